Source: an optimization exercise on an open RTL-to-GDS flow (aim: small area). Production flows keep margins and buffers that such runs may drop. Only simulation tests tie the RTL to the original design; equivalence was not proved. Order is by start time. A run may have started before the one above it ended, and the first run may already hold edits. Not every run is shown, and edits may drop behaviour that the tests do not exercise. No activity file was given, so power comes from the tool's default toggle rates.

==> design.v <==
package ipdc_pkg;
	localparam int CHAN_W = 8;
	localparam int PIX_W  = 3 * CHAN_W;
	localparam int ADDR_W = 6;
	typedef logic [CHAN_W-1:0] chan_t;
	typedef logic [PIX_W-1:0]  pixel_t;
	typedef logic [ADDR_W-1:0] pix_addr_t;
	typedef enum logic [2:0] {
		OP_LOAD        = 3'd0,
		OP_SHIFT_RIGHT = 3'd1,
		OP_SHIFT_DOWN  = 3'd2,
		OP_DEFAULT     = 3'd3,
		OP_ZOOM        = 3'd4,
		OP_FILTER      = 3'd5,
		OP_YCBCR       = 3'd6,
		OP_RGB         = 3'd7
	} op_mode_t;
	typedef struct packed {
		logic      valid;
		pix_addr_t addr;
		logic      ycbcr;
	} rd_req_t;
	typedef struct packed {
		logic   valid;
		pixel_t pixel;
		logic   ycbcr;
	} pix_beat_t;
	localparam pix_addr_t ZOOM_ORIGIN = 6'd18;
endpackage
module image_buffer #(
	parameter int IMG_SIDE = 8
) (
	input  logic                i_clk,
	input  logic                i_rst_n,
	input  logic                i_wr_en,
	input  ipdc_pkg::pix_addr_t i_wr_addr,
	input  ipdc_pkg::pixel_t    i_wr_data,
	input  ipdc_pkg::rd_req_t   i_rd_req,
	output ipdc_pkg::pix_beat_t o_beat
);
	localparam int NPIX = IMG_SIDE * IMG_SIDE;
	ipdc_pkg::pixel_t mem [NPIX];
	always_ff @(posedge i_clk or negedge i_rst_n) begin
		if (!i_rst_n) begin
			for (int i = 0; i < NPIX; i++)
				mem[i] <= '0;
		end else if (i_wr_en) begin
			mem[i_wr_addr] <= i_wr_data;
		end
	end
	always_ff @(posedge i_clk or negedge i_rst_n) begin
		if (!i_rst_n) begin
			o_beat <= '0;
		end else begin
			o_beat.valid <= i_rd_req.valid;
			o_beat.ycbcr <= i_rd_req.ycbcr;
			o_beat.pixel <= mem[i_rd_req.addr];
		end
	end
endmodule
module pixel_formatter (
	input  logic                i_clk,
	input  logic                i_rst_n,
	input  ipdc_pkg::pix_beat_t i_beat,
	output logic                o_out_valid,
	output ipdc_pkg::pixel_t    o_out_data
);
	function automatic logic [ipdc_pkg::CHAN_W-1:0] clamp8(input logic signed [11:0] v);
		if (v < 0)
			clamp8 = '0;
		else if (v > 255)
			clamp8 = 8'hff;
		else
			clamp8 = v[7:0];
	endfunction
	ipdc_pkg::chan_t r, g, b;
	logic signed [11:0] r_s, g_s, b_s;
	logic signed [11:0] y_sum, cb_sum, cr_sum;
	logic signed [11:0] y_pre, cb_pre, cr_pre;
	ipdc_pkg::pixel_t ycc_pix;
	ipdc_pkg::pixel_t fmt_pix;
	assign r = i_beat.pixel[7:0];
	assign g = i_beat.pixel[15:8];
	assign b = i_beat.pixel[23:16];
	assign r_s = $signed({4'b0, r});
	assign g_s = $signed({4'b0, g});
	assign b_s = $signed({4'b0, b});
	assign y_sum = (r_s <<< 1) + g_s * 12'sd5 + 12'sd4;
	assign cb_sum = (b_s <<< 2) - r_s - (g_s <<< 1) + 12'sd4;
	assign cr_sum = (r_s <<< 2) - g_s * 12'sd3 - b_s + 12'sd4;
	assign y_pre  = y_sum >>> 3;
	assign cb_pre = (cb_sum >>> 3) + 12'sd128;
	assign cr_pre = (cr_sum >>> 3) + 12'sd128;
	assign ycc_pix = {clamp8(cr_pre), clamp8(cb_pre), clamp8(y_pre)};
	assign fmt_pix = i_beat.ycbcr ? ycc_pix : i_beat.pixel;
	always_ff @(posedge i_clk or negedge i_rst_n) begin
		if (!i_rst_n) begin
			o_out_valid <= 1'b0;
			o_out_data  <= '0;
		end else begin
			o_out_valid <= i_beat.valid;
			o_out_data  <= i_beat.valid ? fmt_pix : '0;
		end
	end
endmodule
module ipdc_ctrl #(
	parameter int IMG_SIDE = 8,
	parameter int WIN_SIDE = 4
) (
	input  logic                i_clk,
	input  logic                i_rst_n,
	input  logic                i_op_valid,
	input  ipdc_pkg::op_mode_t  i_op_mode,
	input  logic                i_in_valid,
	input  ipdc_pkg::pixel_t    i_in_data,
	output logic                o_in_ready,
	output logic                o_wr_en,
	output ipdc_pkg::pix_addr_t o_wr_addr,
	output ipdc_pkg::pixel_t    o_wr_data,
	output ipdc_pkg::rd_req_t   o_rd_req
);
	localparam int NPIX  = IMG_SIDE * IMG_SIDE;
	localparam int COL_W = $clog2(IMG_SIDE);
	localparam int WB    = $clog2(WIN_SIDE);
	localparam int WIN_W = 2 * WB;
	localparam int EDGE  = IMG_SIDE - WIN_SIDE;
	typedef enum logic [1:0] {
		IDLE,
		LOAD,
		SHOW
	} state_t;
	state_t              state;
	ipdc_pkg::pix_addr_t load_cnt;
	ipdc_pkg::pix_addr_t origin;
	logic                ycbcr_mode;
	logic [WIN_W-1:0]    win_cnt;
	logic                op_acc;
	logic                pix_acc;
	logic [COL_W-1:0]    org_col;
	logic [ipdc_pkg::ADDR_W-COL_W-1:0] org_row;
	logic [WB-1:0]       win_row;
	logic [WB-1:0]       win_col;
	ipdc_pkg::pix_addr_t rd_addr;
	assign o_in_ready = (state != SHOW);
	assign op_acc     = (state == IDLE) && i_op_valid;
	assign pix_acc    = (state == LOAD) && i_in_valid;
	assign o_wr_en   = pix_acc;
	assign o_wr_addr = load_cnt;
	assign o_wr_data = i_in_data;
	assign org_col = origin[COL_W-1:0];
	assign org_row = origin[ipdc_pkg::ADDR_W-1:COL_W];
	assign win_row = win_cnt[WIN_W-1:WB];
	assign win_col = win_cnt[WB-1:0];
	assign rd_addr = origin + ipdc_pkg::pix_addr_t'({win_row, {COL_W{1'b0}}})
		+ ipdc_pkg::pix_addr_t'(win_col);
	always_ff @(posedge i_clk or negedge i_rst_n) begin
		if (!i_rst_n) begin
			state      <= IDLE;
			load_cnt   <= '0;
			origin     <= '0;
			ycbcr_mode <= 1'b0;
			win_cnt    <= '0;
			o_rd_req   <= '0;
		end else begin
			o_rd_req.valid <= 1'b0;
			case (state)
				IDLE: begin
					if (op_acc) begin
						win_cnt <= '0;
						case (i_op_mode)
							ipdc_pkg::OP_LOAD: begin
								load_cnt <= '0;
								state    <= LOAD;
							end
							ipdc_pkg::OP_SHIFT_RIGHT: begin
								if (int'(org_col) < EDGE)
									origin <= origin + 1'b1;
								state <= SHOW;
							end
							ipdc_pkg::OP_SHIFT_DOWN: begin
								if (int'(org_row) < EDGE)
									origin <= origin + ipdc_pkg::pix_addr_t'(IMG_SIDE);
								state <= SHOW;
							end
							ipdc_pkg::OP_DEFAULT: begin
								origin <= '0;
								state  <= SHOW;
							end
							ipdc_pkg::OP_ZOOM: begin
								origin <= ipdc_pkg::ZOOM_ORIGIN;
								state  <= SHOW;
							end
							ipdc_pkg::OP_FILTER: state <= IDLE;
							ipdc_pkg::OP_YCBCR: begin
								ycbcr_mode <= 1'b1;
								state      <= SHOW;
							end
							ipdc_pkg::OP_RGB: begin
								ycbcr_mode <= 1'b0;
								state      <= SHOW;
							end
						endcase
					end
				end
				LOAD: begin
					if (pix_acc) begin
						load_cnt <= load_cnt + 1'b1;
						if (int'(load_cnt) == NPIX - 1) begin
							load_cnt <= '0;
							state    <= IDLE;
						end
					end
				end
				SHOW: begin
					o_rd_req.valid <= 1'b1;
					o_rd_req.addr  <= rd_addr;
					o_rd_req.ycbcr <= ycbcr_mode;
					win_cnt        <= win_cnt + 1'b1;
					if (&win_cnt)
						state <= IDLE;
				end
				default: state <= IDLE;
			endcase
		end
	end
endmodule
module ipdc_top #(
	parameter int IMG_SIDE = 8,
	parameter int WIN_SIDE = 4
) (
	input  logic               i_clk,
	input  logic               i_rst_n,
	input  logic               i_op_valid,
	input  ipdc_pkg::op_mode_t i_op_mode,
	input  logic               i_in_valid,
	input  ipdc_pkg::pixel_t   i_in_data,
	output logic               o_in_ready,
	output logic               o_out_valid,
	output ipdc_pkg::pixel_t   o_out_data
);
	logic                wr_en;
	ipdc_pkg::pix_addr_t wr_addr;
	ipdc_pkg::pixel_t    wr_data;
	ipdc_pkg::rd_req_t   rd_req;
	ipdc_pkg::pix_beat_t beat;
	ipdc_ctrl #(
		.IMG_SIDE(IMG_SIDE),
		.WIN_SIDE(WIN_SIDE)
	) u_ctrl (
		.i_clk      (i_clk),
		.i_rst_n    (i_rst_n),
		.i_op_valid (i_op_valid),
		.i_op_mode  (i_op_mode),
		.i_in_valid (i_in_valid),
		.i_in_data  (i_in_data),
		.o_in_ready (o_in_ready),
		.o_wr_en    (wr_en),
		.o_wr_addr  (wr_addr),
		.o_wr_data  (wr_data),
		.o_rd_req   (rd_req)
	);
	image_buffer #(
		.IMG_SIDE(IMG_SIDE)
	) u_buf (
		.i_clk     (i_clk),
		.i_rst_n   (i_rst_n),
		.i_wr_en   (wr_en),
		.i_wr_addr (wr_addr),
		.i_wr_data (wr_data),
		.i_rd_req  (rd_req),
		.o_beat    (beat)
	);
	pixel_formatter u_fmt (
		.i_clk       (i_clk),
		.i_rst_n     (i_rst_n),
		.i_beat      (beat),
		.o_out_valid (o_out_valid),
		.o_out_data  (o_out_data)
	);
endmodule
==> run.sh <==
#!/bin/bash
# synth_recipe.tcl (not shown) runs the flow's synth.tcl, then flattens the netlist and writes it again
# the make line also repeats each setting of config.mk as NAME=value (left out here)
make -C /OpenROAD-flow-scripts/flow DESIGN_CONFIG=/design/flow/config.mk WORK_HOME=/design/flow/orfs CLKGATE_MAP_FILE= SYNTH_SCRIPT=/design/flow/synth_recipe.tcl finish
==> config.mk <==
export PLATFORM = sky130hd
export DESIGN_NAME = ipdc_top
export DESIGN_NICKNAME = ipdc_top
export VERILOG_FILES = /design/flow/design.v
export SDC_FILE = /design/flow/constraint.sdc
export NUM_CORES = 4
export LEC_CHECK = 0
export CAP_MARGIN = 20
export CORE_MARGIN = 2
export CORE_UTILIZATION = 40
export SLEW_MARGIN = 20
==> constraint.sdc <==
create_clock -name core_clock -period 6.0 [get_ports {i_clk}]
set_input_delay 1.2000 -clock core_clock [delete_from_list [all_inputs] [get_ports {i_clk}]]
set_output_delay 1.2000 -clock core_clock [all_outputs]
set_load 0.01 [all_outputs]
==> results.cfg, run 1 <==
[floorplanning]
core_um2 = 181000
initial_core_util_pct = 40.3
row_count = 156
die_area_um2 = 186000
die_w_um = 431
die_height_um = 431
ios = 57

[yosys]
synth_seq_cells = 1614
synthCells = 5481
synth_comb_area_leader = multiplexers
synthMuxAreaShare_pct = 23.7
synth-adder-area-share_pct = 1.81
synth_top_area_share_pct = 55.3
netlist_top_cells_area = dfrtp_1 (55%), mux2_2 (24%), a22oi_1 (7.3%), buf_2 (1.6%), ha_1 (1.5%)
seq_area_frac_synth_pct = 55.3
synth_edf_count = 0
yosysUniqueCellTypes = 75
yosys.area.top_type = dfrtp_1
synth-simple-area-share_pct = 5.65
synth_ff_type = dfrtp_1
async_reset_ff_share_pct = 100
syn_area_um2 = 73000
synth_compound_area_share_pct = 9.25
syn_avg_cell_area_um2 = 13.3
synth_xor_area_share_pct = 0.420
yosys_warnings = 4

[global_route]
grt_pass1_wl_um = 413000
grt_use_total_pct = 31.9
grt_pass1_vias = 50200
overflow = 0
grt_antenna_before_repair = 17
grt_max_degree = 176

[setup_path]
critPathArrivalTime_ns = 5.20
rr_worst_depth = 7
endpoint = u_buf.o_beat[8]
reg2reg_from = u_ctrl.o_rd_req[3]
cp.required_ns = 6.60
r2r_end = u_buf.o_beat[8]
worstSetupStartpointType = flip-flop
worst-setup-path-type = flip-flop to flip-flop
critPathLaunch = u_ctrl.o_rd_req[3]
worstSetupEndpointType = flip-flop
critPathMaxFanout = 17
r2r_slack_ns = 1.40

[power_and_ir_drop]
power_density_nw_per_um2 = 444
power_leakage_uw = 0.0387
vdd_drop_max_uv = 438

[sta]
worstMarginPinSlew_ns = 1.33
setup_slack_ns = 1.40
period_share_pct = 76.7
slew_headroom_pct = 11.4
hold_ws_ns = 0.296
slew_viol_final = 0
max_freq_mhz = 217
setup_violations = 0
tns_ns = 0
fin_crit_ns = 4.60
skew_ns = 0.0389
hold_viol = 0
grt_setup_unrepaired = no

[clock_tree]
cts.clk_slew.worst_paths_ns = 0.06
tritoncts = built
clock-sinks = 1614
root_buffer = clkbuf_16
cts.path.max_buffers = 3
worstSkewPairLatency_ns = 0.85
ctsResizeCount = 0
postCtsSetupBuffers = 0
h-tree-depth = 4
cts_buffers = 173
postCtsHoldBufs = 0

[route]
drc = 0
num_vias = 52400
drtIter0Drc = 7565
wirelength_um = 302000
drtAntennaViolNets = 0
viasPerCell = 6.66
firstDrtPassIters = 6
wl_per_cell_um = 38.3

[placed_design]
hpwlAfterDp_um = 176000
gp_congestion = 0.896
dpl.cell_count = 7562
port_buffers = 56
place_ws_ns = 1.47

[final_layout]
area_delta_synth_final_pct = 11.7
layout.nets = 5499
drive_above_1_share_pct = 39.1
final_cells = 7875

[job]
drv_cap = 0

[hold_path]
min_path_type = input pin to asynchronous set/reset pin

[status]
status = no timing/DRC/antenna violations
worst min-delay path by stage:
stage	startpoint	endpoint	slack, ns
5_1_grt	i_rst_n	u_buf.mem[12][10]	0.35
3_5_place_dp	u_buf.mem[6][22]	u_buf.mem[6][22]	0.47
4_1_cts	i_rst_n	u_buf.mem[22][10]	0.38
6_report	i_rst_n	u_buf.mem[12][10]	0.30
2_1_floorplan	u_ctrl.o_rd_req[7]	u_buf.o_beat[25]	0.33
3_3_place_gp	u_buf.mem[6][22]	u_buf.mem[6][22]	0.46
cell usage in the layout, fill, tap and decap left out, types with 11 or more instances in the layout:
cell type | netlist | final
clkinv_2 | 0 | 14
a31oi_1 | 16 | 16
mux2_2 | 1525 | 1525
dfrtp_1 | 1614 | 1614
fa_1 | 11 | 11
ha_1 | 88 | 88
buf_12 | 0 | 17
nand2_1 | 109 | 106
clkbuf_8 | 0 | 42
a22oi_1 | 708 | 708
xor2_1 | 13 | 13
nand3_1 | 46 | 34
and2_2 | 0 | 46
xnor2_1 | 22 | 22
buf_2 | 231 | 15
mux2_1 | 11 | 11
nor4_1 | 44 | 44
clkdlybuf4s50_1 | 0 | 31
nand3_2 | 18 | 30
nor2_1 | 72 | 65
inv_1 | 62 | 62
a21oi_1 | 68 | 68
o21ai_0 | 55 | 55
and2_4 | 1 | 18
a2111oi_0 | 15 | 14
nor3_1 | 27 | 27
diode_2 | 0 | 11
buf_4 | 4 | 164
nor2_4 | 0 | 22
clkbuf_1 | 210 | 42
clkbuf_16 | 0 | 176
and3_1 | 55 | 55
nand4_1 | 158 | 158
cell usage after synthesis (all sizes together), types with 4 or more instances:
cell,instances
buf,308
dfrtp,1614
nand3,64
clkbuf,211
a21o,10
nor4b,5
a221oi,5
o21bai,8
nor4bb,4
xor2,13
mux2,1536
o21ai,60
a22oi,710
ha,88
inv,62
fa,11
o2111ai,4
or4,4
nor4,45
nor2,98
nand2,110
or3,8
nand4,158
nand2b,6
o31ai,8
nor2b,8
a21oi,68
a31oi,16
a2111oi,17
and4b,5
o21a,6
nor3,27
and3,55
and2,70
xnor2,22
sequential cells by signal, indices dropped and copies added, names as in the netlist:
| name | cells |
|---|---|
| u_buf.o_beat | 26 |
| u_ctrl.origin | 6 |
| u_ctrl.win_cnt | 4 |
| u_ctrl.o_rd_req | 8 |
| u_buf.mem | 1536 |
| u_fmt.o_out_valid | 1 |
| u_ctrl.state | 2 |
| u_ctrl.load_cnt | 6 |
| u_ctrl.ycbcr_mode | 1 |
| u_fmt.o_out_data | 24 |
cell families after synthesis:
| family | count (synthesis) |
|---|---|
| compound gates | 935 |
| xor+xnor | 35 |
| fa+ha+maj | 99 |
| buf+inv | 581 |
| flops | 1614 |
| mux | 1537 |
| simple gates | 680 |
report_power, final:
group | switching [µW] | internal (µW) | leakage [µW] | total [µW]
Combinational | 6000 | 4380 | 0.0140 | 10400
Sequential | 1530 | 13300 | 0.0219 | 14900
Clock | 4650 | 6300 | 0.00279 | 11000
metrics by stage:
stage	total power (µW)	cell area, µm²	utilization (%)
6_report	36200	81600	45.0
4_1_cts	35900	81400	45.0
3_5_place_dp	25100	75800	41.8
3_3_place_gp	24900	75600	41.7
5_1_grt	37600	81500	45.0
2_1_floorplan	21600	73000	-
metal layers:
| metal | global-route usage [%] | vias up | wire, µm |
|---|---|---|---|
| met3 | 9.69 | 798 | 34900 |
| met4 | 15.4 | 16 | 15800 |
| met1 | 42.6 | 28200 | 119000 |
| met2 | 47.3 | 3345 | 131000 |
| met5 | 0 | - | 92 |
| li1 | - | 20100 | - |
area by class of cell:
cell class | instances | area, µm²
fillers | 16400 | 99600
flip-flops and latches | 1614 | 40400
multi-input cells | 3286 | 30100
clock buffers | 260 | 5140
well taps | 2370 | 2970
repair buffers | 232 | 2090
clock inverters | 40 | 556
inverters | 62 | 233
diodes | 11 | 27.5
critical path, stage by stage (launching register included):
cell,delay (ns)
dfrtp_1,0.86
nor4bb_4,0.79
and2_2,0.99
buf_4,0.48
a22oi_1,0.16
nand4_1,0.15
nor4_1,0.08
a21oi_1,0.84
==> inputs of run 2 (changes only) <==
==> design.v (replaced) <==
package ipdc_pkg;
	localparam int CHAN_W = 8;
	localparam int PIX_W  = 3 * CHAN_W;
	localparam int ADDR_W = 6;
	typedef logic [CHAN_W-1:0] chan_t;
	typedef logic [PIX_W-1:0]  pixel_t;
	typedef logic [ADDR_W-1:0] pix_addr_t;
	typedef enum logic [2:0] {
		OP_LOAD        = 3'd0,
		OP_SHIFT_RIGHT = 3'd1,
		OP_SHIFT_DOWN  = 3'd2,
		OP_DEFAULT     = 3'd3,
		OP_ZOOM        = 3'd4,
		OP_FILTER      = 3'd5,
		OP_YCBCR       = 3'd6,
		OP_RGB         = 3'd7
	} op_mode_t;
	typedef struct packed {
		logic      valid;
		pix_addr_t addr;
		logic      ycbcr;
	} rd_req_t;
	typedef struct packed {
		logic   valid;
		pixel_t pixel;
		logic   ycbcr;
	} pix_beat_t;
	localparam pix_addr_t ZOOM_ORIGIN = 6'd18;
endpackage
module image_buffer (
	input  logic             i_clk,
	input  logic             i_rot,
	input  logic             i_ins,
	input  ipdc_pkg::pixel_t i_data,
	input  logic [4:0]       i_tap,
	output ipdc_pkg::pixel_t o_pixel
);
	ipdc_pkg::pixel_t ring [64];
	always_ff @(posedge i_clk) begin
		if (i_rot) begin
			for (int i = 0; i < 63; i++)
				ring[i] <= ring[i+1];
			ring[63] <= i_ins ? i_data : ring[0];
		end
	end
	assign o_pixel = ring[{i_tap, 1'b0}];
endmodule
module pixel_formatter (
	input  logic             i_clk,
	input  logic             i_rst_n,
	input  logic             i_valid,
	input  logic             i_loaded,
	input  logic             i_ycbcr,
	input  ipdc_pkg::pixel_t i_pixel,
	output logic             o_out_valid,
	output ipdc_pkg::pixel_t o_out_data
);
	function automatic logic [ipdc_pkg::CHAN_W-1:0] clamp8(input logic signed [11:0] v);
		if (v < 0)
			clamp8 = '0;
		else if (v > 255)
			clamp8 = 8'hff;
		else
			clamp8 = v[7:0];
	endfunction
	ipdc_pkg::pixel_t   pix;
	ipdc_pkg::chan_t    r, g, b;
	logic signed [11:0] r_s, g_s, b_s;
	logic signed [11:0] y_sum, cb_sum, cr_sum;
	logic signed [11:0] y_pre, cb_pre, cr_pre;
	ipdc_pkg::pixel_t   ycc_pix;
	ipdc_pkg::pixel_t   fmt_pix;
	assign pix = i_loaded ? i_pixel : '0;
	assign r = pix[7:0];
	assign g = pix[15:8];
	assign b = pix[23:16];
	assign r_s = $signed({4'b0, r});
	assign g_s = $signed({4'b0, g});
	assign b_s = $signed({4'b0, b});
	assign y_sum  = (r_s <<< 1) + g_s * 12'sd5 + 12'sd4;
	assign cb_sum = (b_s <<< 2) - r_s - (g_s <<< 1) + 12'sd4;
	assign cr_sum = (r_s <<< 2) - g_s * 12'sd3 - b_s + 12'sd4;
	assign y_pre  = y_sum >>> 3;
	assign cb_pre = (cb_sum >>> 3) + 12'sd128;
	assign cr_pre = (cr_sum >>> 3) + 12'sd128;
	assign ycc_pix = {clamp8(cr_pre), clamp8(cb_pre), clamp8(y_pre)};
	assign fmt_pix = i_ycbcr ? ycc_pix : pix;
	always_ff @(posedge i_clk or negedge i_rst_n) begin
		if (!i_rst_n) begin
			o_out_valid <= 1'b0;
			o_out_data  <= '0;
		end else begin
			o_out_valid <= i_valid;
			o_out_data  <= i_valid ? fmt_pix : '0;
		end
	end
endmodule
module ipdc_ctrl #(
	parameter int IMG_SIDE = 8,
	parameter int WIN_SIDE = 4
) (
	input  logic               i_clk,
	input  logic               i_rst_n,
	input  logic               i_op_valid,
	input  ipdc_pkg::op_mode_t i_op_mode,
	input  logic               i_in_valid,
	output logic               o_in_ready,
	output logic               o_rot,
	output logic               o_ins,
	output logic [4:0]         o_tap,
	output logic               o_loaded,
	output logic               o_rd_act,
	output logic               o_rd_ycc
);
	localparam int COL_W = $clog2(IMG_SIDE);
	localparam int EDGE  = IMG_SIDE - WIN_SIDE;
	typedef enum logic [1:0] {
		IDLE,
		LOAD,
		SHOW
	} state_t;
	state_t              state;
	logic [3:0]          win_cnt;
	ipdc_pkg::pix_addr_t origin;
	logic                ycbcr_mode;
	ipdc_pkg::pix_addr_t ring_pos;
	logic                rd_pre;
	logic [1:0]          rd_col;
	ipdc_pkg::pix_addr_t rd_off;
	logic                op_acc;
	logic                align;
	logic [COL_W-1:0]    org_col;
	logic [ipdc_pkg::ADDR_W-COL_W-1:0] org_row;
	assign o_in_ready = (state != SHOW);
	assign op_acc     = (state == IDLE) && i_op_valid;
	assign o_ins      = (state == LOAD) && i_in_valid;
	assign org_col = origin[COL_W-1:0];
	assign org_row = origin[ipdc_pkg::ADDR_W-1:COL_W];
	assign align = origin[0] ^ ring_pos[0];
	assign o_rot = (state == LOAD) ? o_ins : (o_rd_act | align);
	assign rd_off = origin - ring_pos;
	always_ff @(posedge i_clk or negedge i_rst_n) begin
		if (!i_rst_n) begin
			state      <= IDLE;
			win_cnt    <= '0;
			origin     <= '0;
			ycbcr_mode <= 1'b0;
			ring_pos   <= '0;
			o_loaded   <= 1'b0;
			rd_pre     <= 1'b0;
			o_rd_act   <= 1'b0;
			rd_col     <= '0;
			o_tap      <= '0;
			o_rd_ycc   <= 1'b0;
		end else begin
			if (state == LOAD)
				ring_pos <= ring_pos + ipdc_pkg::pix_addr_t'(o_ins);
			else if (op_acc && i_op_mode == ipdc_pkg::OP_LOAD)
				ring_pos <= '0;
			else
				ring_pos <= ring_pos + ipdc_pkg::pix_addr_t'(o_rot);
			rd_pre   <= (state == SHOW);
			o_rd_act <= rd_pre;
			if (rd_pre && !o_rd_act) begin
				o_tap    <= rd_off[5:1];
				o_rd_ycc <= ycbcr_mode;
			end else if (o_rd_act && &rd_col) begin
				o_tap <= o_tap + 5'd2;
			end
			rd_col <= o_rd_act ? rd_col + 2'd1 : 2'd0;
			case (state)
				IDLE: begin
					if (op_acc) begin
						win_cnt <= '0;
						case (i_op_mode)
							ipdc_pkg::OP_LOAD: state <= LOAD;
							ipdc_pkg::OP_SHIFT_RIGHT: begin
								if (int'(org_col) < EDGE)
									origin <= origin + 1'b1;
								state <= SHOW;
							end
							ipdc_pkg::OP_SHIFT_DOWN: begin
								if (int'(org_row) < EDGE)
									origin <= origin + ipdc_pkg::pix_addr_t'(IMG_SIDE);
								state <= SHOW;
							end
							ipdc_pkg::OP_DEFAULT: begin
								origin <= '0;
								state  <= SHOW;
							end
							ipdc_pkg::OP_ZOOM: begin
								origin <= ipdc_pkg::ZOOM_ORIGIN;
								state  <= SHOW;
							end
							ipdc_pkg::OP_FILTER: state <= IDLE;
							ipdc_pkg::OP_YCBCR: begin
								ycbcr_mode <= 1'b1;
								state      <= SHOW;
							end
							ipdc_pkg::OP_RGB: begin
								ycbcr_mode <= 1'b0;
								state      <= SHOW;
							end
						endcase
					end
				end
				LOAD: begin
					if (o_ins && &ring_pos) begin
						o_loaded <= 1'b1;
						state    <= IDLE;
					end
				end
				SHOW: begin
					win_cnt <= win_cnt + 1'b1;
					if (&win_cnt)
						state <= IDLE;
				end
				default: state <= IDLE;
			endcase
		end
	end
endmodule
module ipdc_top #(
	parameter int IMG_SIDE = 8,
	parameter int WIN_SIDE = 4
) (
	input  logic               i_clk,
	input  logic               i_rst_n,
	input  logic               i_op_valid,
	input  ipdc_pkg::op_mode_t i_op_mode,
	input  logic               i_in_valid,
	input  ipdc_pkg::pixel_t   i_in_data,
	output logic               o_in_ready,
	output logic               o_out_valid,
	output ipdc_pkg::pixel_t   o_out_data
);
	logic             rot;
	logic             ins;
	logic [4:0]       tap;
	logic             loaded;
	logic             rd_act;
	logic             rd_ycc;
	ipdc_pkg::pixel_t rd_pix;
	ipdc_ctrl #(
		.IMG_SIDE(IMG_SIDE),
		.WIN_SIDE(WIN_SIDE)
	) u_ctrl (
		.i_clk      (i_clk),
		.i_rst_n    (i_rst_n),
		.i_op_valid (i_op_valid),
		.i_op_mode  (i_op_mode),
		.i_in_valid (i_in_valid),
		.o_in_ready (o_in_ready),
		.o_rot      (rot),
		.o_ins      (ins),
		.o_tap      (tap),
		.o_loaded   (loaded),
		.o_rd_act   (rd_act),
		.o_rd_ycc   (rd_ycc)
	);
	image_buffer u_buf (
		.i_clk   (i_clk),
		.i_rot   (rot),
		.i_ins   (ins),
		.i_data  (i_in_data),
		.i_tap   (tap),
		.o_pixel (rd_pix)
	);
	pixel_formatter u_fmt (
		.i_clk       (i_clk),
		.i_rst_n     (i_rst_n),
		.i_valid     (rd_act),
		.i_loaded    (loaded),
		.i_ycbcr     (rd_ycc),
		.i_pixel     (rd_pix),
		.o_out_valid (o_out_valid),
		.o_out_data  (o_out_data)
	);
endmodule
==> results.cfg, run 2 <==
[status]
status = no timing/DRC/antenna violations

[yosys]
yosysUniqueCellTypes = 88
synth_seq_cells = 1591
netlist_top_cells_area = edfxtp_1 (81%), a22oi_1 (3.8%), dfrtp_1 (2.4%), ha_1 (2.0%), nand2_1 (1.2%)
seq_area_frac_synth_pct = 82.9
synth_top_area_share_pct = 80.5
async_reset_ff_share_pct = 3.46
synthMostInstantiatedCell = edfxtp_1
synth_edf_count = 1536
synth_ff_type = edfxtp_1
syn_avg_cell_area_um2 = 18.8
synthCells = 3055
syn_area_um2 = 57300
yosys_warnings = 4
synth.cells.most_frequent = edfxtp_1 (1536), a22oi_1 (287), nand2_1 (178)
yosys.area.top_type = edfxtp_1

[global_route]
grt_antenna_before_repair = 2
overflow = 0
grt_pass1_vias = 29300
grt_max_degree = 140
grt_use_total_pct = 19.6
grt_pass1_wl_um = 206000

[power_and_ir_drop]
clock_power_share_pct = 23.7
switching_share_pct = 28.8
power_density_nw_per_um2 = 572
vdd_drop_max_uv = 511
p_int_uw = 27900
total_switching_power_uw = 11300
power_frac_comb_pct = 15.6
p_seq_share_pct = 60.7
power_leakage_uw = 0.0253

[hold_path]
hold-path-cell-count = 0
min_path_type = flip-flop to flip-flop

[sta]
slew_headroom_pct = 37.7
worstMarginPinSlew_ns = 0.935
slew_viol_final = 0
max_freq_mhz = 173
hold_viol = 0
setup_violations = 0
period_share_pct = 96.5
setup_slack_ns = 0.208
fin_crit_ns = 5.79
skew_ns = 0.0262

[placed_design]
place_ws_ns = -0.197
port_buffers = 56
gp_congestion = 0.870
hpwlAfterDp_um = 93100
placed_area_um2 = 62700

[route]
num_vias = 30800
drc = 0
drtIter0Drc = 3957
firstDrtPassIters = 6
drtAntennaViolNets = 0
wl_per_cell_um = 26.4
viasPerCell = 5.56
wirelength_um = 146000

[setup_path]
critPathArrivalTime_ns = 6.46
rr_worst_depth = 29
worstSetupEndpointType = flip-flop
worstSetupStartpointType = flip-flop
max_stage_delay_ns = 0.53
cp.required_ns = 6.67
cp_slowest_cell = fa_1
cpMostUsedCell = buf_4
crit_cells = 29
worst-setup-path-type = flip-flop to flip-flop
path_buf_inv = 8
crit_family = compound AO/OA/AOI/OAI gates
critPathMaxFanout = 8

[final_layout]
largest_reg_flops = 1536
layout_commonest_cell = edfxtp_1
top_register = u_buf.ring
layout.nets = 3665
reg_top3 = u_buf.ring: 1536 flops, u_fmt.o_out_data: 24 flops
n_antenna_cell = 0
drive_above_1_share_pct = 20.4
area_delta_synth_final_pct = 19.6
final_cell_mix = edfxtp_1 (1536), buf_4 (306), a22oi_1 (284)
fin_util_pct = 48.3
stdcell_area_um2 = 68500

[floorplanning]
row_count = 138
core_um2 = 142000
die_height_um = 382
die_area_um2 = 146000
ios = 57
die_w_um = 382
initial_core_util_pct = 40.4

[job]
drv_cap = 0

[clock_tree]
worstSkewPairLatency_ns = 0.78
tritoncts = built
cts.path.max_buffers = 3
h-tree-depth = 4
clock-sinks = 1591
root_buffer = clkbuf_16
cts_buffers = 155
cts.clk_slew.worst_paths_ns = 0.06
## run 2: changes by cell type in the layout (fill, tap and decap cells not counted), moves of 30 or more
cell / previous run / this run
edfxtp_1: 0 / 1536
buf_12: 17 / 47
a22oi_1: 708 / 284
clkbuf_8: 42 / 0
mux2_2: 1525 / 32
nand2_1: 106 / 176
buf_4: 164 / 306
and2_2: 46 / 1
nand4_1: 158 / 23
dfrtp_1: 1614 / 49
## run 2: worst paths after layout
| kind | startpoint | end | slack, ns |
|---|---|---|---|
| min in group asynchronous | i_rst_n | u_ctrl.origin[4] | 0.58 |
| max | u_ctrl.o_tap[1] | u_fmt.o_out_data[16] | 0.21 |
| min reg2reg | u_buf.ring[3][3] | u_buf.ring[2][3] | 0.40 |
| max in group asynchronous | i_rst_n | u_ctrl.o_tap[1] | 4.83 |
| min | u_buf.ring[3][3] | u_buf.ring[2][3] | 0.40 |
| max reg2reg | u_ctrl.o_tap[1] | u_fmt.o_out_data[16] | 0.21 |
## run 2: area by class of cell
type	count	area, µm²
flip-flops and latches	1591	47500
well taps	1890	2360
clock buffers	198	4080
inverters	69	259
repair buffers	427	4010
multi-input cells	1290	9600
clock inverters	77	674
fillers	11700	73400
## run 2: routing by layer
layer  track usage (%)  part of all wire, %  vias to the layer above
met5                 0                    0                        -
met4              6.72                  3.0                        0
met3              4.93                   10                      245
met2              28.5                   44                     1597
met1              28.7                   42                    15900
li1                  -                    -                    13100
## run 2: power by group through the flow
stage	Clock, µW	Sequential, µW	Combinational (µW)
2_1_floorplan	0	21400	2420
3_3_place_gp	0	23600	5690
3_5_place_dp	0	23800	5770
4_1_cts	9450	23700	5800
5_1_grt	9860	24200	6580
6_report	9260	23800	6130
## run 2: cell families (layout without fill, tap and decap cells)
kind of cell / Yosys count / count (layout) / synth area share [%]
compound gates: 589 / 589 / 7.33
xor+xnor: 48 / 48 / 0.734
fa+ha+maj: 100 / 100 / 2.32
buf+inv: 174 / 771 / 1.30
flops: 1591 / 1591 / 82.9
mux: 43 / 43 / 0.821
simple gates: 510 / 510 / 4.60
## run 2: metrics by stage
| step | hold WS [ns] | total power [µW] | cells | TNS [ns] |
|---|---|---|---|---|
| 6_report | 0.398 | 39200 | 5542 | 0 |
| 5_1_grt | 0.409 | 40700 | 5542 | -0.128 |
| 4_1_cts | 0.403 | 39000 | 5479 | 0 |
| 3_5_place_dp | 0.405 | 29500 | 5197 | -1.72 |
| 3_3_place_gp | 0.400 | 29300 | 5197 | -0.831 |
| 2_1_floorplan | 0.352 | 23800 | 3055 | - |
## run 2: timing repair
action                                 in CTS  in global routing
gates resized for setup                     4                 97
endpoints found under the hold margin       0                  0
setup buffers                               7                 65
pin swaps                                   2                 49
hold buffers                                0                  0
setup endpoints to repair                  14                 15
==> inputs of run 3 (changes only) <==
--- a/design.v
+++ b/design.v
@@ -43,7 +43,14 @@
 			ring[63] <= i_ins ? i_data : ring[0];
 		end
 	end
-	assign o_pixel = ring[{i_tap, 1'b0}];
+	logic [31:0] sel;
+	always_comb begin
+		for (int j = 0; j < 32; j++)
+			sel[j] = (i_tap == 5'(j));
+		o_pixel = '0;
+		for (int j = 0; j < 32; j++)
+			o_pixel = o_pixel | (ring[2*j] & {ipdc_pkg::PIX_W{sel[j]}});
+	end
 endmodule
 module pixel_formatter (
 	input  logic             i_clk,
@@ -55,36 +62,23 @@
 	output logic             o_out_valid,
 	output ipdc_pkg::pixel_t o_out_data
 );
-	function automatic logic [ipdc_pkg::CHAN_W-1:0] clamp8(input logic signed [11:0] v);
-		if (v < 0)
-			clamp8 = '0;
-		else if (v > 255)
-			clamp8 = 8'hff;
-		else
-			clamp8 = v[7:0];
-	endfunction
-	ipdc_pkg::pixel_t   pix;
-	ipdc_pkg::chan_t    r, g, b;
-	logic signed [11:0] r_s, g_s, b_s;
-	logic signed [11:0] y_sum, cb_sum, cr_sum;
-	logic signed [11:0] y_pre, cb_pre, cr_pre;
-	ipdc_pkg::pixel_t   ycc_pix;
-	ipdc_pkg::pixel_t   fmt_pix;
+	ipdc_pkg::pixel_t pix;
+	ipdc_pkg::chan_t  r, g, b;
+	logic [10:0]      y_sum;
+	logic [11:0]      cb_sum, cr_sum;
+	ipdc_pkg::chan_t  y, cb, cr;
+	ipdc_pkg::pixel_t fmt_pix;
 	assign pix = i_loaded ? i_pixel : '0;
 	assign r = pix[7:0];
 	assign g = pix[15:8];
 	assign b = pix[23:16];
-	assign r_s = $signed({4'b0, r});
-	assign g_s = $signed({4'b0, g});
-	assign b_s = $signed({4'b0, b});
-	assign y_sum  = (r_s <<< 1) + g_s * 12'sd5 + 12'sd4;
-	assign cb_sum = (b_s <<< 2) - r_s - (g_s <<< 1) + 12'sd4;
-	assign cr_sum = (r_s <<< 2) - g_s * 12'sd3 - b_s + 12'sd4;
-	assign y_pre  = y_sum >>> 3;
-	assign cb_pre = (cb_sum >>> 3) + 12'sd128;
-	assign cr_pre = (cr_sum >>> 3) + 12'sd128;
-	assign ycc_pix = {clamp8(cr_pre), clamp8(cb_pre), clamp8(y_pre)};
-	assign fmt_pix = i_ycbcr ? ycc_pix : pix;
+	assign y_sum  = {2'b0, r, 1'b0} + {1'b0, g, 2'b0} + {3'b0, g} + 11'd4;
+	assign cb_sum = {2'b0, b, 2'b0} + {4'b0, ~r} + {3'b0, ~g, 1'b0} + 12'd263;
+	assign cr_sum = {2'b0, r, 2'b0} + {3'b0, ~g, 1'b0} + {4'b0, ~g} + {4'b0, ~b} + 12'd8;
+	assign y  = y_sum[10:3];
+	assign cb = cb_sum[11] ? 8'hff : cb_sum[10:3];
+	assign cr = cr_sum[11] ? 8'hff : cr_sum[10:3];
+	assign fmt_pix = i_ycbcr ? {cr, cb, y} : pix;
 	always_ff @(posedge i_clk or negedge i_rst_n) begin
 		if (!i_rst_n) begin
 			o_out_valid <= 1'b0;
--- a/config.mk
+++ b/config.mk
@@ -8,4 +8,6 @@
 export CAP_MARGIN = 20
 export CORE_MARGIN = 2
 export CORE_UTILIZATION = 40
+export CTS_CLUSTER_DIAMETER = 80
+export CTS_CLUSTER_SIZE = 25
 export SLEW_MARGIN = 20
==> results.cfg, run 3 <==
[power_and_ir_drop]
power_density_nw_per_um2 = 563
power_frac_comb_pct = 16.2
clock_power_share_pct = 17.1
total_power_uw = 35800
p_int_uw = 25100
vdd_drop_max_uv = 357
power_leakage_uw = 0.0228
p_seq_share_pct = 66.7
total_switching_power_uw = 10700
switching_share_pct = 29.9

[sta]
period_share_pct = 96.3
max_freq_mhz = 173
setup_slack_ns = 0.223
setup_violations = 0
slew_headroom_pct = 27.3
skew_ns = 0.0452
hold_viol = 0
slew_viol_final = 0
worstMarginPinSlew_ns = 1.09
fin_crit_ns = 5.78

[global_route]
overflow = 0
grt_pass1_vias = 26900
grt_use_total_pct = 19.4
grt_max_degree = 104
grt_antenna_before_repair = 4
grt_pass1_wl_um = 198000

[clock_tree]
cts_buffers = 79
cts.clk_slew.worst_paths_ns = 0.10
postCtsHoldBufs = 0
cts.path.max_buffers = 3
h-tree-depth = 3
tritoncts = built
clock-sinks = 1591
worstSkewPairLatency_ns = 0.74
root_buffer = clkbuf_16

[setup_path]
worstSetupStartpointType = flip-flop
worstSetupEndpointType = flip-flop
max_stage_delay_ns = 0.43
critPathMaxFanout = 27
worst-setup-path-type = flip-flop to flip-flop
rr_worst_depth = 25
cp.required_ns = 6.63
r2r_end = u_fmt.o_out_data[21]
cp_slowest_cell = fa_1
r2r_slack_ns = 0.22
reg2reg_from = u_ctrl.o_tap[3]
critPathArrivalTime_ns = 6.40
cpMostUsedCell = buf_4

[final_layout]
fin_util_pct = 45.6
reg_top3 = u_buf.ring: 1536 flops, u_fmt.o_out_data: 24 flops
largest_reg_flops = 1536
n_antenna_cell = 0
top_register = u_buf.ring
layout_commonest_cell = edfxtp_1
nFillCells = 11900
stdcell_area_um2 = 63700
drive_above_1_share_pct = 13.7
final_cell_mix = edfxtp_1 (1536), a22oi_1 (331), buf_4 (178)
layout.nets = 3277
area_delta_synth_final_pct = 13.1

[hold_path]
hp-start = u_buf.ring[19][17]
hold-path-cell-count = 0
min_path_type = flip-flop to flip-flop
holdPathEnd = u_buf.ring[18][17]

[yosys]
synthMostInstantiatedCell = edfxtp_1
netlist_top_cells_area = edfxtp_1 (82%), a22oi_1 (4.4%), dfrtp_1 (2.4%), ha_1 (1.6%), nand2_1 (1.1%)
syn_area_um2 = 56300
yosys_warnings = 4
synthCells = 2907
synth_ff_type = edfxtp_1
seq_area_frac_synth_pct = 84.4
yosys.area.top_type = edfxtp_1
yosysUniqueCellTypes = 76
synth_edf_count = 1536
async_reset_ff_share_pct = 3.46
synth_seq_cells = 1591
syn_avg_cell_area_um2 = 19.4
synth_top_area_share_pct = 81.9
synth.cells.most_frequent = edfxtp_1 (1536), a22oi_1 (333), nand2_1 (159)

[route]
firstDrtPassIters = 6
viasPerCell = 5.67
drtAntennaViolNets = 0
drc = 0
num_vias = 28800
wirelength_um = 141000
drtIter0Drc = 4188
wl_per_cell_um = 27.8

[floorplanning]
core_um2 = 140000
die_height_um = 379
die_w_um = 379
initial_core_util_pct = 40.3
row_count = 137
die_area_um2 = 144000
ios = 57

[placed_design]
gp_congestion = 0.909
place_ws_ns = 0.00933
placed_area_um2 = 61100
hpwlAfterDp_um = 93400
port_buffers = 56

[job]
drv_cap = 0

[status]
status = no timing/DRC/antenna violations
[run 3: cell count changes in the layout (fill, tap and decap cells not counted), sizes merged, moves of 11 or more]
cell	delta
a21oi	-37
nand3	-26
clkinv	-46
ha	-17
nand2	-20
xnor2	-11
clkbuf	-95
nor4	-11
o21ai	-53
buf	-152
a22oi	+46
nor2	+22
and3	-24
[run 3: cell families after synthesis]
| family | after synthesis | share of synthesized area [%] |
|---|---|---|
| AOI/OAI and AO/OA | 534 | 6.91 |
| muxes | 58 | 1.13 |
| xor gates and xnor gates | 34 | 0.542 |
| DFF | 1591 | 84.4 |
| adders and majority gates | 89 | 2.19 |
| buffers and inverters | 172 | 1.20 |
| and+or+nand+nor | 429 | 3.63 |
[run 3: area by class of cell]
cell class | count | area (µm²) | area share, %
flip-flops and latches | 1591 | 47500 | 74.6
multi-input cells | 1144 | 8470 | 13.3
repair buffers | 275 | 2680 | 4.22
well taps | 1876 | 2350 | 3.69
clock buffers | 103 | 2090 | 3.28
clock inverters | 24 | 328 | 0.515
inverters | 66 | 248 | 0.389
[run 3: power groups by stage]
stage	combinational, µW	clock (µW)	sequential, µW
floorplan	2300	0	21400
global placement	5660	0	23800
detailed placement	5750	0	23900
CTS	5760	6290	23800
global route	6230	6640	24400
finish	5800	6120	23900
[run 3: how the worst max path moves through the flow]
stage          depth (start not counted)                    to  slack [ns]            start
4_1_cts                               24  u_fmt.o_out_data[22]        0.04  u_ctrl.o_tap[4]
5_1_grt                               24  u_fmt.o_out_data[23]       -0.04  u_ctrl.o_tap[0]
3_3_place_gp                          28  u_fmt.o_out_data[22]       -0.03  u_ctrl.o_tap[3]
6_report                              25  u_fmt.o_out_data[21]        0.22  u_ctrl.o_tap[3]
3_5_place_dp                          25  u_fmt.o_out_data[22]       0.009  u_ctrl.o_tap[0]
2_1_floorplan                          9    u_ctrl.ring_pos[4]      -23.97       i_in_valid
[run 3: what timing repair did]
item,in CTS,in global routing
setup buffers,3,6
gates resized for setup,1,29
pin swaps,1,6
endpoints found under the setup margin,8,15
[run 3: worst max-delay path: cells and delay by family (launching register included)]
kind | cells | cell delay [ns]
buffers and inverters | 7 | 1.31
xor gates and xnor gates | 1 | 0.26
adders and majority gates | 4 | 1.37
AOI/OAI and AO/OA | 7 | 1.33
and+or+nand+nor | 6 | 0.96
DFF | 1 | 0.41
[run 3: stage by stage]
stage          hold slack (ns)  TNS [ns]  std cells
2_1_floorplan            0.352         -       2907
3_5_place_dp             0.405         0       4943
5_1_grt                  0.392    -0.166       5079
3_3_place_gp             0.400    -0.253       4941
4_1_cts                  0.386         0       5073
6_report                 0.388         0       5079
[run 3: per-layer routing]
layer / GRT usage [%] / vias up / routed length (µm)
li1: - / 12100 / -
met1: 29.1 / 15100 / 61700
met2: 28.9 / 1395 / 63300
met3: 3.75 / 195 / 12300
met4: 4.93 / 0 / 3600
met5: 0 / - / 0
==> inputs of run 4 (changes only) <==
--- a/design.v
+++ b/design.v
@@ -64,17 +64,51 @@
 );
 	ipdc_pkg::pixel_t pix;
 	ipdc_pkg::chan_t  r, g, b;
-	logic [10:0]      y_sum;
-	logic [11:0]      cb_sum, cr_sum;
+	logic [12:0]      y_sum, cb_sum, cr_sum;
 	ipdc_pkg::chan_t  y, cb, cr;
 	ipdc_pkg::pixel_t fmt_pix;
-	assign pix = i_loaded ? i_pixel : '0;
+	logic             bt_valid;
+	ipdc_pkg::pixel_t bt_pix;
+	always_ff @(posedge i_clk or negedge i_rst_n) begin
+		if (!i_rst_n)
+			bt_valid <= 1'b0;
+		else
+			bt_valid <= i_valid;
+	end
+	always_ff @(posedge i_clk)
+		bt_pix <= i_pixel;
+	assign pix = i_loaded ? bt_pix : '0;
 	assign r = pix[7:0];
 	assign g = pix[15:8];
 	assign b = pix[23:16];
-	assign y_sum  = {2'b0, r, 1'b0} + {1'b0, g, 2'b0} + {3'b0, g} + 11'd4;
-	assign cb_sum = {2'b0, b, 2'b0} + {4'b0, ~r} + {3'b0, ~g, 1'b0} + 12'd263;
-	assign cr_sum = {2'b0, r, 2'b0} + {3'b0, ~g, 1'b0} + {4'b0, ~g} + {4'b0, ~b} + 12'd8;
+	function automatic logic [25:0] csa(input logic [12:0] a, input logic [12:0] b,
+		input logic [12:0] c);
+		logic [12:0] s, k;
+		s   = a ^ b ^ c;
+		k   = (a & b) | (a & c) | (b & c);
+		csa = {k[11:0], 1'b0, s};
+	endfunction
+	function automatic logic [12:0] rca(input logic [12:0] a, input logic [12:0] b);
+		logic        c;
+		logic [12:0] s;
+		c = 1'b0;
+		for (int i = 0; i < 13; i++) begin
+			s[i] = a[i] ^ b[i] ^ c;
+			c    = (a[i] & b[i]) | (a[i] & c) | (b[i] & c);
+		end
+		rca = s;
+	endfunction
+	logic [25:0] y_cs1, y_cs2, cb_cs1, cb_cs2, cr_cs1, cr_cs2, cr_cs3;
+	assign y_cs1  = csa({4'b0, r, 1'b0}, {3'b0, g, 2'b0}, {5'b0, g});
+	assign y_cs2  = csa(y_cs1[12:0], y_cs1[25:13], 13'd4);
+	assign y_sum  = rca(y_cs2[12:0], y_cs2[25:13]);
+	assign cb_cs1 = csa({3'b0, b, 2'b0}, {5'b0, ~r}, {4'b0, ~g, 1'b0});
+	assign cb_cs2 = csa(cb_cs1[12:0], cb_cs1[25:13], 13'd263);
+	assign cb_sum = rca(cb_cs2[12:0], cb_cs2[25:13]);
+	assign cr_cs1 = csa({3'b0, r, 2'b0}, {4'b0, ~g, 1'b0}, {5'b0, ~g});
+	assign cr_cs2 = csa(cr_cs1[12:0], cr_cs1[25:13], {5'b0, ~b});
+	assign cr_cs3 = csa(cr_cs2[12:0], cr_cs2[25:13], 13'd8);
+	assign cr_sum = rca(cr_cs3[12:0], cr_cs3[25:13]);
 	assign y  = y_sum[10:3];
 	assign cb = cb_sum[11] ? 8'hff : cb_sum[10:3];
 	assign cr = cr_sum[11] ? 8'hff : cr_sum[10:3];
@@ -84,8 +118,8 @@
 			o_out_valid <= 1'b0;
 			o_out_data  <= '0;
 		end else begin
-			o_out_valid <= i_valid;
-			o_out_data  <= i_valid ? fmt_pix : '0;
+			o_out_valid <= bt_valid;
+			o_out_data  <= bt_valid ? fmt_pix : '0;
 		end
 	end
 endmodule
@@ -118,7 +152,6 @@
 	ipdc_pkg::pix_addr_t origin;
 	logic                ycbcr_mode;
 	ipdc_pkg::pix_addr_t ring_pos;
-	logic                rd_pre;
 	logic [1:0]          rd_col;
 	ipdc_pkg::pix_addr_t rd_off;
 	logic                op_acc;
@@ -141,7 +174,6 @@
 			ycbcr_mode <= 1'b0;
 			ring_pos   <= '0;
 			o_loaded   <= 1'b0;
-			rd_pre     <= 1'b0;
 			o_rd_act   <= 1'b0;
 			rd_col     <= '0;
 			o_tap      <= '0;
@@ -153,9 +185,8 @@
 				ring_pos <= '0;
 			else
 				ring_pos <= ring_pos + ipdc_pkg::pix_addr_t'(o_rot);
-			rd_pre   <= (state == SHOW);
-			o_rd_act <= rd_pre;
-			if (rd_pre && !o_rd_act) begin
+			o_rd_act <= (state == SHOW);
+			if (state == SHOW && !o_rd_act) begin
 				o_tap    <= rd_off[5:1];
 				o_rd_ycc <= ycbcr_mode;
 			end else if (o_rd_act && &rd_col) begin
==> results.cfg, run 4 <==
[yosys]
synthMuxAreaShare_pct = 0.780
syn_area_um2 = 56600
yosys_warnings = 4
synth-simple-area-share_pct = 4.57
synth_top_area_share_pct = 81.5
synth_compound_area_share_pct = 5.54
yosysUniqueCellTypes = 66
seq_area_frac_synth_pct = 84.8
synth_comb_area_leader = compound AO/OA/AOI/OAI gates
syn_avg_cell_area_um2 = 19.9
synth-adder-area-share_pct = 2.69
synth_xor_area_share_pct = 0.139
synth.cells.most_frequent = edfxtp_1 (1536), a22oi_1 (268), and3_1 (136)
async_reset_ff_share_pct = 3.41
yosys.area.top_type = edfxtp_1
synth_edf_count = 1536
synth_seq_cells = 1615
synthCells = 2849
synthMostInstantiatedCell = edfxtp_1
netlist_top_cells_area = edfxtp_1 (82%), a22oi_1 (3.6%), dfrtp_1 (2.4%), fa_1 (1.6%), and3_1 (1.5%)
synth_ff_type = edfxtp_1

[global_route]
grt_use_total_pct = 18.6
grt_pass1_vias = 26200
grt_max_degree = 133
grt_antenna_before_repair = 15
overflow = 0
grt_pass1_wl_um = 194000

[floorplanning]
die_area_um2 = 144000
ios = 57
core_um2 = 141000
row_count = 138
die_w_um = 380
die_height_um = 380
initial_core_util_pct = 40.1

[job]
drv_cap = 0

[sta]
fin_crit_ns = 5.76
setup_violations = 0
hold_viol = 0
tns_ns = 0
skew_ns = 0.0322
slew_headroom_pct = 24.9
grt_setup_unrepaired = no
worstMarginPinSlew_ns = 1.13
hold_ws_ns = 0.400
period_share_pct = 96.0
slew_viol_final = 0
max_freq_mhz = 174

[placed_design]
port_buffers = 56
hpwlAfterDp_um = 83300
gp_congestion = 0.814

[route]
wirelength_um = 138000
drc = 0
num_vias = 28200
firstDrtPassIters = 6
drtAntennaViolNets = 0
drtIter0Drc = 4068
wl_per_cell_um = 28.1
viasPerCell = 5.75

[setup_path]
worstSetupStartpointType = flip-flop
worstSetupEndpointType = flip-flop
cp.required_ns = 6.54
critPathMaxFanout = 6
critPathArrivalTime_ns = 6.30
rr_worst_depth = 18
r2r_slack_ns = 0.24
worst-setup-path-type = flip-flop to flip-flop

[clock_tree]
root_buffer = clkbuf_16
worstSkewPairLatency_ns = 0.68
cts.path.max_buffers = 3
cts_buffers = 77
cts.clk_slew.worst_paths_ns = 0.10
h-tree-depth = 3
clock-sinks = 1615
tritoncts = built

[final_layout]
layout.nets = 3100
final_cell_mix = edfxtp_1 (1536), a22oi_1 (268), and3_1 (136)
nFillCells = 12000
drive_above_1_share_pct = 9.79
multiInputGateArea_um2 = 7960
seqCellArea_um2 = 48000
layout_commonest_cell = edfxtp_1
area_delta_synth_final_pct = 10.6
reg_top3 = u_buf.ring: 1536 flops, u_fmt.bt_pix: 24 flops, u_fmt.o_out_data: 24 flops
largest_reg_flops = 1536
top_register = u_buf.ring

[power_and_ir_drop]
power_density_nw_per_um2 = 574
power_leakage_uw = 0.0226
vdd_drop_max_uv = 384

[status]
status = no timing/DRC/antenna violations

[hold_path]
min_path_type = flip-flop to flip-flop
hold-path-cell-count = 0
-- run 4: cell families after synthesis --
family / Yosys count
flops: 1615
simple gates: 459
compound gates: 422
buf+inv: 210
fa+ha+maj: 94
mux: 40
xor+xnor: 9
-- run 4: worst max-delay path, cell delays in order (launching register included) --
cell and delay [ns]:
dfrtp_1 0.44, nand2_1 0.11, inv_1 0.05, ha_1 0.32
xnor2_2 0.19, fa_1 0.44, ha_1 0.29, nand4b_1 0.14
fa_2 0.42, fa_1 0.46, fa_2 0.41, fa_2 0.41
fa_2 0.41, fa_1 0.45, fa_1 0.42, inv_1 0.08
fa_1 0.38, nor2_1 0.10, a211oi_1 0.08
-- run 4: what timing repair did --
item,CTS,global route
endpoints found under the setup margin,1,8
hold buffers,0,0
setup buffers,0,0
gates resized for setup,2,3
hold endpoints to repair,0,0
-- run 4: stage by stage --
step / setup WS, ns / cell area (µm²) / cells / total power, µW / utilization (%)
CTS: 0.0255 / 62500 / 4901 / 35900 / 44.3
detailed placement: -0.0229 / 60200 / 4785 / 29900 / 42.7
global placement: -0.00735 / 60200 / 4785 / 29700 / 42.7
finish: 0.243 / 62600 / 4908 / 35900 / 44.4
floorplan: -23.96 / 56600 / 2849 / 23800 / -
global route: 0.0497 / 62600 / 4902 / 37200 / 44.3
-- run 4: final timing paths --
path | start | end
setup reg to reg | u_ctrl.o_loaded | u_fmt.o_out_data[23]
hold / removal | u_buf.ring[23][12] | u_buf.ring[22][12]
min in group asynchronous | i_rst_n | u_ctrl.origin[4]
hold reg to reg | u_buf.ring[23][12] | u_buf.ring[22][12]
setup / recovery | u_ctrl.o_loaded | u_fmt.o_out_data[23]
max in group asynchronous | i_rst_n | u_fmt.o_out_data[5]
-- run 4: layer usage --
metal  routed length (µm)  global-route usage (%)  part of all wire, %  up-vias
li1                     -                       -                    -    11600
met1                59400                    28.3                   43    14900
met2                62300                    28.3                   45     1511
met3                13400                    2.89                  9.7      175
met4                 2900                    4.20                  2.1        4
met5                   27                       0                0.020        -
-- run 4: layout make-up --
class | count | share of cell area, %
sequential | 1615 | 76.7
antenna | 6 | 0.0240
inverter | 95 | 0.570
multi-input combinational | 1024 | 12.7
clock inverter | 17 | 0.290
tap | 1890 | 3.78
clock buffer | 99 | 3.35
timing repair buffer | 162 | 2.59
-- run 4: where the power goes --
group	internal (µW)	total (µW)	switching, µW
clock network	2560	5980	3420
logic	1440	6020	4580
registers	21000	23900	2920
==> inputs of run 5 (changes only) <==
--- a/design.v
+++ b/design.v
@@ -32,6 +32,7 @@
 	input  logic             i_rot,
 	input  logic             i_ins,
 	input  ipdc_pkg::pixel_t i_data,
+	input  logic             i_rd_en,
 	input  logic [4:0]       i_tap,
 	output ipdc_pkg::pixel_t o_pixel
 );
@@ -43,41 +44,52 @@
 			ring[63] <= i_ins ? i_data : ring[0];
 		end
 	end
-	logic [31:0] sel;
+	localparam int NGRP = 11;
+	logic [3*NGRP-1:0] sel;
 	always_comb begin
-		for (int j = 0; j < 32; j++)
-			sel[j] = (i_tap == 5'(j));
-		o_pixel = '0;
-		for (int j = 0; j < 32; j++)
-			o_pixel = o_pixel | (ring[2*j] & {ipdc_pkg::PIX_W{sel[j]}});
+		for (int j = 0; j < 3 * NGRP; j++)
+			sel[j] = i_rd_en && (j < 32) && (i_tap == 5'(j));
 	end
+	genvar bi, gi;
+	generate
+		for (bi = 0; bi < ipdc_pkg::PIX_W; bi++) begin : g_bit
+			logic [3*NGRP-1:0] col;
+			logic [NGRP-1:0]   part;
+			for (gi = 0; gi < 3 * NGRP; gi++) begin : g_col
+				if (gi < 32) begin : g_tap
+					assign col[gi] = ring[2*gi][bi];
+				end else begin : g_pad
+					assign col[gi] = 1'b0;
+				end
+			end
+			for (gi = 0; gi < NGRP; gi++) begin : g_grp
+				sel_aoi3 u_aoi (
+					.i_a (col[3*gi +: 3]),
+					.i_s (sel[3*gi +: 3]),
+					.o_y (part[gi])
+				);
+			end
+			assign o_pixel[bi] = ~&part;
+		end
+	endgenerate
+endmodule
+module sel_aoi3 (
+	input  logic [2:0] i_a,
+	input  logic [2:0] i_s,
+	output logic       o_y
+);
+	assign o_y = ~|(i_a & i_s);
 endmodule
 module pixel_formatter (
-	input  logic             i_clk,
-	input  logic             i_rst_n,
-	input  logic             i_valid,
-	input  logic             i_loaded,
 	input  logic             i_ycbcr,
 	input  ipdc_pkg::pixel_t i_pixel,
-	output logic             o_out_valid,
-	output ipdc_pkg::pixel_t o_out_data
+	output ipdc_pkg::pixel_t o_pixel
 );
 	ipdc_pkg::pixel_t pix;
 	ipdc_pkg::chan_t  r, g, b;
 	logic [12:0]      y_sum, cb_sum, cr_sum;
 	ipdc_pkg::chan_t  y, cb, cr;
-	ipdc_pkg::pixel_t fmt_pix;
-	logic             bt_valid;
-	ipdc_pkg::pixel_t bt_pix;
-	always_ff @(posedge i_clk or negedge i_rst_n) begin
-		if (!i_rst_n)
-			bt_valid <= 1'b0;
-		else
-			bt_valid <= i_valid;
-	end
-	always_ff @(posedge i_clk)
-		bt_pix <= i_pixel;
-	assign pix = i_loaded ? bt_pix : '0;
+	assign pix = i_pixel;
 	assign r = pix[7:0];
 	assign g = pix[15:8];
 	assign b = pix[23:16];
@@ -112,16 +124,7 @@
 	assign y  = y_sum[10:3];
 	assign cb = cb_sum[11] ? 8'hff : cb_sum[10:3];
 	assign cr = cr_sum[11] ? 8'hff : cr_sum[10:3];
-	assign fmt_pix = i_ycbcr ? {cr, cb, y} : pix;
-	always_ff @(posedge i_clk or negedge i_rst_n) begin
-		if (!i_rst_n) begin
-			o_out_valid <= 1'b0;
-			o_out_data  <= '0;
-		end else begin
-			o_out_valid <= bt_valid;
-			o_out_data  <= bt_valid ? fmt_pix : '0;
-		end
-	end
+	assign o_pixel = i_ycbcr ? {cr, cb, y} : pix;
 endmodule
 module ipdc_ctrl #(
 	parameter int IMG_SIDE = 8,
@@ -288,17 +291,33 @@
 		.i_rot   (rot),
 		.i_ins   (ins),
 		.i_data  (i_in_data),
+		.i_rd_en (loaded),
 		.i_tap   (tap),
 		.o_pixel (rd_pix)
 	);
+	logic             bt_valid;
+	ipdc_pkg::pixel_t bt_pix;
+	ipdc_pkg::pixel_t fmt_pix;
+	always_ff @(posedge i_clk or negedge i_rst_n) begin
+		if (!i_rst_n)
+			bt_valid <= 1'b0;
+		else
+			bt_valid <= rd_act;
+	end
+	always_ff @(posedge i_clk)
+		bt_pix <= rd_pix;
 	pixel_formatter u_fmt (
-		.i_clk       (i_clk),
-		.i_rst_n     (i_rst_n),
-		.i_valid     (rd_act),
-		.i_loaded    (loaded),
-		.i_ycbcr     (rd_ycc),
-		.i_pixel     (rd_pix),
-		.o_out_valid (o_out_valid),
-		.o_out_data  (o_out_data)
+		.i_ycbcr (rd_ycc),
+		.i_pixel (bt_pix),
+		.o_pixel (fmt_pix)
 	);
+	always_ff @(posedge i_clk or negedge i_rst_n) begin
+		if (!i_rst_n) begin
+			o_out_valid <= 1'b0;
+			o_out_data  <= '0;
+		end else begin
+			o_out_valid <= bt_valid;
+			o_out_data  <= bt_valid ? fmt_pix : '0;
+		end
+	end
 endmodule
--- a/config.mk
+++ b/config.mk
@@ -11,3 +11,5 @@
 export CTS_CLUSTER_DIAMETER = 80
 export CTS_CLUSTER_SIZE = 25
 export SLEW_MARGIN = 20
+export SYNTH_HIERARCHICAL = 1
+export SYNTH_MINIMUM_KEEP_SIZE = 0
==> results.cfg, run 5 <==
[status]
status = no timing/DRC/antenna violations

[route]
drtIter0Drc = 4697
firstDrtPassIters = 7
drc = 0
wl_per_cell_um = 26.6
wirelength_um = 120000
viasPerCell = 5.70
num_vias = 25800
drtAntennaViolNets = 0

[placed_design]
port_buffers = 56
hpwlAfterDp_um = 67200
gp_congestion = 0.850
placed_area_um2 = 58700
dpl.cell_count = 4408

[final_layout]
n_antenna_cell = 0
area_delta_synth_final_pct = 11.0
final_cells = 4527
reg_top3 = u_buf.ring: 1536 flops, bt_pix: 24 flops, o_out_data: 24 flops
layout.nets = 2820
final_cell_mix = edfxtp_1 (1536), a222oi_1 (264), inv_1 (101)
fin_util_pct = 44.6
drive_above_1_share_pct = 8.27
largest_reg_flops = 1536
stdcell_area_um2 = 61000
layout_commonest_cell = edfxtp_1
top_register = u_buf.ring

[power_and_ir_drop]
vdd_drop_max_uv = 464
total_switching_power_uw = 8810
power_leakage_uw = 0.0214
p_int_uw = 24400
clock_power_share_pct = 18.1
switching_share_pct = 26.5
power_density_nw_per_um2 = 545
power_frac_comb_pct = 10.0
p_seq_share_pct = 71.9

[yosys]
synthCells = 2467
synth.cells.most_frequent = edfxtp_1 (1536), a222oi_1 (264), inv_1 (101)
synth_seq_cells = 1615
yosys_warnings = 11
syn_avg_cell_area_um2 = 22.3
seq_area_frac_synth_pct = 87.3
synth_ff_type = edfxtp_1
netlist_top_cells_area = edfxtp_1 (84%), a222oi_1 (4.8%), dfrtp_1 (2.5%), fa_1 (1.7%), ha_1 (1.1%)
async_reset_ff_share_pct = 3.41
syn_area_um2 = 55000
synthMostInstantiatedCell = edfxtp_1
synth_top_area_share_pct = 83.9
synth_edf_count = 1536
yosys.area.top_type = edfxtp_1
yosysUniqueCellTypes = 57

[setup_path]
worst-setup-path-type = flip-flop to flip-flop
critPathMaxFanout = 2
cp.required_ns = 6.57
rr_worst_depth = 19
worstSetupEndpointType = flip-flop
worstSetupStartpointType = flip-flop
crit_chain = inv_1, fa_1, inv_1, fa_1, inv_1, ha_1, nand4b_1, fa_1, inv_1, fa_1, inv_1, fa_1, fa_2, fa_2, fa_2, fa_2, fa_2, a31oi_1, and2_2
critPathArrivalTime_ns = 6.26
cp_slowest_cell = fa_2
max_stage_delay_ns = 0.57

[floorplanning]
die_w_um = 375
core_um2 = 137000
ios = 57
initial_core_util_pct = 40.1
row_count = 136
die_area_um2 = 140000
die_height_um = 375

[clock_tree]
tritoncts = built
root_buffer = clkbuf_16
clock-sinks = 1615
cts_buffers = 78
cts.path.max_buffers = 3
worstSkewPairLatency_ns = 0.67
h-tree-depth = 3
cts.clk_slew.worst_paths_ns = 0.10

[sta]
period_share_pct = 94.9
tns_ns = 0
worstMarginPinSlew_ns = 1.04
slew_viol_final = 0
slew_headroom_pct = 30.6
hold_ws_ns = 0.414
setup_violations = 0
grt_setup_unrepaired = no
skew_ns = 0.0378
max_freq_mhz = 176
hold_viol = 0
fin_crit_ns = 5.69

[global_route]
grt_max_degree = 183
grt_use_total_pct = 16.8
grt_pass1_vias = 25000
overflow = 0
grt_pass1_wl_um = 174000
grt_antenna_before_repair = 8

[hold_path]
min_path_type = flip-flop to flip-flop
hold-path-cell-count = 0

[job]
drv_cap = 0
[run 5: changes by cell type after synthesis, moves of 18 or more]
cell	delta
mux2_1	+24
a31oi_1	+18
a222oi_1	+259
mux2_2	-32
or3_1	+23
and2_2	+18
a22oi_1	-268
nand2_1	-39
and2_1	-18
a2111oi_0	-44
clkbuf_1	-78
or4_1	-25
nand3_1	-26
and3_1	-135
[run 5: worst paths after layout]
path                                   start                 to  slack, ns
hold reg to reg            u_buf.ring[17][2]  u_buf.ring[16][2]       0.41
min in group asynchronous            i_rst_n      o_out_data[0]       0.69
setup / recovery                   bt_pix[9]     o_out_data[23]       0.31
setup reg to reg                   bt_pix[9]     o_out_data[23]       0.31
max in group asynchronous            i_rst_n    u_ctrl.o_rd_ycc       4.76
hold / removal             u_buf.ring[17][2]  u_buf.ring[16][2]       0.41
[run 5: stage by stage]
stage	total power, µW	setup slack (ns)
final	33200	0.308
after global routing	34800	0.0613
after CTS	33500	0.0273
after detailed placement	27300	0.0624
after global placement	26900	0.112
after floorplan	22900	-23.88
[run 5: cells by family (layout without fill, tap and decap cells)]
kind of cell,Yosys count,after routing,share of synthesized area (%)
DFF,1615,1615,87.3
other,1,48,0.00682
muxes,26,26,0.530
xor gates and xnor gates,10,10,0.159
AOI/OAI and AO/OA,348,348,5.76
adders and majority gates,95,95,2.80
and+or+nand+nor,252,252,2.55
buffers and inverters,120,339,0.906
[run 5: timing repair]
| action | in CTS | in global routing |
|---|---|---|
| endpoints found under the setup margin | 0 | 8 |
| hold endpoints to repair | 0 | 0 |
| setup buffers | 0 | 0 |
| hold buffers | 0 | 0 |
| gates resized for setup | 0 | 5 |
[run 5: area by class of cell]
cell class | count | area (µm²)
fill | 11300 | 75900
sequential | 1615 | 48000
multi-input combinational | 779 | 6940
tap | 1794 | 2240
clock buffer | 102 | 2110
timing repair buffer | 119 | 1150
inverter | 101 | 379
clock inverter | 17 | 234
[run 5: Yosys stat by module, one instance, submodules excluded, a selection]
module | flops+latches | cells inside
image_buffer | 1536 | 1707
ipdc_top | 50 | 76
pixel_formatter | 0 | 224
sel_aoi3 | 0 | 1
[run 5: critical path: cells and delay by family (launching register included)]
family | cells | cell delay (ns)
adder cells (fa/ha/maj) | 11 | 4.51
AND/OR/NAND/NOR | 2 | 0.35
buffers and inverters | 5 | 0.31
AO/OA/AOI/OAI | 1 | 0.07
flip-flops | 1 | 0.34
[run 5: routing by layer]
metal / wire [µm] / share of wire, % / global-route usage [%] / vias up
met3: 12900 / 11 / 3.49 / 136
met4: 2110 / 1.8 / 3.43 / 0
met5: 0 / 0 / 0 / -
met1: 52300 / 44 / 25.8 / 13600
met2: 52900 / 44 / 24.7 / 1330
li1: - / - / - / 10800
[run 5: power groups by stage]
stage,registers (µW),clock network (µW),logic [µW]
2_1_floorplan,21700,0,1240
3_3_place_gp,23700,0,3180
3_5_place_dp,23900,0,3380
4_1_cts,23900,6200,3350
5_1_grt,24500,6550,3710
6_report,23900,6020,3310
==> inputs of run 6 (changes only) <==
--- a/design.v
+++ b/design.v
@@ -44,31 +44,31 @@
 			ring[63] <= i_ins ? i_data : ring[0];
 		end
 	end
-	localparam int NGRP = 11;
-	logic [3*NGRP-1:0] sel;
+	logic [31:0] sel;
 	always_comb begin
-		for (int j = 0; j < 3 * NGRP; j++)
-			sel[j] = i_rd_en && (j < 32) && (i_tap == 5'(j));
+		for (int j = 0; j < 32; j++)
+			sel[j] = i_rd_en && (i_tap == 5'(j));
 	end
 	genvar bi, gi;
 	generate
 		for (bi = 0; bi < ipdc_pkg::PIX_W; bi++) begin : g_bit
-			logic [3*NGRP-1:0] col;
-			logic [NGRP-1:0]   part;
-			for (gi = 0; gi < 3 * NGRP; gi++) begin : g_col
-				if (gi < 32) begin : g_tap
-					assign col[gi] = ring[2*gi][bi];
-				end else begin : g_pad
-					assign col[gi] = 1'b0;
-				end
+			logic [31:0] col;
+			logic [10:0] part;
+			for (gi = 0; gi < 32; gi++) begin : g_col
+				assign col[gi] = ring[2*gi][bi];
 			end
-			for (gi = 0; gi < NGRP; gi++) begin : g_grp
+			for (gi = 0; gi < 10; gi++) begin : g_grp
 				sel_aoi3 u_aoi (
 					.i_a (col[3*gi +: 3]),
 					.i_s (sel[3*gi +: 3]),
 					.o_y (part[gi])
 				);
 			end
+			sel_aoi2 u_aoi_last (
+				.i_a (col[31:30]),
+				.i_s (sel[31:30]),
+				.o_y (part[10])
+			);
 			assign o_pixel[bi] = ~&part;
 		end
 	endgenerate
@@ -80,6 +80,13 @@
 );
 	assign o_y = ~|(i_a & i_s);
 endmodule
+module sel_aoi2 (
+	input  logic [1:0] i_a,
+	input  logic [1:0] i_s,
+	output logic       o_y
+);
+	assign o_y = ~|(i_a & i_s);
+endmodule
 module pixel_formatter (
 	input  logic             i_ycbcr,
 	input  ipdc_pkg::pixel_t i_pixel,
@@ -120,7 +127,7 @@
 	assign cr_cs1 = csa({3'b0, r, 2'b0}, {4'b0, ~g, 1'b0}, {5'b0, ~g});
 	assign cr_cs2 = csa(cr_cs1[12:0], cr_cs1[25:13], {5'b0, ~b});
 	assign cr_cs3 = csa(cr_cs2[12:0], cr_cs2[25:13], 13'd8);
-	assign cr_sum = rca(cr_cs3[12:0], cr_cs3[25:13]);
+	assign cr_sum = cr_cs3[12:0] + cr_cs3[25:13];
 	assign y  = y_sum[10:3];
 	assign cb = cb_sum[11] ? 8'hff : cb_sum[10:3];
 	assign cr = cr_sum[11] ? 8'hff : cr_sum[10:3];
@@ -155,7 +162,6 @@
 	ipdc_pkg::pix_addr_t origin;
 	logic                ycbcr_mode;
 	ipdc_pkg::pix_addr_t ring_pos;
-	logic [1:0]          rd_col;
 	ipdc_pkg::pix_addr_t rd_off;
 	logic                op_acc;
 	logic                align;
@@ -169,6 +175,14 @@
 	assign align = origin[0] ^ ring_pos[0];
 	assign o_rot = (state == LOAD) ? o_ins : (o_rd_act | align);
 	assign rd_off = origin - ring_pos;
+	always_ff @(posedge i_clk) begin
+		if (state == SHOW && !o_rd_act) begin
+			o_tap    <= rd_off[5:1];
+			o_rd_ycc <= ycbcr_mode;
+		end else if (o_rd_act && win_cnt[1:0] == 2'd0) begin
+			o_tap <= o_tap + 5'd2;
+		end
+	end
 	always_ff @(posedge i_clk or negedge i_rst_n) begin
 		if (!i_rst_n) begin
 			state      <= IDLE;
@@ -178,28 +192,15 @@
 			ring_pos   <= '0;
 			o_loaded   <= 1'b0;
 			o_rd_act   <= 1'b0;
-			rd_col     <= '0;
-			o_tap      <= '0;
-			o_rd_ycc   <= 1'b0;
 		end else begin
-			if (state == LOAD)
-				ring_pos <= ring_pos + ipdc_pkg::pix_addr_t'(o_ins);
-			else if (op_acc && i_op_mode == ipdc_pkg::OP_LOAD)
+			if (op_acc && i_op_mode == ipdc_pkg::OP_LOAD)
 				ring_pos <= '0;
 			else
 				ring_pos <= ring_pos + ipdc_pkg::pix_addr_t'(o_rot);
 			o_rd_act <= (state == SHOW);
-			if (state == SHOW && !o_rd_act) begin
-				o_tap    <= rd_off[5:1];
-				o_rd_ycc <= ycbcr_mode;
-			end else if (o_rd_act && &rd_col) begin
-				o_tap <= o_tap + 5'd2;
-			end
-			rd_col <= o_rd_act ? rd_col + 2'd1 : 2'd0;
 			case (state)
 				IDLE: begin
 					if (op_acc) begin
-						win_cnt <= '0;
 						case (i_op_mode)
 							ipdc_pkg::OP_LOAD: state <= LOAD;
 							ipdc_pkg::OP_SHIFT_RIGHT: begin
==> results.cfg, run 6 <==
[status]
status = no timing/DRC/antenna violations

[clock_tree]
ctsResizeCount = 0
worstSkewPairLatency_ns = 0.67
postCtsSetupBuffers = 0
root_buffer = clkbuf_16
h-tree-depth = 3
tritoncts = built
postCtsHoldBufs = 0
cts.clk_slew.worst_paths_ns = 0.10
cts_buffers = 77
clock-sinks = 1613
cts.path.max_buffers = 3

[power_and_ir_drop]
power_frac_comb_pct = 10.2
p_seq_share_pct = 72.2
total_switching_power_uw = 8840
p_int_uw = 24400
vdd_drop_max_uv = 471
power_leakage_uw = 0.0211
power_density_nw_per_um2 = 546
total_power_uw = 33200
switching_share_pct = 26.6
clock_power_share_pct = 17.5

[sta]
setup_violations = 0
hold_viol = 0
tns_ns = 0
period_share_pct = 86.9
slew_viol_final = 0
worstMarginPinSlew_ns = 1.04
grt_setup_unrepaired = no
fin_crit_ns = 5.22
slew_headroom_pct = 30.6
max_freq_mhz = 192
skew_ns = 0.0280

[floorplanning]
die_height_um = 375
die_w_um = 375
die_area_um2 = 141000
core_um2 = 137000
ios = 57
initial_core_util_pct = 40.2
row_count = 136

[yosys]
syn_area_um2 = 55000
synthCells = 2456
yosysUniqueCellTypes = 60
yosys.area.top_type = edfxtp_1
async_reset_ff_share_pct = 2.91
syn_avg_cell_area_um2 = 22.4
netlist_top_cells_area = edfxtp_1 (84%), a222oi_1 (4.4%), dfrtp_1 (2.1%), fa_1 (1.5%), ha_1 (1.2%)
yosys_warnings = 11
synthMostInstantiatedCell = edfxtp_1
synth_top_area_share_pct = 84.2
synth.cells.most_frequent = edfxtp_1 (1542), a222oi_1 (240), inv_1 (93)
synth_seq_cells = 1613
synth_edf_count = 1542
seq_area_frac_synth_pct = 87.2
synth_ff_type = edfxtp_1

[global_route]
grt_pass1_wl_um = 177000
grt_antenna_before_repair = 2
overflow = 0
grt_use_total_pct = 17.3
grt_max_degree = 139
grt_pass1_vias = 24900

[route]
num_vias = 25700
wl_per_cell_um = 27.8
drtIter0Drc = 4135
firstDrtPassIters = 6
drtAntennaViolNets = 0
wirelength_um = 124000
viasPerCell = 5.75
drc = 0

[setup_path]
worstSetupEndpointType = flip-flop
cp.required_ns = 6.60
r2r_end = o_out_data[8]
worst-setup-path-type = flip-flop to flip-flop
worstSetupStartpointType = flip-flop
r2r_slack_ns = 0.78
reg2reg_from = bt_pix[2]
critPathArrivalTime_ns = 5.82
rr_worst_depth = 18
critPathMaxFanout = 7

[placed_design]
port_buffers = 56
hpwlAfterDp_um = 68800
gp_congestion = 0.809

[final_layout]
seqCellArea_um2 = 48000
area_delta_synth_final_pct = 10.6
drive_above_1_share_pct = 9.01
largest_reg_flops = 1536
reg_top3 = u_buf.ring: 1536 flops, bt_pix: 24 flops, o_out_data: 24 flops
layout.nets = 2766
top_register = u_buf.ring
multiInputGateArea_um2 = 6870
final_cell_mix = edfxtp_1 (1542), a222oi_1 (240), inv_1 (93)
layout_commonest_cell = edfxtp_1
nFillCells = 11300

[hold_path]
holdPathEnd = u_buf.ring[42][17]
hp-start = u_buf.ring[43][17]
min_path_type = flip-flop to flip-flop
hold-path-cell-count = 0

[job]
drv_cap = 0
[run 6: cell families after synthesis]
kind of cell / share of synthesized area (%)
buf+inv: 0.784
flops: 87.2
fa+ha+maj: 2.68
xor+xnor: 0.302
simple gates: 2.57
mux: 0.623
compound gates: 5.87
[run 6: how the worst max path moves through the flow]
stage	start	end	cells past startpoint
final	bt_pix[2]	o_out_data[8]	18
after CTS	bt_pix[9]	o_out_data[13]	18
after detailed placement	bt_pix[9]	o_out_data[13]	18
after floorplan	i_in_valid	u_ctrl.ring_pos[4]	7
after global placement	bt_pix[2]	o_out_data[13]	18
after global routing	bt_pix[9]	o_out_data[10]	18
[run 6: final cells by class]
cell class / count / area share [%]
flip-flops and latches: 1613 / 78.8
multi-input cells: 733 / 11.3
well taps: 1794 / 3.69
clock buffers: 105 / 3.41
repair buffers: 123 / 2.01
inverters: 93 / 0.574
clock inverters: 9 / 0.183
diodes: 2 / 0.00823
[run 6: metal layers]
| metal | routed length [µm] | global-route usage (%) | share of wire (%) | up-vias |
|---|---|---|---|---|
| met4 | 2350 | 4.22 | 1.9 | 0 |
| met2 | 53400 | 24.8 | 43 | 1339 |
| met3 | 13600 | 4.35 | 11 | 140 |
| met1 | 55100 | 26.5 | 44 | 13600 |
| li1 | - | - | - | 10700 |
| met5 | 0 | 0 | 0 | - |
[run 6: per-stage QoR]
step | instance area [µm²] | setup slack [ns] | hold slack [ns] | util [%] | instances
2_1_floorplan | 55000 | -23.74 | 0.389 | - | 2456
3_3_place_gp | 58600 | 0.870 | 0.401 | 42.8 | 4356
3_5_place_dp | 58600 | 0.821 | 0.405 | 42.8 | 4356
4_1_cts | 60800 | 0.770 | 0.409 | 44.4 | 4470
5_1_grt | 60800 | 0.429 | 0.423 | 44.4 | 4470
6_report | 60800 | 0.783 | 0.406 | 44.4 | 4472
[run 6: power groups by stage]
stage	sequential, µW	combinational, µW	clock (µW)
finish	24000	3400	5830
global route	24600	3770	6360
CTS	24000	3440	6010
detailed placement	24000	3480	0
global placement	23800	3260	0
floorplan	21800	1060	0
[run 6: modules after synthesis (local to each module, per instance), a selection]
module | copies in the design | flops+latches
sel_aoi2 | 24 | 0
image_buffer | 1 | 1536
sel_aoi3 | 240 | 0
ipdc_top | 1 | 50
pixel_formatter | 1 | 0
[run 6: critical path, stage by stage, from the launching register on]
cell      delay (ns)
dfxtp_1         0.46
inv_1           0.10
fa_1            0.54
inv_1           0.05
ha_1            0.28
a21oi_1         0.20
fa_1            0.21
inv_1           0.06
fa_1            0.45
fa_1            0.46
fa_1            0.46
fa_1            0.43
inv_1           0.10
fa_1            0.20
inv_1           0.06
fa_1            0.44
nand2b_1        0.28
a31oi_1         0.22
and2_2          0.15
==> inputs of run 7 (changes only) <==
==> flow/run.sh (new file) <==
#!/bin/bash
# Own layout flow: the standard flow (standard.sh, unchanged synthesis and
# steps) with two settings passed to ORFS through the environment:
#  - port buffers are the smallest buffer, sky130_fd_sc_hd__buf_1, instead of
#    the default cell (every input and output port still gets its buffer);
#  - clock tree synthesis clusters sinks by at most 25 within 80 um and adds
#    no dummy loads (the clock tree is still built from the port by CTS).
# Each tool's full output stays in the ORFS logs under orfs/logs; this
# script's own output goes to standard.log.
set -euo pipefail
export BUFFER_PORTS_ARGS="-buffer_cell sky130_fd_sc_hd__buf_1"
export CTS_ARGS="-sink_clustering_enable -repair_clock_nets -sink_clustering_size 25 -sink_clustering_max_diameter 80 -dont_use_dummy_load"
bash standard.sh > standard.log 2>&1
==> standard.sh (new file) <==
#!/bin/bash
# synth_recipe.tcl (not shown) runs the flow's synth.tcl, then flattens the netlist and writes it again
# the make line also repeats each setting of config.mk as NAME=value (left out here)
make -C /OpenROAD-flow-scripts/flow DESIGN_CONFIG=/design/flow/config.mk WORK_HOME=/design/flow/orfs CLKGATE_MAP_FILE= SYNTH_SCRIPT=/design/flow/synth_recipe.tcl "${@:-finish}"
removed: run.sh
==> results.cfg, run 7 <==
[hold_path]
hp-start = u_buf.ring[12][23]
min_path_type = flip-flop to flip-flop
holdPathEnd = u_buf.ring[11][23]
hold-path-cell-count = 0

[final_layout]
drive_above_1_share_pct = 8.41
nFillCells = 11400
top_register = u_buf.ring
layout_commonest_cell = edfxtp_1
area_delta_synth_final_pct = 9.32
largest_reg_flops = 1536
final_cell_mix = edfxtp_1 (1542), a222oi_1 (240), inv_1 (93)
fin_util_pct = 43.9
stdcell_area_um2 = 60200
layout.nets = 2756
reg_top3 = u_buf.ring: 1536 flops, bt_pix: 24 flops, o_out_data: 24 flops

[sta]
setup_violations = 0
worstMarginPinSlew_ns = 1.17
grt_setup_unrepaired = no
slew_headroom_pct = 22.2
skew_ns = 0.0585
slew_viol_final = 0
max_freq_mhz = 193
fin_crit_ns = 5.19
period_share_pct = 86.6
hold_viol = 0
tns_ns = 0

[global_route]
globalRouteMet3Util_pct = 4.13
overflow = 0
grt_use_total_pct = 16.8
grt_max_degree = 204
grt_pass1_vias = 24400
grt_pass1_wl_um = 172000
use_met2_pct = 23.9
top_usage_layer = met1
grt_antenna_before_repair = 12
use_met1_pct = 26.1

[clock_tree]
cts_buffers = 78
clock-sinks = 1613
root_buffer = clkbuf_16
cts.path.max_buffers = 3
postCtsSetupBuffers = 0
cts.clk_slew.worst_paths_ns = 0.10
ctsResizeCount = 0
postCtsHoldBufs = 0
worstSkewPairLatency_ns = 0.68
h-tree-depth = 3
tritoncts = built

[yosys]
synth.cells.most_frequent = edfxtp_1 (1542), a222oi_1 (240), inv_1 (93)
async_reset_ff_share_pct = 2.91
synthMostInstantiatedCell = edfxtp_1
synth_edf_count = 1542
yosys.area.top_type = edfxtp_1
syn_avg_cell_area_um2 = 22.4
synth_seq_cells = 1613
yosysUniqueCellTypes = 60
yosys_warnings = 11
synth_ff_type = edfxtp_1
syn_area_um2 = 55000
seq_area_frac_synth_pct = 87.2
synthCells = 2456
synth_top_area_share_pct = 84.2
netlist_top_cells_area = edfxtp_1 (84%), a222oi_1 (4.4%), dfrtp_1 (2.1%), fa_1 (1.5%), ha_1 (1.2%)

[floorplanning]
die_w_um = 375
die_area_um2 = 141000
row_count = 136
die_height_um = 375
core_um2 = 137000
initial_core_util_pct = 40.2
ios = 57

[setup_path]
critPathArrivalTime_ns = 5.77
cp_slowest_cell = fa_1
r2r_end = o_out_data[13]
crit_chain = inv_1, fa_1, inv_1, ha_1, a21oi_1, fa_1, inv_1, fa_1, fa_1, fa_1, fa_1, inv_1, fa_1, inv_1, fa_1, nand2b_1, a31oi_1, and2_2
crit_family = adder cells
worstSetupStartpointType = flip-flop
worstSetupEndpointType = flip-flop
cpMostUsedCell = fa_1
reg2reg_from = bt_pix[2]
r2r_slack_ns = 0.81
worst-setup-path-type = flip-flop to flip-flop
cp.required_ns = 6.58
rr_worst_depth = 18
critPathMaxFanout = 7
max_stage_delay_ns = 0.54
path_buf_inv = 5

[job]
drv_cap = 0

[route]
viasPerCell = 5.74
drtAntennaViolNets = 0
firstDrtPassIters = 9
drc = 0
wl_per_cell_um = 27.4
drtIter0Drc = 4200
wirelength_um = 121000
num_vias = 25400

[placed_design]
placed_area_um2 = 58200
gp_congestion = 0.817
hpwlAfterDp_um = 66800
port_buffers = 56

[power_and_ir_drop]
power_leakage_uw = 0.0208
vdd_drop_max_uv = 425
power_density_nw_per_um2 = 544

[status]
status = no timing/DRC/antenna violations
run 7: worst reg2reg max path, delay by kind of cell (launching register included):
| family | cells | cell delay, ns |
|---|---|---|
| adder cells (fa/ha/maj) | 9 | 3.43 |
| buffers and inverters | 5 | 0.35 |
| AO/OA/AOI/OAI | 2 | 0.41 |
| AND/OR/NAND/NOR | 2 | 0.44 |
| flip-flops | 1 | 0.47 |
run 7: layout make-up:
| type | count | area, µm² | area share (%) |
|---|---|---|---|
| multi-input cells | 733 | 6870 | 11.4 |
| well taps | 1794 | 2240 | 3.73 |
| repair buffers | 112 | 769 | 1.28 |
| clock buffers | 78 | 1950 | 3.24 |
| inverters | 93 | 349 | 0.580 |
| diodes | 2 | 5.00 | 0.00832 |
| flip-flops and latches | 1613 | 48000 | 79.7 |
run 7: report_power, final:
part | total, µW | switching, µW | leakage (µW) | internal, µW
registers | 24000 | 2800 | 0.0167 | 21200
logic | 3210 | 2600 | 0.00313 | 606
clock network | 5520 | 3190 | 0.000961 | 2330
total | 32700 | 8600 | 0.0208 | 24100
run 7: kinds of logic after synthesis:
logic type,after synthesis,synth area share [%]
muxes,31,0.623
adders and majority gates,94,2.68
xor gates and xnor gates,19,0.302
DFF,1613,87.2
buffers and inverters,110,0.784
AOI/OAI and AO/OA,338,5.87
and+or+nand+nor,251,2.57
run 7: metal layers:
metal	up-vias	share of wire, %
met3	128	11
li1	10600	-
met2	1245	43
met4	6	1.9
met1	13400	44
met5	-	0.035
run 7: Yosys stat by module, one instance, submodules excluded, excerpt:
module           cells  times used
pixel_formatter    240           1
sel_aoi2             1          24
sel_aoi3             1         240
image_buffer      1706           1
ipdc_top            76           1
run 7: worst max path at each step:
stage               start                  to  slack (ns)  depth (start not counted)
3_3_place_gp    bt_pix[2]      o_out_data[12]        0.89                         18
3_5_place_dp    bt_pix[2]      o_out_data[13]        0.84                         18
4_1_cts         bt_pix[2]      o_out_data[13]        0.77                         18
5_1_grt         bt_pix[2]      o_out_data[10]        0.46                         18
6_report        bt_pix[2]      o_out_data[13]        0.81                         18
2_1_floorplan  i_in_valid  u_ctrl.ring_pos[4]      -23.74                          7
run 7: through the flow:
step / worst slack, ns / cells / power, µW / hold slack [ns]
2_1_floorplan: -23.74 / 2456 / 22900 / 0.389
3_3_place_gp: 0.890 / 4345 / 26900 / 0.402
3_5_place_dp: 0.841 / 4345 / 27300 / 0.405
4_1_cts: 0.774 / 4423 / 33000 / 0.400
5_1_grt: 0.458 / 4423 / 34200 / 0.403
6_report: 0.807 / 4425 / 32700 / 0.407
==> inputs of run 8 (changes only) <==
--- a/design.v
+++ b/design.v
@@ -88,50 +88,259 @@
 	assign o_y = ~|(i_a & i_s);
 endmodule
 module pixel_formatter (
+	input  logic             i_valid,
 	input  logic             i_ycbcr,
 	input  ipdc_pkg::pixel_t i_pixel,
 	output ipdc_pkg::pixel_t o_pixel
 );
-	ipdc_pkg::pixel_t pix;
-	ipdc_pkg::chan_t  r, g, b;
-	logic [12:0]      y_sum, cb_sum, cr_sum;
-	ipdc_pkg::chan_t  y, cb, cr;
-	assign pix = i_pixel;
-	assign r = pix[7:0];
-	assign g = pix[15:8];
-	assign b = pix[23:16];
-	function automatic logic [25:0] csa(input logic [12:0] a, input logic [12:0] b,
-		input logic [12:0] c);
-		logic [12:0] s, k;
-		s   = a ^ b ^ c;
-		k   = (a & b) | (a & c) | (b & c);
-		csa = {k[11:0], 1'b0, s};
-	endfunction
-	function automatic logic [12:0] rca(input logic [12:0] a, input logic [12:0] b);
-		logic        c;
-		logic [12:0] s;
-		c = 1'b0;
-		for (int i = 0; i < 13; i++) begin
-			s[i] = a[i] ^ b[i] ^ c;
-			c    = (a[i] & b[i]) | (a[i] & c) | (b[i] & c);
-		end
-		rca = s;
-	endfunction
-	logic [25:0] y_cs1, y_cs2, cb_cs1, cb_cs2, cr_cs1, cr_cs2, cr_cs3;
-	assign y_cs1  = csa({4'b0, r, 1'b0}, {3'b0, g, 2'b0}, {5'b0, g});
-	assign y_cs2  = csa(y_cs1[12:0], y_cs1[25:13], 13'd4);
-	assign y_sum  = rca(y_cs2[12:0], y_cs2[25:13]);
-	assign cb_cs1 = csa({3'b0, b, 2'b0}, {5'b0, ~r}, {4'b0, ~g, 1'b0});
-	assign cb_cs2 = csa(cb_cs1[12:0], cb_cs1[25:13], 13'd263);
-	assign cb_sum = rca(cb_cs2[12:0], cb_cs2[25:13]);
-	assign cr_cs1 = csa({3'b0, r, 2'b0}, {4'b0, ~g, 1'b0}, {5'b0, ~g});
-	assign cr_cs2 = csa(cr_cs1[12:0], cr_cs1[25:13], {5'b0, ~b});
-	assign cr_cs3 = csa(cr_cs2[12:0], cr_cs2[25:13], 13'd8);
-	assign cr_sum = cr_cs3[12:0] + cr_cs3[25:13];
-	assign y  = y_sum[10:3];
-	assign cb = cb_sum[11] ? 8'hff : cb_sum[10:3];
-	assign cr = cr_sum[11] ? 8'hff : cr_sum[10:3];
-	assign o_pixel = i_ycbcr ? {cr, cb, y} : pix;
+	ipdc_pkg::chan_t r, g, b, r_n, g_n, b_n;
+	ipdc_pkg::chan_t y, cb, cr;
+	logic [8:0]      cb_s, cr_s;
+	assign r   = i_pixel[7:0];
+	assign g   = i_pixel[15:8];
+	assign b   = i_pixel[23:16];
+	assign r_n = ~r;
+	assign g_n = ~g;
+	assign b_n = ~b;
+	logic s1;
+	logic c2;
+	logic s3;
+	logic c4;
+	logic s5;
+	logic c6;
+	logic s7;
+	logic c8;
+	logic s9;
+	logic c10;
+	logic s11;
+	logic c12;
+	logic s13;
+	logic c14;
+	logic c15;
+	logic c16;
+	logic s17;
+	logic c18;
+	logic s19;
+	logic c20;
+	logic s21;
+	logic c22;
+	logic s23;
+	logic c24;
+	logic s25;
+	logic c26;
+	logic s27;
+	logic c28;
+	logic s29;
+	logic c30;
+	logic s31;
+	logic c32;
+	logic s33;
+	logic c34;
+	logic s35;
+	logic s36;
+	logic c37;
+	logic s38;
+	logic c39;
+	logic s40;
+	logic c41;
+	logic s42;
+	logic c43;
+	logic s44;
+	logic c45;
+	logic s46;
+	logic c47;
+	logic s48;
+	logic c49;
+	logic s50;
+	logic c51;
+	logic s52;
+	logic c53;
+	logic s54;
+	logic c55;
+	logic s56;
+	logic c57;
+	logic s58;
+	logic c59;
+	logic s60;
+	logic c61;
+	logic c62;
+	logic c63;
+	logic s64;
+	logic c65;
+	logic s66;
+	logic c67;
+	logic s68;
+	logic c69;
+	logic s70;
+	logic c71;
+	logic s72;
+	logic c73;
+	logic s74;
+	logic c75;
+	logic s76;
+	logic c77;
+	logic s78;
+	logic c79;
+	logic s80;
+	logic c81;
+	logic s82;
+	logic c83;
+	logic s84;
+	logic c85;
+	logic s86;
+	logic c87;
+	logic s88;
+	logic c89;
+	logic s90;
+	logic c91;
+	logic s92;
+	logic c93;
+	logic s94;
+	logic c95;
+	logic s96;
+	logic c97;
+	logic s98;
+	logic c99;
+	logic s100;
+	logic c101;
+	logic s102;
+	logic c103;
+	logic s104;
+	logic c105;
+	logic s106;
+	logic c107;
+	logic s108;
+	logic c109;
+	logic s110;
+	logic c111;
+	logic s112;
+	logic c113;
+	logic s114;
+	logic c115;
+	logic s116;
+	logic c117;
+	logic s118;
+	logic c119;
+	logic s120;
+	logic c121;
+	logic c122;
+	logic c123;
+	logic c124;
+	logic s125;
+	logic c126;
+	logic s127;
+	logic c128;
+	logic s129;
+	logic c130;
+	logic s131;
+	logic c132;
+	logic s133;
+	logic c134;
+	logic s135;
+	logic c136;
+	logic s137;
+	logic c138;
+	logic s139;
+	logic c140;
+	fmt_fa u_fa2 (.i_a(r[1]), .i_b(g[0]), .i_c(g[2]), .o_s(s1), .o_c(c2));
+	fmt_fa u_fa4 (.i_a(r[2]), .i_b(g[1]), .i_c(g[3]), .o_s(s3), .o_c(c4));
+	fmt_fa u_fa6 (.i_a(r[3]), .i_b(g[2]), .i_c(g[4]), .o_s(s5), .o_c(c6));
+	fmt_fa u_fa8 (.i_a(r[4]), .i_b(g[3]), .i_c(g[5]), .o_s(s7), .o_c(c8));
+	fmt_fa u_fa10 (.i_a(r[5]), .i_b(g[4]), .i_c(g[6]), .o_s(s9), .o_c(c10));
+	fmt_fa u_fa12 (.i_a(r[6]), .i_b(g[5]), .i_c(g[7]), .o_s(s11), .o_c(c12));
+	fmt_ha u_ha14 (.i_a(r[7]), .i_b(g[6]), .o_s(s13), .o_c(c14));
+	assign c15 = r[0] & g[1];
+	assign c16 = s1 | c15;
+	fmt_fa u_fa18 (.i_a(c2), .i_b(s3), .i_c(c16), .o_s(s17), .o_c(c18));
+	fmt_fa u_fa20 (.i_a(c4), .i_b(s5), .i_c(c18), .o_s(s19), .o_c(c20));
+	fmt_fa u_fa22 (.i_a(c6), .i_b(s7), .i_c(c20), .o_s(s21), .o_c(c22));
+	fmt_fa u_fa24 (.i_a(c8), .i_b(s9), .i_c(c22), .o_s(s23), .o_c(c24));
+	fmt_fa u_fa26 (.i_a(c10), .i_b(s11), .i_c(c24), .o_s(s25), .o_c(c26));
+	fmt_fa u_fa28 (.i_a(c12), .i_b(s13), .i_c(c26), .o_s(s27), .o_c(c28));
+	fmt_fa u_fa30 (.i_a(g[7]), .i_b(c14), .i_c(c28), .o_s(s29), .o_c(c30));
+	fmt_ha u_ha32 (.i_a(r_n[1]), .i_b(g_n[0]), .o_s(s31), .o_c(c32));
+	fmt_fa u_fa34 (.i_a(b[0]), .i_b(r_n[2]), .i_c(g_n[1]), .o_s(s33), .o_c(c34));
+	assign s35 = ~c32;
+	fmt_fa u_fa37 (.i_a(b[1]), .i_b(r_n[3]), .i_c(g_n[2]), .o_s(s36), .o_c(c37));
+	fmt_ha u_ha39 (.i_a(c34), .i_b(c32), .o_s(s38), .o_c(c39));
+	fmt_fa u_fa41 (.i_a(b[2]), .i_b(r_n[4]), .i_c(g_n[3]), .o_s(s40), .o_c(c41));
+	fmt_ha u_ha43 (.i_a(c37), .i_b(c39), .o_s(s42), .o_c(c43));
+	fmt_fa u_fa45 (.i_a(b[3]), .i_b(r_n[5]), .i_c(g_n[4]), .o_s(s44), .o_c(c45));
+	fmt_ha u_ha47 (.i_a(c41), .i_b(c43), .o_s(s46), .o_c(c47));
+	fmt_fa u_fa49 (.i_a(b[4]), .i_b(r_n[6]), .i_c(g_n[5]), .o_s(s48), .o_c(c49));
+	fmt_ha u_ha51 (.i_a(c45), .i_b(c47), .o_s(s50), .o_c(c51));
+	fmt_fa u_fa53 (.i_a(b[5]), .i_b(r_n[7]), .i_c(g_n[6]), .o_s(s52), .o_c(c53));
+	fmt_ha u_ha55 (.i_a(c49), .i_b(c51), .o_s(s54), .o_c(c55));
+	assign s56 = ~(b[6] ^ g_n[7]);
+	assign c57 = b[6] | g_n[7];
+	fmt_ha u_ha59 (.i_a(c53), .i_b(c55), .o_s(s58), .o_c(c59));
+	fmt_ha u_ha61 (.i_a(b[7]), .i_b(c57), .o_s(s60), .o_c(c61));
+	assign c62 = s31 | r_n[0];
+	assign c63 = (s33 & s35) | (s33 & c62) | (s35 & c62);
+	fmt_fa u_fa65 (.i_a(s36), .i_b(s38), .i_c(c63), .o_s(s64), .o_c(c65));
+	fmt_fa u_fa67 (.i_a(s40), .i_b(s42), .i_c(c65), .o_s(s66), .o_c(c67));
+	fmt_fa u_fa69 (.i_a(s44), .i_b(s46), .i_c(c67), .o_s(s68), .o_c(c69));
+	fmt_fa u_fa71 (.i_a(s48), .i_b(s50), .i_c(c69), .o_s(s70), .o_c(c71));
+	fmt_fa u_fa73 (.i_a(s52), .i_b(s54), .i_c(c71), .o_s(s72), .o_c(c73));
+	fmt_fa u_fa75 (.i_a(s56), .i_b(s58), .i_c(c73), .o_s(s74), .o_c(c75));
+	fmt_fa u_fa77 (.i_a(c59), .i_b(s60), .i_c(c75), .o_s(s76), .o_c(c77));
+	fmt_ha u_ha79 (.i_a(c61), .i_b(c77), .o_s(s78), .o_c(c79));
+	fmt_ha u_ha81 (.i_a(g_n[0]), .i_b(g_n[1]), .o_s(s80), .o_c(c81));
+	fmt_fa u_fa83 (.i_a(r[0]), .i_b(g_n[1]), .i_c(g_n[2]), .o_s(s82), .o_c(c83));
+	fmt_ha u_ha85 (.i_a(b_n[2]), .i_b(c81), .o_s(s84), .o_c(c85));
+	fmt_fa u_fa87 (.i_a(r[1]), .i_b(g_n[2]), .i_c(g_n[3]), .o_s(s86), .o_c(c87));
+	assign s88 = ~(b_n[3] ^ c83);
+	assign c89 = b_n[3] | c83;
+	fmt_ha u_ha91 (.i_a(c85), .i_b(s86), .o_s(s90), .o_c(c91));
+	fmt_fa u_fa93 (.i_a(r[2]), .i_b(g_n[3]), .i_c(g_n[4]), .o_s(s92), .o_c(c93));
+	fmt_fa u_fa95 (.i_a(b_n[4]), .i_b(c87), .i_c(c89), .o_s(s94), .o_c(c95));
+	fmt_ha u_ha97 (.i_a(c91), .i_b(s92), .o_s(s96), .o_c(c97));
+	fmt_fa u_fa99 (.i_a(r[3]), .i_b(g_n[4]), .i_c(g_n[5]), .o_s(s98), .o_c(c99));
+	fmt_fa u_fa101 (.i_a(b_n[5]), .i_b(c93), .i_c(c95), .o_s(s100), .o_c(c101));
+	fmt_ha u_ha103 (.i_a(c97), .i_b(s98), .o_s(s102), .o_c(c103));
+	fmt_fa u_fa105 (.i_a(r[4]), .i_b(g_n[5]), .i_c(g_n[6]), .o_s(s104), .o_c(c105));
+	fmt_fa u_fa107 (.i_a(b_n[6]), .i_b(c99), .i_c(c101), .o_s(s106), .o_c(c107));
+	fmt_ha u_ha109 (.i_a(c103), .i_b(s104), .o_s(s108), .o_c(c109));
+	fmt_fa u_fa111 (.i_a(r[5]), .i_b(g_n[6]), .i_c(g_n[7]), .o_s(s110), .o_c(c111));
+	fmt_fa u_fa113 (.i_a(b_n[7]), .i_b(c105), .i_c(c107), .o_s(s112), .o_c(c113));
+	fmt_ha u_ha115 (.i_a(c109), .i_b(s110), .o_s(s114), .o_c(c115));
+	fmt_fa u_fa117 (.i_a(r[6]), .i_b(g_n[7]), .i_c(c111), .o_s(s116), .o_c(c117));
+	fmt_ha u_ha119 (.i_a(c113), .i_b(c115), .o_s(s118), .o_c(c119));
+	fmt_ha u_ha121 (.i_a(r[7]), .i_b(c117), .o_s(s120), .o_c(c121));
+	assign c122 = g_n[0] & b_n[0];
+	assign c123 = (b_n[1] & s80) | (b_n[1] & c122) | (s80 & c122);
+	assign c124 = (s82 & s84) | (s82 & c123) | (s84 & c123);
+	fmt_fa u_fa126 (.i_a(s88), .i_b(s90), .i_c(c124), .o_s(s125), .o_c(c126));
+	fmt_fa u_fa128 (.i_a(s94), .i_b(s96), .i_c(c126), .o_s(s127), .o_c(c128));
+	fmt_fa u_fa130 (.i_a(s100), .i_b(s102), .i_c(c128), .o_s(s129), .o_c(c130));
+	fmt_fa u_fa132 (.i_a(s106), .i_b(s108), .i_c(c130), .o_s(s131), .o_c(c132));
+	fmt_fa u_fa134 (.i_a(s112), .i_b(s114), .i_c(c132), .o_s(s133), .o_c(c134));
+	fmt_fa u_fa136 (.i_a(s116), .i_b(s118), .i_c(c134), .o_s(s135), .o_c(c136));
+	fmt_fa u_fa138 (.i_a(c119), .i_b(s120), .i_c(c136), .o_s(s137), .o_c(c138));
+	fmt_ha u_ha140 (.i_a(c121), .i_b(c138), .o_s(s139), .o_c(c140));
+	assign y    = {c30, s29, s27, s25, s23, s21, s19, s17};
+	assign cb_s = {c79, s78, s76, s74, s72, s70, s68, s66, s64};
+	assign cr_s = {c140, s139, s137, s135, s133, s131, s129, s127, s125};
+	assign cb = cb_s[8] ? 8'hff : cb_s[7:0];
+	assign cr = cr_s[8] ? 8'hff : cr_s[7:0];
+	assign o_pixel = !i_valid ? '0 : i_ycbcr ? {cr, cb, y} : i_pixel;
+endmodule
+module fmt_fa (
+	input  logic i_a,
+	input  logic i_b,
+	input  logic i_c,
+	output logic o_s,
+	output logic o_c
+);
+	assign {o_c, o_s} = i_a + i_b + i_c;
+endmodule
+module fmt_ha (
+	input  logic i_a,
+	input  logic i_b,
+	output logic o_s,
+	output logic o_c
+);
+	assign {o_c, o_s} = i_a + i_b;
 endmodule
 module ipdc_ctrl #(
 	parameter int IMG_SIDE = 8,
@@ -308,6 +517,7 @@
 	always_ff @(posedge i_clk)
 		bt_pix <= rd_pix;
 	pixel_formatter u_fmt (
+		.i_valid (bt_valid),
 		.i_ycbcr (rd_ycc),
 		.i_pixel (bt_pix),
 		.o_pixel (fmt_pix)
@@ -318,7 +528,7 @@
 			o_out_data  <= '0;
 		end else begin
 			o_out_valid <= bt_valid;
-			o_out_data  <= bt_valid ? fmt_pix : '0;
+			o_out_data  <= fmt_pix;
 		end
 	end
 endmodule
==> results.cfg, run 8 <==
[power_and_ir_drop]
switching_share_pct = 26.1
power_frac_comb_pct = 9.3
p_seq_share_pct = 73.7
power_leakage_uw = 0.0204
p_int_uw = 24000
total_switching_power_uw = 8490
clock_power_share_pct = 17.0
power_density_nw_per_um2 = 545
vdd_drop_max_uv = 418

[clock_tree]
root_buffer = clkbuf_16
cts_buffers = 78
postCtsHoldBufs = 0
worstSkewPairLatency_ns = 0.65
cts.clk_slew.worst_paths_ns = 0.09
tritoncts = built
clock-sinks = 1613
cts.path.max_buffers = 3
ctsResizeCount = 0
postCtsSetupBuffers = 0
h-tree-depth = 3

[floorplanning]
initial_core_util_pct = 40.2
ios = 57
die_w_um = 373
core_um2 = 135000
row_count = 135
die_area_um2 = 139000
die_height_um = 373

[setup_path]
rr_worst_depth = 13
worstSetupStartpointType = flip-flop
worst-setup-path-type = flip-flop to flip-flop
cp.required_ns = 6.52
worstSetupEndpointType = flip-flop
critPathMaxFanout = 8
critPathArrivalTime_ns = 5.35

[sta]
fin_crit_ns = 4.83
skew_ns = 0.0484
tns_ns = 0
period_share_pct = 80.6
hold_viol = 0
hold_ws_ns = 0.380
setup_violations = 0
max_freq_mhz = 207
grt_setup_unrepaired = no
slew_headroom_pct = 31.7
worstMarginPinSlew_ns = 1.02
slew_viol_final = 0

[final_layout]
drive_above_1_share_pct = 8.25
fin_util_pct = 44.0
largest_reg_flops = 1536
reg_top3 = u_buf.ring: 1536 flops, bt_pix: 24 flops, o_out_data: 24 flops
area_delta_synth_final_pct = 9.38
final_cells = 4314
layout.nets = 2644
final_cell_mix = edfxtp_1 (1542), a222oi_1 (240), clkbuf_16 (78)
stdcell_area_um2 = 59600
layout_commonest_cell = edfxtp_1
top_register = u_buf.ring

[route]
firstDrtPassIters = 9
drtIter0Drc = 4227
drtAntennaViolNets = 0
wl_per_cell_um = 27.5
num_vias = 25100
viasPerCell = 5.81
drc = 0
wirelength_um = 119000

[global_route]
grt_pass1_wl_um = 169000
grt_pass1_vias = 24100
grt_antenna_before_repair = 3
top_usage_layer = met1
use_met2_pct = 23.0
use_met1_pct = 26.0
overflow = 0
grt_max_degree = 188
globalRouteMet3Util_pct = 3.76
grt_use_total_pct = 16.6

[yosys]
synthCells = 2360
synth_edf_count = 1542
synth_top_area_share_pct = 85.0
seq_area_frac_synth_pct = 88.1
syn_avg_cell_area_um2 = 23.1
synth.cells.most_frequent = edfxtp_1 (1542), a222oi_1 (240), nor2_1 (62)
synthMostInstantiatedCell = edfxtp_1
synth_ff_type = edfxtp_1
netlist_top_cells_area = edfxtp_1 (85%), a222oi_1 (4.4%), dfrtp_1 (2.2%), fa_1 (1.7%), dfxtp_1 (0.88%)
syn_area_um2 = 54500
synth_seq_cells = 1613
yosys_warnings = 10
yosys.area.top_type = edfxtp_1
async_reset_ff_share_pct = 2.91
yosysUniqueCellTypes = 60

[job]
drv_cap = 0

[status]
status = no timing/DRC/antenna violations

[placed_design]
dpl.cell_count = 4235
port_buffers = 56
placed_area_um2 = 57600
hpwlAfterDp_um = 65900
gp_congestion = 0.851

[hold_path]
min_path_type = flip-flop to flip-flop
hold-path-cell-count = 0
==> run 8: cell types whose count changed after synthesis, sizes merged, moves of 6 or more <==
cell   previous run  this run
nor2b             5        16
buf               6        13
a31oi            11         4
nand2            21        13
inv              93        43
and2             25         1
a21oi            13        21
o21ai            19        27
ha               54        34
o22a              6         0
==> run 8: power by group through the flow <==
| stage | clock [µW] | combinational (µW) | sequential, µW |
|---|---|---|---|
| final | 5510 | 3030 | 23900 |
| after global routing | 6050 | 3360 | 24500 |
| after CTS | 5710 | 3080 | 23900 |
| after detailed placement | 0 | 3110 | 23900 |
| after global placement | 0 | 2890 | 23700 |
| after floorplan | 0 | 956 | 21700 |
==> run 8: area by class of cell <==
type / count / area (µm²)
Fill cell: 11200 / 75700
Sequential cell: 1613 / 48000
Multi-Input combinational cell: 685 / 6480
Tap cell: 1781 / 2230
Clock buffer: 78 / 1950
Timing Repair Buffer: 113 / 772
Inverter: 43 / 161
Antenna cell: 1 / 2.50
==> run 8: per-module statistics from Yosys (local to each module, per instance), excerpt <==
module | area, µm² | cells inside | flip-flops and latches | copies in the design
fmt_ha | 12.5 | 1 | 0 | 20
image_buffer | 47200 | 1706 | 1536 | 1
ipdc_top | 1130 | 50 | 50 | 1
pixel_formatter | 593 | 109 | 0 | 1
sel_aoi2 | 12.5 | 1 | 0 | 24
fmt_fa | 20.0 | 1 | 0 | 44
sel_aoi3 | 10.0 | 1 | 0 | 240
==> run 8: final timing paths <==
check	start	to	slack [ns]
min reg2reg	u_buf.ring[11][17]	u_buf.ring[10][17]	0.38
max reg2reg	bt_pix[10]	o_out_data[16]	1.17
min in group asynchronous	i_rst_n	u_ctrl.state[0]	0.66
max in group asynchronous	i_rst_n	o_out_data[7]	4.86
max	bt_pix[10]	o_out_data[16]	1.17
min	u_buf.ring[11][17]	u_buf.ring[10][17]	0.38
==> run 8: layer usage <==
layer  up-vias  part of all wire, %
li1      10300                    -
met1     13200                   44
met2      1345                   42
met3       141                   11
met4         0                  2.3
met5         -                    0
==> run 8: metrics by stage <==
step / worst slack [ns] / power, µW
2_1_floorplan: -23.86 / 22700
3_3_place_gp: 1.24 / 26600
3_5_place_dp: 1.20 / 27000
4_1_cts: 1.16 / 32700
5_1_grt: 0.956 / 33900
6_report: 1.17 / 32500
==> run 8: cells by family (layout without fill, tap and decap cells) <==
logic type	Yosys count	count (layout)	share of synthesized area [%]
flip-flops	1613	1613	88.1
AO/OA/AOI/OAI	333	333	5.75
AND/OR/NAND/NOR	226	226	2.33
adder cells (fa/ha/maj)	80	80	2.45
buffers and inverters	62	234	0.508
multiplexers	34	34	0.682
XOR/XNOR	12	12	0.193
other	0	1	0
==> run 8: worst max-delay path, stage by stage, from the launching register on <==
cell and delay, ns:
dfxtp_1 0.45, inv_1 0.15, fa_1 0.48, ha_1 0.31, fa_1 0.42, fa_1 0.39
fa_1 0.39, fa_1 0.38, fa_1 0.39, fa_1 0.40, fa_1 0.38, ha_1 0.30
nor2_1 0.15, a21oi_1 0.09
==> inputs of run 9 (changes only) <==
==> flow/run.sh (replaced) <==
#!/bin/bash
# Own layout flow: the standard flow (standard.sh, unchanged synthesis and
# steps) with two settings passed to ORFS through the environment:
#  - port buffers are the smallest buffer, sky130_fd_sc_hd__buf_1, instead of
#    the default cell (every input and output port still gets its buffer);
#  - clock tree synthesis clusters sinks by at most 16 within 60 um, drives
#    each cluster with a sky130_fd_sc_hd__clkbuf_8 and adds no dummy loads
#    (the clock tree is still built from the port by CTS).
# Each tool's full output stays in the ORFS logs under orfs/logs; this
# script's own output goes to standard.log.
set -euo pipefail
export BUFFER_PORTS_ARGS="-buffer_cell sky130_fd_sc_hd__buf_1"
export CTS_ARGS="-sink_clustering_enable -repair_clock_nets -sink_clustering_size 16 -sink_clustering_max_diameter 60 -sink_clustering_buffer sky130_fd_sc_hd__clkbuf_8 -dont_use_dummy_load"
bash standard.sh > standard.log 2>&1
==> results.cfg, run 9 <==
[setup_path]
path_buf_inv = 1
endpoint = o_out_data[16]
r2r_end = o_out_data[16]
critPathLaunch = bt_pix[10]
worstSetupStartpointType = flip-flop
crit_cells = 13
reg2reg_from = bt_pix[10]
cpMostUsedCell = fa_1
critPathMaxFanout = 8
worstSetupEndpointType = flip-flop
crit_chain = inv_1, fa_1, ha_1, fa_1, fa_1, fa_1, fa_1, fa_1, fa_1, fa_1, ha_1, nor2_1, a21oi_1
cp.required_ns = 6.54
r2r_slack_ns = 1.21
max_stage_delay_ns = 0.48
critPathArrivalTime_ns = 5.33
worst-setup-path-type = flip-flop to flip-flop
rr_worst_depth = 13
crit_family = adder cells
cp_slowest_cell = fa_1

[route]
wl_met1_um = 53000
drc = 0
wl_per_cell_um = 27.5
drtIter0Drc = 4358
dr_wl_met3_um = 13300
num_vias = 25400
drtAntennaViolNets = 0
met2_length_um = 50300
viasPerCell = 5.82
topRoutingLayerUsed = met4
wirelength_um = 120000
firstDrtPassIters = 7

[final_layout]
seqCellArea_um2 = 48000
top_register = u_buf.ring
area_delta_synth_final_pct = 9.00
fin_util_pct = 43.9
layout.nets = 2685
multiInputGateArea_um2 = 6480
nFillCells = 11300
largest_reg_flops = 1536
reg_top3 = u_buf.ring: 1536 flops, bt_pix: 24 flops, o_out_data: 24 flops
drive_above_1_share_pct = 9.72
layout_commonest_cell = edfxtp_1
final_cell_mix = edfxtp_1 (1542), a222oi_1 (240), clkbuf_8 (110)

[yosys]
netlist_top_cells_area = edfxtp_1 (85%), a222oi_1 (4.4%), dfrtp_1 (2.2%), fa_1 (1.7%), dfxtp_1 (0.88%)
yosys.area.top_type = edfxtp_1
seq_area_frac_synth_pct = 88.1
synth_xor_area_share_pct = 0.193
yosys_warnings = 10
synth-adder-area-share_pct = 2.45
synthMostInstantiatedCell = edfxtp_1
synth_edf_count = 1542
syn_area_um2 = 54500
async_reset_ff_share_pct = 2.91
yosysUniqueCellTypes = 60
synth_comb_area_leader = compound AO/OA/AOI/OAI gates
synth_compound_area_share_pct = 5.75
synth-simple-area-share_pct = 2.33
synth_top_area_share_pct = 85.0
synthMuxAreaShare_pct = 0.682
synth_seq_cells = 1613
synthCells = 2360
synth_ff_type = edfxtp_1
syn_avg_cell_area_um2 = 23.1
synth.cells.most_frequent = edfxtp_1 (1542), a222oi_1 (240), nor2_1 (62)

[sta]
slew_headroom_pct = 32.2
worstMarginPinSlew_ns = 1.02
hold_viol = 0
setup_violations = 0
fin_crit_ns = 4.79
tns_ns = 0
max_freq_mhz = 209
slew_viol_final = 0
period_share_pct = 79.8
skew_ns = 0.0611
grt_setup_unrepaired = no

[global_route]
grt_antenna_before_repair = 2
overflow = 0
grt_pass1_vias = 24500
grt_use_total_pct = 16.7
grt_max_degree = 188
grt_pass1_wl_um = 170000

[floorplanning]
die_area_um2 = 139000
core_um2 = 135000
initial_core_util_pct = 40.2
row_count = 135
ios = 57
die_w_um = 373
die_height_um = 373

[clock_tree]
tritoncts = built
worstSkewPairLatency_ns = 0.68
h-tree-depth = 3
clock-sinks = 1613
root_buffer = clkbuf_16
postCtsHoldBufs = 0
cts.clk_slew.worst_paths_ns = 0.09
cts.path.max_buffers = 3
cts_buffers = 119
postCtsSetupBuffers = 0
ctsResizeCount = 0

[status]
status = no timing/DRC/antenna violations

[job]
drv_cap = 0

[placed_design]
port_buffers = 56
gp_congestion = 0.851
hpwlAfterDp_um = 65900

[power_and_ir_drop]
total_power_uw = 32100
vdd_drop_max_uv = 419
power_density_nw_per_um2 = 541
power_leakage_uw = 0.0203

[hold_path]
min_path_type = flip-flop to flip-flop
## run 9: worst min-delay path by stage
| stage | to | start | cells past startpoint |
|---|---|---|---|
| after global routing | u_buf.ring[2][10] | u_buf.ring[3][10] | 0 |
| after floorplan | bt_valid | u_ctrl.o_rd_act | 0 |
| final | u_buf.ring[6][20] | u_buf.ring[7][20] | 0 |
| after CTS | u_buf.ring[6][20] | u_buf.ring[7][20] | 0 |
| after global placement | u_buf.ring[60][2] | u_buf.ring[61][2] | 0 |
| after detailed placement | u_buf.ring[10][13] | u_buf.ring[11][13] | 0 |
## run 9: kinds of logic (layout without fill, tap and decap cells)
| logic type | after synthesis | in the layout |
|---|---|---|
| xor+xnor | 12 | 12 |
| flops | 1613 | 1613 |
| compound gates | 333 | 333 |
| mux | 34 | 34 |
| simple gates | 226 | 226 |
| other cells | 0 | 3 |
| buf+inv | 62 | 275 |
| fa+ha+maj | 80 | 80 |
## run 9: routing by layer
layer | global-route usage (%) | up-vias
li1 | - | 10400
met1 | 26.0 | 13400
met2 | 23.0 | 1407
met3 | 3.94 | 171
met4 | 5.26 | 0
met5 | 0 | -
## run 9: per-module statistics from Yosys, one instance, submodules excluded, excerpt
| module | flops+latches | area, µm² | copies in the design | cells |
|---|---|---|---|---|
| sel_aoi3 | 0 | 10.0 | 240 | 1 |
| pixel_formatter | 0 | 593 | 1 | 109 |
| sel_aoi2 | 0 | 12.5 | 24 | 1 |
| fmt_ha | 0 | 12.5 | 20 | 1 |
| image_buffer | 1536 | 47200 | 1 | 1706 |
| ipdc_top | 50 | 1130 | 1 | 50 |
| fmt_fa | 0 | 20.0 | 44 | 1 |
## run 9: per-stage QoR
stage	hold WS, ns	instances	area [µm²]	setup slack (ns)
6_report	0.376	4357	59400	1.21
5_1_grt	0.401	4354	59300	0.968
4_1_cts	0.378	4354	59300	1.19
3_5_place_dp	0.405	4235	57600	1.20
3_3_place_gp	0.400	4234	57600	1.24
2_1_floorplan	0.389	2360	54500	-23.86
## run 9: report_power, final
part	total, µW	switching (µW)	internal [µW]
clock network	5140	3230	1920
registers	23900	2770	21200
logic	3030	2530	502
total	32100	8530	23600
## run 9: final cells by class
type                       instances  area share [%]
timing repair buffer             113            1.30
antenna                            3          0.0126
sequential                      1613            80.8
tap                             1781            3.75
multi-input combinational        685            10.9
clock buffer                     119            2.93
inverter                          43           0.272
==> inputs of run 10 (changes only) <==
--- a/design.v
+++ b/design.v
@@ -414,12 +414,12 @@
 							ipdc_pkg::OP_LOAD: state <= LOAD;
 							ipdc_pkg::OP_SHIFT_RIGHT: begin
 								if (int'(org_col) < EDGE)
-									origin <= origin + 1'b1;
+									origin[COL_W-1:0] <= org_col + 1'b1;
 								state <= SHOW;
 							end
 							ipdc_pkg::OP_SHIFT_DOWN: begin
 								if (int'(org_row) < EDGE)
-									origin <= origin + ipdc_pkg::pix_addr_t'(IMG_SIDE);
+									origin[ipdc_pkg::ADDR_W-1:COL_W] <= org_row + 1'b1;
 								state <= SHOW;
 							end
 							ipdc_pkg::OP_DEFAULT: begin
--- a/config.mk
+++ b/config.mk
@@ -10,6 +10,7 @@
 export CORE_UTILIZATION = 40
 export CTS_CLUSTER_DIAMETER = 80
 export CTS_CLUSTER_SIZE = 25
+export PLACE_DENSITY = 0.8
 export SLEW_MARGIN = 20
 export SYNTH_HIERARCHICAL = 1
 export SYNTH_MINIMUM_KEEP_SIZE = 0
==> results.cfg, run 10 <==
[status]
status = finished with violations
failed_checks = antenna rules

[floorplanning]
ios = 57
die_height_um = 373
core_um2 = 135000
die_w_um = 373
die_area_um2 = 139000
initial_core_util_pct = 40.2
row_count = 135

[clock_tree]
tritoncts = built
clock-sinks = 1613
cts.path.max_buffers = 3
cts.clk_slew.worst_paths_ns = 0.10
postCtsHoldBufs = 0
worstSkewPairLatency_ns = 0.65
postCtsSetupBuffers = 0
cts_buffers = 115
root_buffer = clkbuf_16
h-tree-depth = 3
ctsResizeCount = 0

[yosys]
async_reset_ff_share_pct = 2.91
synthCells = 2350
synth_edf_count = 1542
yosys_warnings = 10
synth_seq_cells = 1613
yosysUniqueCellTypes = 56
synth.cells.most_frequent = edfxtp_1 (1542), a222oi_1 (240), nor2_1 (60)
syn_avg_cell_area_um2 = 23.1
synth_top_area_share_pct = 85.2
synthMostInstantiatedCell = edfxtp_1
netlist_top_cells_area = edfxtp_1 (85%), a222oi_1 (4.4%), dfrtp_1 (2.2%), fa_1 (1.7%), dfxtp_1 (0.88%)
seq_area_frac_synth_pct = 88.3
synth_ff_type = edfxtp_1
yosys.area.top_type = edfxtp_1
syn_area_um2 = 54300

[setup_path]
crit_family = adder cells
critPathMaxFanout = 8
worst-setup-path-type = flip-flop to flip-flop
cp_slowest_cell = fa_1
cp.required_ns = 6.51
reg2reg_from = bt_pix[10]
worstSetupEndpointType = flip-flop
critPathArrivalTime_ns = 5.31
critPathLaunch = bt_pix[10]
worstSetupStartpointType = flip-flop
cpMostUsedCell = fa_1
max_stage_delay_ns = 0.49
path_buf_inv = 1
crit_chain = inv_1, fa_1, ha_1, fa_1, fa_1, fa_1, fa_1, fa_1, fa_1, fa_1, ha_1, nor2_1, a21oi_1

[sta]
skew_ns = 0.0575
slew_viol_final = 0
setup_violations = 0
slew_headroom_pct = 38.9
period_share_pct = 80.0
worstMarginPinSlew_ns = 0.916
max_freq_mhz = 208
tns_ns = 0
grt_setup_unrepaired = no
hold_viol = 0
fin_crit_ns = 4.80

[final_layout]
drive_above_1_share_pct = 9.19
nFillCells = 10900
layout.nets = 2668
area_delta_synth_final_pct = 8.91
largest_reg_flops = 1536
fin_util_pct = 43.8
reg_top3 = u_buf.ring: 1536 flops, bt_pix: 24 flops, o_out_data: 24 flops
top_register = u_buf.ring
layout_commonest_cell = edfxtp_1
final_cell_mix = edfxtp_1 (1542), a222oi_1 (240), clkbuf_8 (106)

[route]
drc = 0
firstDrtPassIters = 9
drtIter0Drc = 4952
wirelength_um = 114000
viasPerCell = 5.78
num_vias = 25100
drtAntennaViolNets = 1
wl_per_cell_um = 26.2

[global_route]
overflow = 0
grt_antenna_before_repair = 6
top_usage_layer = met1
globalRouteMet3Util_pct = 5.11
grt_pass1_vias = 23800
grt_max_degree = 175
use_met1_pct = 23.1
grt_use_total_pct = 15.8
grt_pass1_wl_um = 161000
use_met2_pct = 22.8

[power_and_ir_drop]
vdd_drop_max_uv = 413
total_power_uw = 32000
power_leakage_uw = 0.0203
power_density_nw_per_um2 = 541

[hold_path]
min_path_type = flip-flop to flip-flop
hp-start = u_buf.ring[1][2]

[placed_design]
hpwlAfterDp_um = 64700
gp_congestion = 0.839
port_buffers = 56

[job]
drv_cap = 0
## run 10: worst paths after layout
| check | endpoint | slack (ns) | cells past startpoint |
|---|---|---|---|
| hold / removal | u_buf.ring[0][2] | 0.38 | 0 |
| min in group asynchronous | u_ctrl.origin[5] | 0.66 | 2 |
| setup reg to reg | o_out_data[16] | 1.20 | 13 |
| setup / recovery | o_out_data[16] | 1.20 | 13 |
| hold reg to reg | u_buf.ring[0][2] | 0.38 | 0 |
| max in group asynchronous | o_out_data[11] | 4.83 | 2 |
## run 10: where the power goes
| group | internal [µW] | switching, µW | leakage [µW] |
|---|---|---|---|
| Clock | 1860 | 3130 | 0.000873 |
| Sequential | 21100 | 2940 | 0.0167 |
| Combinational | 531 | 2440 | 0.00267 |
## run 10: kinds of logic (layout without fill, tap and decap cells)
kind of cell             count (synthesis)  in the layout  synth area share [%]
flip-flops                            1613           1613                  88.3
AO/OA/AOI/OAI                          330            330                  5.69
AND/OR/NAND/NOR                        226            226                  2.31
adder cells (fa/ha/maj)                 80             80                  2.46
buffers and inverters                   57            263                 0.449
multiplexers                            32             32                 0.645
XOR/XNOR                                12             12                 0.193
other                                    0              5                     0
## run 10: area by class of cell
| cell class | instances | area [µm²] | share of cell area, % |
|---|---|---|---|
| flip-flops and latches | 1613 | 48000 | 81.0 |
| inverters | 38 | 143 | 0.241 |
| diodes | 5 | 12.5 | 0.0211 |
| clock buffers | 115 | 1680 | 2.85 |
| repair buffers | 110 | 779 | 1.32 |
| multi-input cells | 680 | 6380 | 10.8 |
| well taps | 1781 | 2230 | 3.77 |
## run 10: routing by layer
metal  vias to the layer above  wire length, µm
met5                         -                0
li1                      10300                -
met1                     12800            44300
met3                       189            17400
met4                         0             2870
met2                      1826            49300
## run 10: modules after synthesis (local to each module, per instance), a selection
module           cells inside  times used
fmt_fa                      1          44
fmt_ha                      1          20
image_buffer             1706           1
ipdc_top                   50           1
pixel_formatter           109           1
sel_aoi2                    1          24
sel_aoi3                    1         240
## run 10: through the flow
step / hold WS, ns / instances / setup slack, ns / cell area [µm²]
5_1_grt: 0.398 / 4337 / 0.975 / 59200
6_report: 0.383 / 4342 / 1.20 / 59200
4_1_cts: 0.389 / 4337 / 1.18 / 59200
3_3_place_gp: 0.400 / 4222 / 1.27 / 57500
2_1_floorplan: 0.374 / 2350 / -23.76 / 54400
3_5_place_dp: 0.405 / 4222 / 1.17 / 57500
==> inputs of run 11 (changes only) <==
--- a/config.mk
+++ b/config.mk
@@ -10,7 +10,6 @@
 export CORE_UTILIZATION = 40
 export CTS_CLUSTER_DIAMETER = 80
 export CTS_CLUSTER_SIZE = 25
-export PLACE_DENSITY = 0.8
 export SLEW_MARGIN = 20
 export SYNTH_HIERARCHICAL = 1
 export SYNTH_MINIMUM_KEEP_SIZE = 0
==> results.cfg, run 11 <==
[status]
status = no timing/DRC/antenna violations

[power_and_ir_drop]
power_density_nw_per_um2 = 540
p_int_uw = 23500
clock_power_share_pct = 15.9
p_seq_share_pct = 74.9
power_leakage_uw = 0.0202
total_switching_power_uw = 8490
power_frac_comb_pct = 9.2
vdd_drop_max_uv = 569
switching_share_pct = 26.6

[route]
wirelength_um = 120000
wl_per_cell_um = 27.6
drtIter0Drc = 4504
viasPerCell = 5.76
drc = 0
firstDrtPassIters = 6
num_vias = 25000
drtAntennaViolNets = 0

[final_layout]
final_cells = 4340
fin_util_pct = 43.8
layout_commonest_cell = edfxtp_1
nFillCells = 11300
layout.nets = 2665
final_cell_mix = edfxtp_1 (1542), a222oi_1 (240), clkbuf_8 (106)
reg_top3 = u_buf.ring: 1536 flops, bt_pix: 24 flops, o_out_data: 24 flops
drive_above_1_share_pct = 9.09
top_register = u_buf.ring
largest_reg_flops = 1536
area_delta_synth_final_pct = 8.83

[placed_design]
hpwlAfterDp_um = 65900
dpl.cell_count = 4219
port_buffers = 56
gp_congestion = 0.840

[yosys]
syn_avg_cell_area_um2 = 23.1
yosys_warnings = 10
synthCells = 2350
synth_ff_type = edfxtp_1
synth_edf_count = 1542
synth.cells.most_frequent = edfxtp_1 (1542), a222oi_1 (240), nor2_1 (60)
async_reset_ff_share_pct = 2.91
netlist_top_cells_area = edfxtp_1 (85%), a222oi_1 (4.4%), dfrtp_1 (2.2%), fa_1 (1.7%), dfxtp_1 (0.88%)
synth_seq_cells = 1613
synth_top_area_share_pct = 85.2
yosysUniqueCellTypes = 56
synthMostInstantiatedCell = edfxtp_1
seq_area_frac_synth_pct = 88.3
yosys.area.top_type = edfxtp_1
syn_area_um2 = 54300

[sta]
skew_ns = 0.0641
setup_violations = 0
max_freq_mhz = 205
slew_headroom_pct = 27.2
grt_setup_unrepaired = no
tns_ns = 0
fin_crit_ns = 4.87
slew_viol_final = 0
worstMarginPinSlew_ns = 1.09
period_share_pct = 81.1
hold_viol = 0

[setup_path]
critPathMaxFanout = 8
rr_worst_depth = 13
critPathArrivalTime_ns = 5.41
worst-setup-path-type = flip-flop to flip-flop
worstSetupEndpointType = flip-flop
worstSetupStartpointType = flip-flop
cp.required_ns = 6.55

[global_route]
grt_antenna_before_repair = 8
grt_use_total_pct = 16.9
grt_pass1_wl_um = 169000
grt_max_degree = 193
overflow = 0
grt_pass1_vias = 24100

[floorplanning]
ios = 57
die_area_um2 = 139000
initial_core_util_pct = 40.2
core_um2 = 135000
row_count = 135
die_w_um = 373
die_height_um = 373

[clock_tree]
ctsResizeCount = 0
tritoncts = built
clock-sinks = 1613
root_buffer = clkbuf_16
worstSkewPairLatency_ns = 0.69
postCtsHoldBufs = 0
postCtsSetupBuffers = 0
cts.clk_slew.worst_paths_ns = 0.10
cts.path.max_buffers = 3
h-tree-depth = 3
cts_buffers = 115

[job]
drv_cap = 0

[hold_path]
min_path_type = flip-flop to flip-flop
hold-path-cell-count = 0
## run 11: cell counts after synthesis
No cell type changed its count.
## run 11: critical path, cell delays in order, from the launching register on
cell and delay (ns):
dfxtp_1 0.46, inv_1 0.11, fa_1 0.46, maj3_1 0.39, fa_1 0.39, fa_1 0.39, fa_1 0.40, fa_1 0.40
fa_1 0.39, fa_1 0.40, fa_1 0.39, ha_1 0.32, nor2_1 0.16, a21oi_1 0.08
## run 11: worst paths after layout
check | slack [ns] | startpoint | to
hold reg to reg | 0.40 | u_buf.ring[63][9] | u_buf.ring[62][9]
setup reg to reg | 1.13 | bt_pix[2] | o_out_data[11]
setup / recovery | 1.13 | bt_pix[2] | o_out_data[11]
hold / removal | 0.40 | u_buf.ring[63][9] | u_buf.ring[62][9]
min in group asynchronous | 0.64 | i_rst_n | u_ctrl.origin[2]
max in group asynchronous | 4.86 | i_rst_n | o_out_data[17]
## run 11: Yosys stat by module, one instance, submodules excluded, a selection
module,flip-flops and latches,times used,area [µm²],cells
ipdc_top,50,1,1130,50
sel_aoi2,0,24,12.5,1
fmt_ha,0,20,12.5,1
pixel_formatter,0,1,593,109
image_buffer,1536,1,47200,1706
fmt_fa,0,44,20.0,1
sel_aoi3,0,240,10.0,1
## run 11: power groups by stage
stage               combinational, µW  clock, µW  sequential (µW)
floorplan                         963          0            21700
global placement                 2800          0            23700
detailed placement               3000          0            23900
CTS                              2980       5270            23900
global route                     3270       5620            24500
finish                           2940       5070            23900
## run 11: kinds of logic after synthesis
group / Yosys count / share of synthesized area (%)
XOR/XNOR: 12 / 0.193
AND/OR/NAND/NOR: 226 / 2.31
AO/OA/AOI/OAI: 330 / 5.69
flip-flops: 1613 / 88.3
buffers and inverters: 57 / 0.449
multiplexers: 32 / 0.645
adder cells (fa/ha/maj): 80 / 2.46
## run 11: layer usage
metal  share of wire [%]  global-route usage, %
met1                  43                   25.9
met2                  43                   23.7
met3                  12                   4.54
met4                 2.2                   4.79
met5               0.038                      0
## run 11: through the flow
stage,instance area [µm²],hold WS (ns),total power (µW),setup slack [ns]
finish,59100,0.396,32000,1.13
global route,59100,0.397,33400,0.919
global placement,57400,0.388,26500,1.25
CTS,59100,0.392,32200,1.09
floorplan,54400,0.374,22700,-23.76
detailed placement,57400,0.391,26900,1.12
## run 11: layout make-up
cell class / count / area (µm²) / share of cell area (%)
diodes: 6 / 15.0 / 0.0254
clock buffers: 115 / 1680 / 2.85
inverters: 38 / 143 / 0.241
multi-input cells: 680 / 6400 / 10.8
flip-flops and latches: 1613 / 48000 / 81.1
well taps: 1781 / 2230 / 3.77
repair buffers: 107 / 707 / 1.20

==> re-timing with driven ports <==
The flow's constraints put no driver on any port. The routed layouts listed below were extracted and timed again, unchanged, in two steps.
Step 1: set_driving_cell puts a clkbuf_16 on i_clk and a buf_2 on each other input, an assumption about the parent block.
Step 2 moves the port delays by t, midway between the first and last clock arrival at a register: inputs arrive t later, outputs are due t later. That takes back most of the time a late clock gives input paths.
a / b / c = ideal ports / drivers / drivers and shift; a / b = the first two.
run | shift t [ns] | setup slack, ns | hold WS [ns] | worst setup path at the end | pins driven straight from the clock port
run 1 | 0.917 | 1.399 / 1.399 / 1.399 | 0.296 / 0.293 / 0.489 | register to register | 1
run 2 | 0.850 | 0.208 / 0.208 / 0.208 | 0.398 / 0.398 / 0.398 | register to register | 1
run 3 | 0.788 | 0.223 / 0.223 / 0.223 | 0.388 / 0.388 / 0.388 | register to register | 1
run 4 | 0.745 | 0.243 / 0.243 / 0.243 | 0.400 / 0.400 / 0.400 | register to register | 1
run 5 | 0.735 | 0.308 / 0.308 / 0.308 | 0.414 / 0.414 / 0.414 | register to register | 1
run 6 | 0.735 | 0.783 / 0.783 / 0.783 | 0.406 / 0.406 / 0.406 | register to register | 1
run 7 | 0.732 | 0.807 / 0.807 / 0.807 | 0.407 / 0.407 / 0.407 | register to register | 1
run 8 | 0.716 | 1.167 / 1.167 / 1.167 | 0.380 / 0.380 / 0.380 | register to register | 1
run 9 | 0.723 | 1.210 / 1.210 / 1.210 | 0.376 / 0.376 / 0.376 | register to register | 1
run 10 | 0.703 | 1.200 / 1.200 / 1.200 | 0.383 / 0.383 / 0.383 | register to register | 1
run 11 | 0.734 | 1.133 / 1.133 / 1.133 | 0.396 / 0.396 / 0.396 | register to register | 1
